Context: an optimization exercise on an open-source flow, tuned for small area. The choices shown serve that exercise and are no tape-out recipe.
In this exercise RTL edits were held to simulation tests only and were not proved equivalent to the original.
The runs stand in the order in which they began. Some may have run side by side, so a run need not build on the results above it, and the first need not be the original design.
Not every run is shown, and edits may drop behaviour that the tests do not exercise.
Power is estimated from default activity; no workload was simulated.

==> flow/design.v <==
package tlb_pkg;
  localparam int TLB_ENTRY_COUNT = 32;
  localparam int TLB_INDEX_W     = 5;
  localparam int TLB_KEY_W       = 20;
  localparam int TLB_VALUE_W     = 22;
  localparam logic [TLB_INDEX_W-1:0] TLB_RANDOM_MIN = 5'd4;
  localparam logic [TLB_INDEX_W-1:0] TLB_RANDOM_MAX = 5'(TLB_ENTRY_COUNT - 1);
  localparam logic [TLB_KEY_W-1:0]   TLB_KEY_RESET  = 20'hC0000;
  localparam int TLB_V_BIT     = 0;
  localparam int TLB_W_BIT     = 1;
  localparam int TLB_FRAME_LSB = 2;
  localparam int TLB_FRAME_MSB = 21;
  typedef enum logic [1:0] {
    TLB_OP_PROBE         = 2'd0,
    TLB_OP_READ          = 2'd1,
    TLB_OP_WRITE_INDEXED = 2'd2,
    TLB_OP_WRITE_RANDOM  = 2'd3
  } tlb_op_t;
  typedef enum logic [1:0] {
    ST_IDLE      = 2'd0,
    ST_READ_WAIT = 2'd1,
    ST_RESPOND   = 2'd2
  } tlb_state_t;
  typedef logic [TLB_ENTRY_COUNT-1:0][TLB_KEY_W-1:0] tlb_key_array_t;
endpackage
module tlb_key_matcher
(
  input  logic [tlb_pkg::TLB_ENTRY_COUNT*tlb_pkg::TLB_KEY_W-1:0] keys,   
  input  logic [tlb_pkg::TLB_KEY_W-1:0]   page,
  output logic                   hit,
  output logic [tlb_pkg::TLB_INDEX_W-1:0] index
);
  always_comb begin
    hit   = 1'b0;
    index = '0;
    for (int i = tlb_pkg::TLB_ENTRY_COUNT - 1; i >= 0; i--) begin
      if (keys[i*tlb_pkg::TLB_KEY_W +: tlb_pkg::TLB_KEY_W] == page) begin
        hit   = 1'b1;
        index = tlb_pkg::TLB_INDEX_W'(i);
      end
    end
  end
endmodule
module tlb_controller
(
  input  logic                   clock,
  input  logic                   reset,
  input  logic                   transRequest,
  input  logic [tlb_pkg::TLB_KEY_W-1:0]   transPage,
  output logic                   transAccept,
  output logic                   transDone,
  output logic                   transMiss,
  output logic [19:0]            transFrame,
  output logic                   transWritable,
  output logic                   transValid,
  input  logic                   cmdValid,
  input  logic [1:0]             cmdOp,
  input  logic [tlb_pkg::TLB_INDEX_W-1:0] cmdIndex,
  input  logic [tlb_pkg::TLB_KEY_W-1:0]   cmdKey,
  input  logic [tlb_pkg::TLB_VALUE_W-1:0] cmdValue,
  output logic                   cmdReady,
  output logic                   rspValid,
  output logic [tlb_pkg::TLB_INDEX_W-1:0] rspIndex,
  output logic [tlb_pkg::TLB_KEY_W-1:0]   rspKey,
  output logic [tlb_pkg::TLB_VALUE_W-1:0] rspValue,
  output logic                   rspProbeMiss,
  output logic [tlb_pkg::TLB_INDEX_W-1:0] randomIndex,
  output logic [tlb_pkg::TLB_INDEX_W-1:0] vmIndex1,
  input  logic [tlb_pkg::TLB_VALUE_W-1:0] vmReadData1,
  output logic [tlb_pkg::TLB_INDEX_W-1:0] vmIndex2,
  input  logic [tlb_pkg::TLB_VALUE_W-1:0] vmReadData2,
  output logic [tlb_pkg::TLB_VALUE_W-1:0] vmWriteData2,
  output logic                   vmWriteEnable2
);
  logic [1:0]             state, state_next;
  logic [tlb_pkg::TLB_ENTRY_COUNT*tlb_pkg::TLB_KEY_W-1:0] keys;   
  logic [1:0]             op;
  logic [tlb_pkg::TLB_INDEX_W-1:0] random_q;
  logic                   trans_done_q, trans_miss_q;
  logic [tlb_pkg::TLB_INDEX_W-1:0] rsp_index_q;
  logic                   rsp_miss_q;
  logic [tlb_pkg::TLB_KEY_W-1:0]   rsp_key_q;
  logic                   trans_hit, probe_hit;
  logic [tlb_pkg::TLB_INDEX_W-1:0] trans_index, probe_index;
  logic                   cmd_accept, write_commit;
  logic [tlb_pkg::TLB_INDEX_W-1:0] write_index;
  assign op           = cmdOp;
  assign cmd_accept   = (state == tlb_pkg::ST_IDLE) && cmdValid;
  assign write_commit = cmd_accept && ((op == tlb_pkg::TLB_OP_WRITE_INDEXED) || (op == tlb_pkg::TLB_OP_WRITE_RANDOM));
  assign write_index  = (op == tlb_pkg::TLB_OP_WRITE_RANDOM) ? random_q : cmdIndex;
  tlb_key_matcher u_trans_match (
    .keys  (keys),
    .page  (transPage),
    .hit   (trans_hit),
    .index (trans_index)
  );
  tlb_key_matcher u_probe_match (
    .keys  (keys),
    .page  (cmdKey),
    .hit   (probe_hit),
    .index (probe_index)
  );
  always_ff @(posedge clock) begin
    if (reset) begin
      state        <= tlb_pkg::ST_IDLE;
      random_q     <= tlb_pkg::TLB_RANDOM_MAX;
      trans_done_q <= 1'b0;
      trans_miss_q <= 1'b0;
      rsp_index_q  <= '0;
      rsp_miss_q   <= 1'b0;
      rsp_key_q    <= '0;
      for (int i = 0; i < tlb_pkg::TLB_ENTRY_COUNT; i++) keys[i*tlb_pkg::TLB_KEY_W +: tlb_pkg::TLB_KEY_W] <= tlb_pkg::TLB_KEY_RESET;
    end else begin
      state        <= state_next;
      random_q     <= (random_q == tlb_pkg::TLB_RANDOM_MIN) ? tlb_pkg::TLB_RANDOM_MAX : random_q - 5'd1;
      trans_done_q <= transAccept;
      trans_miss_q <= !trans_hit;
      if (cmd_accept) begin
        rsp_miss_q <= 1'b0;
        case (op)
          tlb_pkg::TLB_OP_PROBE: begin
            rsp_index_q <= probe_index;
            rsp_miss_q  <= !probe_hit;
          end
          tlb_pkg::TLB_OP_READ: begin
            rsp_index_q <= cmdIndex;
            rsp_key_q   <= keys[cmdIndex*tlb_pkg::TLB_KEY_W +: tlb_pkg::TLB_KEY_W];
          end
          default: begin
            rsp_index_q       <= write_index;
            keys[write_index*tlb_pkg::TLB_KEY_W +: tlb_pkg::TLB_KEY_W] <= cmdKey;
          end
        endcase
      end
    end
  end
  always_comb begin
    state_next = state;
    case (state)
      tlb_pkg::ST_IDLE: begin
        if (cmdValid) state_next = (op == tlb_pkg::TLB_OP_READ) ? tlb_pkg::ST_READ_WAIT : tlb_pkg::ST_RESPOND;
      end
      tlb_pkg::ST_READ_WAIT: state_next = tlb_pkg::ST_IDLE;
      tlb_pkg::ST_RESPOND:   state_next = tlb_pkg::ST_IDLE;
      default:      state_next = tlb_pkg::ST_IDLE;
    endcase
  end
  always_comb begin
    cmdReady       = (state == tlb_pkg::ST_IDLE);
    rspValid       = !reset && ((state == tlb_pkg::ST_READ_WAIT) || (state == tlb_pkg::ST_RESPOND));
    rspIndex       = rspValid ? rsp_index_q : '0;
    rspKey         = '0;
    rspValue       = '0;
    rspProbeMiss   = !reset && (state == tlb_pkg::ST_RESPOND) && rsp_miss_q;
    vmIndex2       = '0;
    vmWriteData2   = '0;
    vmWriteEnable2 = 1'b0;
    if (!reset && (state == tlb_pkg::ST_READ_WAIT)) begin
      rspKey   = rsp_key_q;
      rspValue = vmReadData2;
    end
    if (cmd_accept && (op == tlb_pkg::TLB_OP_READ)) vmIndex2 = cmdIndex;
    if (write_commit && !reset) begin
      vmIndex2       = write_index;
      vmWriteData2   = cmdValue;
      vmWriteEnable2 = 1'b1;
    end
    transAccept   = transRequest && !write_commit;
    vmIndex1      = transAccept ? trans_index : '0;
    transDone     = trans_done_q && !reset;
    transMiss     = transDone && trans_miss_q;
    transFrame    = '0;
    transWritable = 1'b0;
    transValid    = 1'b0;
    if (transDone && !trans_miss_q) begin
      transFrame    = vmReadData1[tlb_pkg::TLB_FRAME_MSB:tlb_pkg::TLB_FRAME_LSB];
      transWritable = vmReadData1[tlb_pkg::TLB_W_BIT];
      transValid    = vmReadData1[tlb_pkg::TLB_V_BIT];
    end
  end
  assign randomIndex = random_q;
endmodule
==> flow/run.sh <==
#!/bin/bash
# synth_recipe.tcl (not shown) runs the flow's synth.tcl, then flattens the netlist and writes it again
# the make line also repeats each setting of config.mk as NAME=value (left out here)
make -C /OpenROAD-flow-scripts/flow DESIGN_CONFIG=/design/flow/config.mk WORK_HOME=/design/flow/orfs CLKGATE_MAP_FILE= SYNTH_SCRIPT=/design/flow/synth_recipe.tcl finish
==> flow/config.mk <==
export PLATFORM = sky130hd
export DESIGN_NAME = tlb_controller
export DESIGN_NICKNAME = tlb_controller
export VERILOG_FILES = /design/flow/design.v
export SDC_FILE = /design/flow/constraint.sdc
export NUM_CORES = 4
export LEC_CHECK = 0
export CAP_MARGIN = 20
export CORE_MARGIN = 2
export CORE_UTILIZATION = 40
export SLEW_MARGIN = 20
==> flow/constraint.sdc <==
create_clock -name core_clock -period 8.0 [get_ports {clock}]
set_input_delay 1.6000 -clock core_clock [delete_from_list [all_inputs] [get_ports {clock}]]
set_output_delay 1.6000 -clock core_clock [all_outputs]
set_load 0.01 [all_outputs]
==> results of run 1 <==
-- power by group --
group          switching [mW]  internal [mW]
clock network            1.62           2.26
logic                    2.40          0.791
registers              0.0940           3.41
-- layer usage --
metal,GRT usage,wire length (um),vias to the layer above
met4,0.3539,28790,18
met2,0.6123,107300,5089
met3,0.2087,48990,1501
li1,-,-,19560
met5,0.008003,242,-
met1,0.5749,102600,23980
-- final cells by class --
| type | count | area, sq um |
|---|---|---|
| diodes | 8 | 20.02 |
| clock buffers | 116 | 2342 |
| clock inverters | 27 | 341.6 |
| fillers | 11320 | 62090 |
| inverters | 44 | 165.2 |
| multi-input cells | 4214 | 31710 |
| flip-flops and latches | 675 | 13510 |
| well taps | 1524 | 1907 |
| repair buffers | 503 | 4278 |
-- cell usage after synthesis (all sizes together) (10+ instances only) --
cell type | n | area share
and3 | 18 | 0.0024
mux2i | 29 | 0.0062
nand4 | 182 | 0.024
a32oi | 10 | 0.0019
nand2 | 357 | 0.029
nor2b | 13 | 0.0017
mux4 | 200 | 0.096
clkbuf | 283 | 0.023
a31oi | 12 | 0.0016
a221o | 55 | 0.012
a21oi | 123 | 0.013
o21ai | 137 | 0.015
dfxtp | 675 | 0.29
a22oi | 430 | 0.069
o32ai | 10 | 0.0020
a2bb2oi | 24 | 0.0045
inv | 44 | 0.0035
xor2 | 618 | 0.12
buf | 160 | 0.015
xnor2 | 679 | 0.13
nor3 | 107 | 0.012
nor2 | 602 | 0.049
a211oi | 31 | 0.0059
nand3 | 116 | 0.012
nor4 | 161 | 0.021
a32o | 19 | 0.0040
o22ai | 28 | 0.0046
a22o | 35 | 0.0065
and2 | 111 | 0.015
o31ai | 12 | 0.0020
-- flip-flops by register name, summed over array words and instances, names as in the netlist --
name	flops
random_q	5
trans_miss_q	1
state	2
rsp_miss_q	1
rsp_index_q	5
trans_done_q	1
keys	640
rsp_key_q	20
-- metrics by stage --
step	instance area (sq um)	util	worst slack [ns]	cells	power [mW]
floorplan	46960	-	1.851	5376	4.922
global placement	51560	0.4431	0.6446	6960	6.497
detailed placement	51570	0.4432	0.5955	6960	6.501
CTS	54250	0.4662	0.9331	7103	10.30
global route	54260	0.4663	0.6102	7103	10.58
finish	54280	0.4664	0.6561	7111	10.57
-- worst max path at each step --
stage / startpoint / depth (start not counted) / slack (ns) / to
5_1_grt: transPage[19] / 14 / 0.61 / vmIndex1[0]
2_1_floorplan: cmdIndex[1] / 21 / 1.85 / keys[418]
3_5_place_dp: cmdOp[1] / 18 / 0.60 / keys[588]
3_3_place_gp: cmdOp[1] / 18 / 0.64 / keys[588]
6_report: transPage[7] / 12 / 0.66 / vmIndex1[0]
4_1_cts: transPage[11] / 15 / 0.93 / vmIndex1[1]
-- critical path, stage by stage --
cell and delay, ns:
buf_2 0.37, buf_4 0.48, buf_4 0.44, xor2_1 0.12
nor4_1 0.33, nand3_1 0.41, a21oi_1 0.27, o2111ai_1 0.11
a21oi_1 0.41, o21ai_0 0.23, a21oi_1 0.26, clkdlybuf4s50_1 0.67
-- cell families after synthesis --
family / share of synthesized area
DFF: 0.2877
muxes: 0.1028
buffers and inverters: 0.04135
AOI/OAI and AO/OA: 0.1518
adders and majority gates: 0.002824
xor gates and xnor gates: 0.2420
and+or+nand+nor: 0.1715
==> summary.md, run 1 <==
| Metric | Value |
|---|---|
| Reg-to-reg endpoint | keys[628] |
| Async SR Flop Fraction | 0 |
| Num rows | 125 |
| CTS tree | built |
| IO Count | 230 |
| Yosys reg bits | 675 |
| First-pass DRT Iterations | 7 |
| Final Hold Fails | 0 |
| Worst skew pair latency | 0.70 ns |
| # resized after CTS | 0 |
| Syn Inst Count | about 5.4k |
| Static Leak | 19.15 nW |
| Post-CTS Setup Bufs | 0 |
| Routed via count divided by cell count | 7.052 |
| Initial Util | 0.4036 |
| Max-Cap Viols | 0 |
| Critical Path Source Type | input port |
| Synth Cell Area | about 0.047 sq mm |
| Final period utilization | 0.9180 |
| Worst Clk Skew | 0.04578 ns |
| Most used DFF post-synth | dfxtp_1 |
| Fin Hold WS | 0.4934 ns |
| P&R area growth vs syn | 15.57% |
| Max Slew Vio Count | 0 |
| R2R cell count | 18 |
| Drt wl/cell | between 40 and 50 um |
| Slew headroom | 0.1857 |
| Worst ir drop on vdd | 160.0 uV |
| Net Count, Synth | 5503 |
| Initial detailed-routing violation count | 9489 |
| Die height | 346.7 um |
| Hold Path Cell Cnt | 2 |
| Sequential share of the synthesized area | 0.2877 |
| H-tree depth | 3 |
| Largest net degree at the start of global routing | ~170 |
| Arrival time of the worst setup path | 5.74 ns |
| TNS Setup | 0 ns |
| Post-Route WL | 287800 um |
| PwrDens | between 150 and 200 mW/mm^2 |
| Avg Cell Area, Syn | 8.736 sq um |
| Port buffer count | roughly 230 |
| Tot GR Track Use | 0.4614 |
| GRT Residual Overflow | 0 |
| Commonest non-fill, non-tap cell in the layout | xnor2_1 |
| Vias in the first global route | ~45k |
| Worst-Margin Slew | 1.212 ns |
| RR Startpoint | random_q[3] |
| Nets | around 5.6k |
| Num CTS Buffers | just over 80 |
| Crit Path Max Fanout | 11 |
| Commonest cells after routing, fill and taps aside | 676 x xnor2_1, 675 x dfxtp_1, 615 x xor2_1, 588 x nor2_1, 427 x a22oi_1 |
| Via Count | 50.15k |
| CTS clk-pin slew, worst paths | 0.06 ns |
| RSZ-0062 raised after global routing | false |
| Distinct cells, synth | 88 |
| Crit path time final | 7.344 ns |
| Clock root cell | clkbuf_16 |
| Die area | ~0.12 sq mm |
| Share of cells above drive strength 1 | 0.1317 |
| Core area | 0.1164 sq mm |
| Hold path start | rsp_key_q[11] |
| Residual DRC | 0 |
| HPWL Detailed | around 210000 um |
| Final setup viols | 0 |
| Longest Clk Path Bufs | 3 |
| Peak Freq | 136.2 MHz |
| Critical path type | input port to primary output |
| Status | finished clean |
| Initial antenna violation count | 19 |
| Yosys warnings | 2 |
| CTS Hold Bufs | 0 |
| First-pass GRT wire length | approximately 390000 um |
| Routability cong. | 1.128 |
| R2R setup slack | 2.31 ns |
| WP data required | roughly 6.4 ns |
| Die Wd | 346.7 um |
| Final ANT Viol Nets | 0 |
| Clock sink count | 675 |
| Worst setup EP type | primary output |
| EDFF count, synth | 0 |
| Hold Path End | rsp_key_q[11] |
| Hold Path Class | register to register |
==> run 2: changes to the inputs <==
==> flow/design.v (replaced) <==
package tlb_pkg;
  localparam int TLB_ENTRY_COUNT = 32;
  localparam int TLB_INDEX_W     = 5;
  localparam int TLB_KEY_W       = 20;
  localparam int TLB_VALUE_W     = 22;
  localparam logic [TLB_INDEX_W-1:0] TLB_RANDOM_MIN = 5'd4;
  localparam logic [TLB_INDEX_W-1:0] TLB_RANDOM_MAX = 5'(TLB_ENTRY_COUNT - 1);
  localparam logic [TLB_KEY_W-1:0]   TLB_KEY_RESET  = 20'hC0000;
  localparam int TLB_V_BIT     = 0;
  localparam int TLB_W_BIT     = 1;
  localparam int TLB_FRAME_LSB = 2;
  localparam int TLB_FRAME_MSB = 21;
endpackage
module tlb_aoi222 (input logic a1, a2, b1, b2, c1, c2, output logic y);
  assign y = !((a1 & a2) | (b1 & b2) | (c1 & c2));
endmodule
module tlb_aoi22 (input logic a1, a2, b1, b2, output logic y);
  assign y = !((a1 & a2) | (b1 & b2));
endmodule
module tlb_oai22 (input logic a1, a2, b1, b2, output logic y);
  assign y = !((a1 | a2) & (b1 | b2));
endmodule
module tlb_key_cmp
(
  input  logic [tlb_pkg::TLB_KEY_W-1:0] key,
  input  logic [tlb_pkg::TLB_KEY_W-1:0] pn,
  output logic                          match
);
  logic [6:0] ok_one;     
  logic [9:0] bad_zero;   
  for (genvar g = 0; g < 6; g++) begin : g_one
    tlb_aoi222 u_aoi (
      .a1(key[3*g]),   .a2(pn[3*g]),
      .b1(key[3*g+1]), .b2(pn[3*g+1]),
      .c1(key[3*g+2]), .c2(pn[3*g+2]),
      .y (ok_one[g])
    );
  end
  tlb_aoi22 u_aoi_last (
    .a1(key[18]), .a2(pn[18]),
    .b1(key[19]), .b2(pn[19]),
    .y (ok_one[6])
  );
  for (genvar g = 0; g < 10; g++) begin : g_zero
    tlb_oai22 u_oai (
      .a1(key[2*g]),   .a2(pn[2*g]),
      .b1(key[2*g+1]), .b2(pn[2*g+1]),
      .y (bad_zero[g])
    );
  end
  tlb_match_reduce u_red (.ok(ok_one), .bad(bad_zero), .match(match));
endmodule
module tlb_match_reduce (input logic [6:0] ok, input logic [9:0] bad, output logic match);
  assign match = (&ok) & !(|bad);
endmodule
module tlb_key_matcher
(
  input  logic [tlb_pkg::TLB_ENTRY_COUNT*tlb_pkg::TLB_KEY_W-1:0] keys,   
  input  logic [tlb_pkg::TLB_KEY_W-1:0]   page,
  output logic                   hit,
  output logic [tlb_pkg::TLB_INDEX_W-1:0] index
);
  localparam int N  = tlb_pkg::TLB_ENTRY_COUNT;
  localparam int KW = tlb_pkg::TLB_KEY_W;
  logic [N-1:0]  match;
  logic [KW-1:0] page_n;
  assign page_n = ~page;
  for (genvar i = 0; i < N; i++) begin : g_cmp
    tlb_key_cmp u_cmp (
      .key   (keys[i*KW +: KW]),
      .pn    (page_n),
      .match (match[i])
    );
  end
  tlb_prio u_prio (.match(match), .hit(hit), .index(index));
endmodule
module tlb_prio
(
  input  logic [tlb_pkg::TLB_ENTRY_COUNT-1:0] match,
  output logic                   hit,
  output logic [tlb_pkg::TLB_INDEX_W-1:0] index
);
  assign hit = |match;
  always_comb begin
    index = '0;
    for (int i = tlb_pkg::TLB_ENTRY_COUNT - 1; i >= 0; i--)
      if (match[i]) index = tlb_pkg::TLB_INDEX_W'(i);
  end
endmodule
module tlb_ao22 (input logic a1, a2, b1, b2, output logic y);
  assign y = (a1 & a2) | (b1 & b2);
endmodule
module tlb_read_bit
(
  input  logic [tlb_pkg::TLB_ENTRY_COUNT-1:0] sel,
  input  logic [tlb_pkg::TLB_ENTRY_COUNT-1:0] bits,
  output logic                                q
);
  logic [10:0] none;    
  for (genvar g = 0; g < 10; g++) begin : g_aoi
    tlb_aoi222 u_aoi (
      .a1(sel[3*g]),   .a2(bits[3*g]),
      .b1(sel[3*g+1]), .b2(bits[3*g+1]),
      .c1(sel[3*g+2]), .c2(bits[3*g+2]),
      .y (none[g])
    );
  end
  tlb_aoi22 u_aoi_last (
    .a1(sel[30]), .a2(bits[30]),
    .b1(sel[31]), .b2(bits[31]),
    .y (none[10])
  );
  tlb_read_reduce u_red (.none(none), .q(q));
endmodule
module tlb_read_reduce (input logic [10:0] none, output logic q);
  assign q = !(&none);
endmodule
module tlb_controller
(
  input  logic                   clock,
  input  logic                   reset,
  input  logic                   transRequest,
  input  logic [tlb_pkg::TLB_KEY_W-1:0]   transPage,
  output logic                   transAccept,
  output logic                   transDone,
  output logic                   transMiss,
  output logic [19:0]            transFrame,
  output logic                   transWritable,
  output logic                   transValid,
  input  logic                   cmdValid,
  input  logic [1:0]             cmdOp,
  input  logic [tlb_pkg::TLB_INDEX_W-1:0] cmdIndex,
  input  logic [tlb_pkg::TLB_KEY_W-1:0]   cmdKey,
  input  logic [tlb_pkg::TLB_VALUE_W-1:0] cmdValue,
  output logic                   cmdReady,
  output logic                   rspValid,
  output logic [tlb_pkg::TLB_INDEX_W-1:0] rspIndex,
  output logic [tlb_pkg::TLB_KEY_W-1:0]   rspKey,
  output logic [tlb_pkg::TLB_VALUE_W-1:0] rspValue,
  output logic                   rspProbeMiss,
  output logic [tlb_pkg::TLB_INDEX_W-1:0] randomIndex,
  output logic [tlb_pkg::TLB_INDEX_W-1:0] vmIndex1,
  input  logic [tlb_pkg::TLB_VALUE_W-1:0] vmReadData1,
  output logic [tlb_pkg::TLB_INDEX_W-1:0] vmIndex2,
  input  logic [tlb_pkg::TLB_VALUE_W-1:0] vmReadData2,
  output logic [tlb_pkg::TLB_VALUE_W-1:0] vmWriteData2,
  output logic                   vmWriteEnable2
);
  localparam int N  = tlb_pkg::TLB_ENTRY_COUNT;
  localparam int KW = tlb_pkg::TLB_KEY_W;
  localparam int IW = tlb_pkg::TLB_INDEX_W;
  logic              busy;
  logic [N*KW-1:0]   keys;    
  logic [N*KW-1:0]   keys_d;
  logic [IW-1:0]     random_q;
  logic              trans_done_q, trans_miss_q;
  logic [IW-1:0]     rsp_index_q;
  logic              rsp_miss_q;
  logic              trans_hit, probe_hit;
  logic [IW-1:0]     trans_index, probe_index;
  logic              write_commit;
  logic [IW-1:0]     cmd_index;    
  logic [KW-1:0]     wkey;
  logic [N-1:0]      we, rsel;
  assign write_commit = !busy && cmdValid && cmdOp[1];
  assign cmd_index    = (cmdOp[1] && cmdOp[0]) ? random_q : cmdIndex;
  tlb_key_matcher u_trans_match (
    .keys  (keys),
    .page  (transPage),
    .hit   (trans_hit),
    .index (trans_index)
  );
  tlb_key_matcher u_probe_match (
    .keys  (keys),
    .page  (cmdKey),
    .hit   (probe_hit),
    .index (probe_index)
  );
  assign wkey = reset ? tlb_pkg::TLB_KEY_RESET : cmdKey;
  always_comb begin
    for (int i = 0; i < N; i++) begin
      we[i]   = reset || (write_commit && (cmd_index == IW'(i)));
      rsel[i] = (rsp_index_q == IW'(i));
    end
  end
  for (genvar i = 0; i < N; i++) begin : g_entry
    for (genvar b = 0; b < KW; b++) begin : g_bit
      tlb_ao22 u_hold (
        .a1 (keys[i*KW + b]),
        .a2 (!we[i]),
        .b1 (wkey[b]),
        .b2 (we[i]),
        .y  (keys_d[i*KW + b])
      );
    end
  end
  for (genvar b = 0; b < KW; b++) begin : g_rbit
    logic [N-1:0] col;
    for (genvar i = 0; i < N; i++) begin : g_col
      assign col[i] = keys[i*KW + b];
    end
    tlb_read_bit u_rbit (
      .sel  (rsel),
      .bits (col),
      .q    (rspKey[b])
    );
  end
  always_ff @(posedge clock) begin
    keys         <= keys_d;
    busy         <= !reset && !busy && cmdValid;
    trans_done_q <= !reset && transAccept;
    trans_miss_q <= !trans_hit;
    rsp_index_q  <= (cmdOp == 2'd0) ? probe_index : cmd_index;
    rsp_miss_q   <= (cmdOp == 2'd0) && !probe_hit;
    if (reset || random_q == tlb_pkg::TLB_RANDOM_MIN) random_q <= tlb_pkg::TLB_RANDOM_MAX;
    else                                             random_q <= random_q - 5'd1;
  end
  assign cmdReady       = !busy;
  assign rspValid       = busy && !reset;
  assign rspIndex       = rsp_index_q;
  assign rspProbeMiss   = rsp_miss_q;
  assign rspValue       = vmReadData2;
  assign vmIndex2       = cmd_index;
  assign vmWriteData2   = cmdValue;
  assign vmWriteEnable2 = write_commit && !reset;
  assign transAccept    = transRequest && !write_commit;
  assign vmIndex1       = trans_index;
  assign transDone      = trans_done_q && !reset;
  assign transMiss      = trans_miss_q;
  assign transFrame     = vmReadData1[tlb_pkg::TLB_FRAME_MSB:tlb_pkg::TLB_FRAME_LSB];
  assign transWritable  = vmReadData1[tlb_pkg::TLB_W_BIT];
  assign transValid     = vmReadData1[tlb_pkg::TLB_V_BIT];
  assign randomIndex    = random_q;
endmodule
--- a/flow/config.mk
+++ b/flow/config.mk
@@ -9,3 +9,4 @@
 export CORE_MARGIN = 2
 export CORE_UTILIZATION = 40
 export SLEW_MARGIN = 20
+export SYNTH_HIERARCHICAL = 1
==> summary.md, run 2 <==
| Metric | Value |
|---|---|
| Arrival time of the worst setup path | 6.25 ns |
| Post-Route WL | 221300 um |
| Vias in the first global route | about 39k |
| Residual DRC | 0 |
| Initial detailed-routing violation count | 13.06k |
| GRT Residual Overflow | 0 |
| Routability cong. | between 1 and 1.5 |
| Synth cell count leaders | 654 x dfxtp_1, 640 x a22o_1, 640 x o22ai_1, 584 x a222oi_1, 216 x nand2_1 |
| Commonest non-fill, non-tap cell in the layout | dfxtp_1 |
| Routed via count divided by cell count | between 8 and 9 |
| Fillers | between 8k and 9k |
| Yosys warnings | 8 |
| Dominant cell type by area after synthesis | dfxtp_1 |
| Max Slew Vio Count | 0 |
| Worst skew pair latency | 0.67 ns |
| TNS Setup | 0 ns |
| P&R area growth vs syn | 17.77% |
| PwrDens | about 230 mW/mm^2 |
| Critical Path Source Type | input port |
| Drt wl/cell | approximately 42 um |
| Largest Register | keys |
| Final ANT Viol Nets | 0 |
| Placed Cells | 5108 |
| Max FFs per register | 640 |
| Clock sink count | 654 |
| Status | finished clean |
| Post-synth top area share | 0.3528 |
| Num CTS Buffers | 79 |
| Core area | 0.09180 sq mm |
| Synth Cell Area | 0.03711 sq mm |
| Initial Util | 0.4043 |
| HPWL Detailed | ~150000 um |
| Sequential share of the synthesized area | 0.3528 |
| Via Count | ~45k |
| Async SR Flop Fraction | 0 |
| Longest Clk Path Bufs | 3 |
| Die Wd | between 300 and 400 um |
| Syn Inst Count | 3668 |
| Avg Cell Area, Syn | 10.12 sq um |
| Peak Freq | 127.4 MHz |
| Tot GR Track Use | 0.4424 |
| Max-Cap Viols | 0 |
| Num rows | 111 |
| Power Total | 10.09 mW |
| Net Count, Synth | 3786 |
| Worst path slowest cell | nor4_2 |
| Final period utilization | 0.9814 |
| RSZ-0062 raised after global routing | false |
| # resized after CTS | 0 |
| Crit Path Max Fanout | 17 |
| Clock root cell | clkbuf_16 |
| Worst ir drop on vdd | 143.0 uV |
| First-pass DRT Iterations | 19 |
| H-tree depth | 3 |
| Worst setup EP type | primary output |
| Critical Path Start | transPage[8] |
| CTS tree | built |
| Largest net degree at the start of global routing | 58 |
| Share of cells above drive strength 1 | 0.1842 |
| IO Count | 230 |
| Reg-to-reg endpoint | rsp_index_q[0] |
| Die height | around 300 um |
| Slew headroom | 0.1226 |
| Initial antenna violation count | 16 |
| Critical-path cell list | clkdlybuf4s50_1 > inv_2 > buf_4 > o22ai_1 > nor4_2 > nand2_1 > nor4_2 > a2111oi_0 > o31ai_1 > o2111ai_1 > a221oi_1 > buf_4 > clkdlybuf4s50_1 |
| Crit path time final | 7.851 ns |
| Footprint of the multi-input gates | 0.02336 sq mm |
| Worst Clk Skew | 0.03342 ns |
| Worst-Margin Slew | roughly 1.3 ns |
| R2R setup slack | approximately 4 ns |
| Die area | around 0.095 sq mm |
| Flip-flop and latch area | 0.01309 sq mm |
| CTS clk-pin slew, worst paths | approximately 0.06 ns |
| Critical path type | input port to primary output |
| RR Startpoint | keys[226] |
| Most frequent cell after synthesis | dfxtp_1 |
| Commonest cells after routing, fill and taps aside | 654 x dfxtp_1, 640 x a22o_1, 640 x o22ai_1, 584 x a222oi_1, 216 x nand2_1 |
| Top post-synthesis cells by area | dfxtp_1 35%, a222oi_1 16%, a22o_1 15% |
| Max incr delay on CP | 0.92 ns |
| Yosys reg bits | 654 |
| Hold path start | busy |
| Worst Setup EP | vmIndex1[0] |
| Biggest regs | keys: 640 flops, random_q: 5 flops, rsp_index_q: 5 flops |
| R2R cell count | 11 |
| Hold Path Class | register to register |
| Final Hold Fails | 0 |
| Nets | 4066 |
| Final setup viols | 0 |
| CTS Hold Bufs | 0 |
| Post-CTS Setup Bufs | 0 |
| Distinct cells, synth | 60 |
| Port buffer count | 97 |
| First-pass GRT wire length | 306100 um |
| Most used DFF post-synth | dfxtp_1 |
| Static Leak | 14.89 nW |
| WP data required | approximately 6.4 ns |
| Post-route non-filler standard cell count | 5265 |
| EDFF count, synth | 0 |
run 2: cell count changes after synthesis, sizes merged, moves of 269 or more:
cell	before	now
clkbuf	283	14
a22o	35	640
xor2	618	1
a22oi	430	89
xnor2	679	1
o22ai	28	640
nor2	602	123
a222oi	2	584
run 2: layout make-up:
class	count	share of cell area
Inverter	57	0.005010
Timing Repair Buffer	295	0.06206
Antenna cell	11	0.0006298
Clock buffer	111	0.05431
Tap cell	1243	0.03558
Sequential cell	654	0.2996
Multi-Input combinational cell	2861	0.5346
Clock inverter	33	0.008302
run 2: power by group:
| part | internal (mW) | switching (mW) | total (mW) |
|---|---|---|---|
| sequential | 3.54 | 0.595 | 4.13 |
| combinational | 0.822 | 1.30 | 2.12 |
| clock | 2.24 | 1.60 | 3.84 |
| total | 6.60 | 3.49 | 10.1 |
run 2: cells by family (layout without fill, tap and decap cells):
kind of cell / count (synthesis) / in the layout / share of synthesized area
simple gates: 774 / 774 / 0.1496
fa+ha+maj: 1 / 1 / 0.0003371
mux: 7 / 7 / 0.002090
buf+inv: 153 / 496 / 0.02363
other cells: 0 / 11 / 0
flops: 654 / 654 / 0.3528
compound gates: 2077 / 2077 / 0.4711
xor+xnor: 2 / 2 / 0.0004721
run 2: per-stage QoR:
stage                     cell area [sq um]  setup WS (ns)  hold WS, ns  utilization
final                                 43710         0.1486       0.4469       0.4761
after global routing                  43690        0.07792       0.4759       0.4759
after CTS                             43650         0.4213       0.4532       0.4755
after detailed placement              40910         0.4386       0.4454       0.4457
after global placement                40900         0.3758       0.4378       0.4455
after floorplan                       37110          1.930       0.4187            -
run 2: modules after synthesis (local to each module, per instance), a selection:
module / cells inside / flops+latches / area, sq um
tlb_ao22: 1 / 0 / 8.758
tlb_aoi22: 1 / 0 / 12.51
tlb_aoi222: 1 / 0 / 10.01
tlb_controller: 958 / 654 / 15130
tlb_key_matcher: 20 / 0 / 75.07
tlb_match_reduce: 8 / 0 / 63.81
tlb_oai22: 1 / 0 / 6.256
tlb_prio: 65 / 0 / 385.4
tlb_read_reduce: 4 / 0 / 23.77
run 2: worst min-delay path by stage:
stage | depth (start not counted) | to
finish | 1 | busy
global route | 1 | busy
CTS | 1 | busy
detailed placement | 1 | busy
global placement | 1 | busy
floorplan | 1 | busy
run 2: layer usage:
layer	part of all wire	track usage	wire [um]
met5	0.00015	0.02022	34
met4	0.079	0.2744	17380
met3	0.17	0.1639	37120
met2	0.39	0.6067	85600
met1	0.37	0.5804	81200
run 2: worst max-delay path: cells and delay by family:
kind                   cells  cell delay, ns
AND/OR/NAND/NOR            3            1.28
AO/OA/AOI/OAI              5            1.15
buffers and inverters      5            2.18
==> run 3: changes to the inputs <==
--- a/flow/design.v
+++ b/flow/design.v
@@ -14,11 +14,26 @@
 module tlb_aoi222 (input logic a1, a2, b1, b2, c1, c2, output logic y);
   assign y = !((a1 & a2) | (b1 & b2) | (c1 & c2));
 endmodule
-module tlb_aoi22 (input logic a1, a2, b1, b2, output logic y);
-  assign y = !((a1 & a2) | (b1 & b2));
-endmodule
 module tlb_oai22 (input logic a1, a2, b1, b2, output logic y);
   assign y = !((a1 | a2) & (b1 | b2));
+endmodule
+module tlb_ao22 (input logic a1, a2, b1, b2, output logic y);
+  assign y = (a1 & a2) | (b1 & b2);
+endmodule
+module tlb_nand4 (input logic a, b, c, d, output logic y);
+  assign y = !(a & b & c & d);
+endmodule
+module tlb_nand2 (input logic a, b, output logic y);
+  assign y = !(a & b);
+endmodule
+module tlb_nor2 (input logic a, b, output logic y);
+  assign y = !(a | b);
+endmodule
+module tlb_or4 (input logic a, b, c, d, output logic y);
+  assign y = a | b | c | d;
+endmodule
+module tlb_or3 (input logic a, b, c, output logic y);
+  assign y = a | b | c;
 endmodule
 module tlb_key_cmp
 (
@@ -26,7 +41,7 @@
   input  logic [tlb_pkg::TLB_KEY_W-1:0] pn,
   output logic                          match
 );
-  logic [6:0] ok_one;     
+  logic [5:0] ok_one;     
   logic [9:0] bad_zero;   
   for (genvar g = 0; g < 6; g++) begin : g_one
     tlb_aoi222 u_aoi (
@@ -36,11 +51,6 @@
       .y (ok_one[g])
     );
   end
-  tlb_aoi22 u_aoi_last (
-    .a1(key[18]), .a2(pn[18]),
-    .b1(key[19]), .b2(pn[19]),
-    .y (ok_one[6])
-  );
   for (genvar g = 0; g < 10; g++) begin : g_zero
     tlb_oai22 u_oai (
       .a1(key[2*g]),   .a2(pn[2*g]),
@@ -48,10 +58,30 @@
       .y (bad_zero[g])
     );
   end
-  tlb_match_reduce u_red (.ok(ok_one), .bad(bad_zero), .match(match));
-endmodule
-module tlb_match_reduce (input logic [6:0] ok, input logic [9:0] bad, output logic match);
-  assign match = (&ok) & !(|bad);
+  tlb_match_reduce u_red (
+    .ok    (ok_one),
+    .bad   (bad_zero),
+    .k18   (key[18]), .pn18 (pn[18]),
+    .k19   (key[19]), .pn19 (pn[19]),
+    .match (match)
+  );
+endmodule
+module tlb_match_reduce
+(
+  input  logic [5:0] ok,
+  input  logic [9:0] bad,
+  input  logic       k18, pn18, k19, pn19,
+  output logic       match
+);
+  logic s1, s2, s3, s4, v, w, x;
+  tlb_nand4 u_s1 (.a(ok[0]),  .b(ok[1]),  .c(ok[2]), .d(ok[3]), .y(s1));
+  tlb_or4   u_s2 (.a(bad[0]), .b(bad[1]), .c(bad[2]), .d(bad[3]), .y(s2));
+  tlb_or4   u_s3 (.a(bad[4]), .b(bad[5]), .c(bad[6]), .d(bad[7]), .y(s3));
+  tlb_or4   u_s4 (.a(bad[8]), .b(bad[9]), .c(s1), .d(s2), .y(s4));
+  tlb_nand2 u_v  (.a(ok[4]),  .b(ok[5]),  .y(v));
+  tlb_or3   u_w  (.a(s3), .b(s4), .c(v), .y(w));
+  tlb_ao22  u_x  (.a1(k18), .a2(pn18), .b1(k19), .b2(pn19), .y(x));
+  tlb_nor2  u_m  (.a(w), .b(x), .y(match));
 endmodule
 module tlb_key_matcher
 (
@@ -87,16 +117,13 @@
       if (match[i]) index = tlb_pkg::TLB_INDEX_W'(i);
   end
 endmodule
-module tlb_ao22 (input logic a1, a2, b1, b2, output logic y);
-  assign y = (a1 & a2) | (b1 & b2);
-endmodule
 module tlb_read_bit
 (
   input  logic [tlb_pkg::TLB_ENTRY_COUNT-1:0] sel,
   input  logic [tlb_pkg::TLB_ENTRY_COUNT-1:0] bits,
   output logic                                q
 );
-  logic [10:0] none;    
+  logic [9:0] none;    
   for (genvar g = 0; g < 10; g++) begin : g_aoi
     tlb_aoi222 u_aoi (
       .a1(sel[3*g]),   .a2(bits[3*g]),
@@ -105,15 +132,25 @@
       .y (none[g])
     );
   end
-  tlb_aoi22 u_aoi_last (
-    .a1(sel[30]), .a2(bits[30]),
-    .b1(sel[31]), .b2(bits[31]),
-    .y (none[10])
-  );
-  tlb_read_reduce u_red (.none(none), .q(q));
-endmodule
-module tlb_read_reduce (input logic [10:0] none, output logic q);
-  assign q = !(&none);
+  tlb_read_reduce u_red (
+    .none (none),
+    .s30  (sel[30]), .b30 (bits[30]),
+    .s31  (sel[31]), .b31 (bits[31]),
+    .q    (q)
+  );
+endmodule
+module tlb_read_reduce
+(
+  input  logic [9:0] none,
+  input  logic       s30, b30, s31, b31,
+  output logic       q
+);
+  logic r1, r2, r3, x;
+  tlb_nand4 u_r1 (.a(none[0]), .b(none[1]), .c(none[2]), .d(none[3]), .y(r1));
+  tlb_nand4 u_r2 (.a(none[4]), .b(none[5]), .c(none[6]), .d(none[7]), .y(r2));
+  tlb_nand2 u_r3 (.a(none[8]), .b(none[9]), .y(r3));
+  tlb_ao22  u_x  (.a1(s30), .a2(b30), .b1(s31), .b2(b31), .y(x));
+  tlb_or4   u_q  (.a(r1), .b(r2), .c(r3), .d(x), .y(q));
 endmodule
 module tlb_controller
 (
--- a/flow/config.mk
+++ b/flow/config.mk
@@ -8,5 +8,8 @@
 export CAP_MARGIN = 20
 export CORE_MARGIN = 2
 export CORE_UTILIZATION = 40
+export CTS_BUF_LIST = sky130_fd_sc_hd__clkbuf_16
+export CTS_CLUSTER_DIAMETER = 60
+export CTS_CLUSTER_SIZE = 30
 export SLEW_MARGIN = 20
 export SYNTH_HIERARCHICAL = 1
==> summary.md, run 3 <==
| Metric | Value |
|---|---|
| Status | complete, but fails checks |
| Fail Reasons | negative setup slack |
| HPWL Detailed | 141000 um |
| CP Depth | 15 |
| Top post-synthesis cells by area | dfxtp_1 37%, a22o_1 18%, a222oi_1 16% |
| Final Hold Fails | 0 |
| First-pass DRT Iterations | 23 |
| Critical path type | input port to primary output |
| P&R area growth vs syn | 18.48% |
| Most frequent cell after synthesis | a22o_1 |
| Arrival time of the worst setup path | 6.43 ns |
| Residual DRC | 0 |
| Area of placed instances | 0.03946 sq mm |
| EDFF count, synth | 0 |
| Static Leak | 14.92 nW |
| R2R setup slack | 3.52 ns |
| Sequential share of the synthesized area | 0.3695 |
| Tot GR Track Use | 0.4356 |
| Num CTS Buffers | 67 |
| Num rows | 109 |
| Placed Cells | 4997 |
| Worst ir drop on vdd | 151.1 uV |
| CTS tree | built |
| Avg Cell Area, Syn | between 9 and 10 sq um |
| RSZ-0062 raised after global routing | false |
| Initial antenna violation count | 8 |
| Die Wd | about 300 um |
| CP delay by family, top | buffers and inverters |
| WP data required | about 6.4 ns |
| Final Instance Area | 0.04198 sq mm |
| Largest Register | keys |
| CTS clk-pin slew, worst paths | around 0.07 ns |
| Max FFs per register | 640 |
| Post-Route WL | 209800 um |
| Post-CTS Setup Bufs | 0 |
| Post-synth top area share | 0.3695 |
| Routability cong. | 1.055 |
| Commonest cells after routing, fill and taps aside | 724 x a22o_1, 654 x dfxtp_1, 640 x o22ai_1, 584 x a222oi_1, 216 x or4_1 |
| Crit path time final | about 8.0 ns |
| Via Count | approximately 44k |
| Worst-Margin Slew | 1.320 ns |
| Most used DFF post-synth | dfxtp_1 |
| Routed via count divided by cell count | 8.670 |
| Worst setup EP type | primary output |
| Longest Clk Path Bufs | 3 |
| Dominant cell type by area after synthesis | dfxtp_1 |
| Final setup viols | 1 |
| GRT Residual Overflow | 0 |
| Biggest regs | keys: 640 flops, random_q: 5 flops, rsp_index_q: 5 flops |
| Crit Path Max Fanout | 15 |
| Dpl ws | -0.1535 ns |
| Synth cell count leaders | 724 x a22o_1, 654 x dfxtp_1, 640 x o22ai_1, 584 x a222oi_1, 216 x or4_1 |
| R2R cell count | 12 |
| Async SR Flop Fraction | 0 |
| Hold Path Class | register to register |
| CP Buf/Inv Count | 6 |
| Port buffer count | 97 |
| First-pass GRT wire length | 290600 um |
| Synth Cell Area | 0.03544 sq mm |
| Worst path slowest cell | a2111oi_1 |
| Yosys reg bits | 654 |
| Commonest non-fill, non-tap cell in the layout | a22o_1 |
| Distinct cells, synth | 57 |
| Critical-path cell list | clkdlybuf4s50_1 > inv_2 > buf_12 > buf_4 > a222oi_1 > nand4_1 > or4_1 > or3_1 > nor2_1 > nor3_1 > o21a_1 > a2111oi_1 > a221oi_4 > buf_4 > clkdlybuf4s50_1 |
| IO Count | 230 |
| Vias in the first global route | approximately 40k |
| Max Slew Vio Count | 0 |
| Reg-to-reg endpoint | rsp_index_q[0] |
| Clock sink count | 654 |
| Post-route non-filler standard cell count | 5123 |
| PwrDens | around 230 mW/mm^2 |
| Setup ws final | -0.02825 ns |
| Net Count, Synth | 3722 |
| Drt wl/cell | 40.96 um |
| Fin util | 0.4765 |
| TNS Setup | -0.02825 ns |
| Worst skew pair latency | ~0.66 ns |
| Core area | 0.08810 sq mm |
| Max-Cap Viols | 0 |
| Critical Path Start | transPage[9] |
| Nets | 4019 |
| Fin Hold WS | 0.4656 ns |
| Share of cells above drive strength 1 | 0.1203 |
| H-tree depth | 3 |
| Max incr delay on CP | 0.56 ns |
| Slew headroom | 0.1200 |
| Worst Setup EP | vmIndex1[0] |
| Die area | 0.09098 sq mm |
| RR Startpoint | keys[581] |
| Largest net degree at the start of global routing | 49 |
| Initial Util | 0.4022 |
| Clock root cell | clkbuf_16 |
| Syn Inst Count | 3604 |
| Peak Freq | 124.6 MHz |
| Final ANT Viol Nets | 0 |
| Worst Clk Skew | 0.02794 ns |
| Critical Path Source Type | input port |
| Die height | ~300 um |
| Final period utilization | 1.004 |
| Initial detailed-routing violation count | 11.99k |
| Power Total | 9.586 mW |
| Yosys warnings | 8 |
## run 3: changes by cell type after synthesis, moves of 44 or more
cell / previous run / this run
nand4b_1: 68 / 4
or3_1: 21 / 65
nand2_1: 216 / 108
nor4b_2: 64 / 0
a22oi_2: 84 / 0
a22o_1: 640 / 724
nand4_1: 44 / 108
nor4_2: 128 / 0
or4_1: 4 / 216
## run 3: cell type report
cell class,instances,area [sq um]
repair buffers,324,3043
well taps,1165,1458
clock buffers,69,1727
flip-flops and latches,654,13090
diodes,2,5.005
multi-input cells,2797,21700
inverters,57,215.2
clock inverters,55,738.2
fillers,8462,46120
## run 3: repair_timing
action / 4_1_cts / 5_1_grt
hold buffers: 0 / 0
endpoints found under the setup margin: 1 / 1
resized for setup: 1 / 7
pin swaps: 0 / 1
## run 3: how the worst min path moves through the flow
| stage | startpoint | to | slack, ns | cells after the start |
|---|---|---|---|---|
| after floorplan | busy | busy | 0.42 | 1 |
| after global placement | busy | busy | 0.44 | 1 |
| after detailed placement | busy | busy | 0.45 | 1 |
| after CTS | busy | busy | 0.46 | 1 |
| after global routing | busy | busy | 0.50 | 1 |
| final | busy | busy | 0.47 | 1 |
## run 3: cells by family (layout without fill, tap and decap cells)
group / count (synthesis) / in the layout / share of synthesized area
xor gates and xnor gates: 2 / 2 / 0.0004944
other: 0 / 2 / 0
buffers and inverters: 153 / 505 / 0.02475
AOI/OAI and AO/OA: 2077 / 2077 / 0.4844
adders and majority gates: 1 / 1 / 0.0003530
muxes: 7 / 7 / 0.002189
and+or+nand+nor: 710 / 710 / 0.1183
DFF: 654 / 654 / 0.3695
## run 3: report_power, final
group,switching [mW],leakage (nW),internal [mW]
combinational,1.14,8.32,0.798
sequential,0.577,5.44,3.53
clock,1.76,1.16,1.77
## run 3: per-layer routing
| layer | wire length [um] | part of all wire | track usage |
|---|---|---|---|
| met4 | 17290 | 0.082 | 0.2803 |
| met1 | 75900 | 0.36 | 0.5750 |
| met2 | 79510 | 0.38 | 0.5787 |
| met5 | 119 | 0.00057 | 0 |
| met3 | 37000 | 0.18 | 0.1764 |
## run 3: worst reg2reg max path, stage by stage (launching register included)
cell       delay, ns
dfxtp_1         0.51
o22ai_1         0.14
or4_1           0.56
or4_1           0.49
or3_1           0.41
nor2_1          0.44
nor2b_1         0.20
nor3_1          0.06
o31ai_1         0.40
o2111ai_1       0.19
a221oi_1        0.79
a22oi_1         0.15
nand2_1         0.09
## run 3: modules after synthesis (local to each module, per instance), excerpt
module | flip-flops and latches | area [sq um] | times used
tlb_prio | 0 | 385.4 | 2
tlb_aoi222 | 0 | 10.01 | 584
tlb_ao22 | 0 | 8.758 | 724
tlb_or4 | 0 | 7.507 | 212
tlb_oai22 | 0 | 6.256 | 640
tlb_or3 | 0 | 6.256 | 64
tlb_nand2 | 0 | 3.754 | 84
==> run 4: changes to the inputs <==
==> flow/flow/run.sh (new file) <==
#!/bin/bash
set -euo pipefail
export BUFFER_PORTS_ARGS="-buffer_cell sky130_fd_sc_hd__buf_1"
export CTS_ARGS="-sink_clustering_enable -repair_clock_nets -sink_clustering_size 30 -sink_clustering_max_diameter 60 -buf_list sky130_fd_sc_hd__clkbuf_16 -dont_use_dummy_load"
bash standard.sh finish > standard_flow.log 2>&1
==> flow/standard.sh (new file) <==
#!/bin/bash
# synth_recipe.tcl (not shown) runs the flow's synth.tcl, then flattens the netlist and writes it again
# the make line also repeats each setting of config.mk as NAME=value (left out here)
make -C /OpenROAD-flow-scripts/flow DESIGN_CONFIG=/design/flow/config.mk WORK_HOME=/design/flow/orfs CLKGATE_MAP_FILE= SYNTH_SCRIPT=/design/flow/synth_recipe.tcl "${@:-finish}"
==> flow/config.mk (replaced) <==
export PLATFORM = sky130hd
export DESIGN_NAME = tlb_controller
export DESIGN_NICKNAME = tlb_controller
export VERILOG_FILES = /design/flow/design.v
export SDC_FILE = /design/flow/constraint.sdc
export NUM_CORES = 4
export LEC_CHECK = 0
export CAP_MARGIN = 20
export CELL_PAD_IN_SITES_DETAIL_PLACEMENT = 1
export CELL_PAD_IN_SITES_GLOBAL_PLACEMENT = 1
export CORE_MARGIN = 2
export CORE_UTILIZATION = 50
export SLEW_MARGIN = 20
export SYNTH_HIERARCHICAL = 1
removed: flow/run.sh
==> summary.md, run 4 <==
| Metric | Value |
|---|---|
| Post-synth top area share | 0.3695 |
| Fin util | 0.5652 |
| Clock power share | 0.285 |
| Routed via count divided by cell count | 9.916 |
| Drt wl/cell | 47.74 um |
| Synth cell count leaders | 724 x a22o_1, 654 x dfxtp_1, 640 x o22ai_1, 584 x a222oi_1, 216 x or4_1 |
| Switching pwr | 3.152 mW |
| Flop pwr share | 0.483 |
| Biggest regs | keys: 640 flops, random_q: 5 flops, rsp_index_q: 5 flops |
| Worst Clk Skew | between 0.05 and 0.06 ns |
| Worst skew pair latency | 0.69 ns |
| Final Hold Fails | 0 |
| Hold Path Class | register to register |
| TNS Setup | 0 ns |
| Residual DRC | 0 |
| Dpl ws | roughly 0.75 ns |
| Commonest cells after routing, fill and taps aside | 724 x a22o_1, 654 x dfxtp_1, 640 x o22ai_1, 584 x a222oi_1, 216 x or4_1 |
| Via Count | 47.71k |
| Worst-Margin Slew | about 1.3 ns |
| Reg-to-reg endpoint | rsp_index_q[0] |
| Commonest non-fill, non-tap cell in the layout | a22o_1 |
| Max-Cap Viols | 0 |
| Sequential share of the synthesized area | 0.3695 |
| Most frequent cell after synthesis | a22o_1 |
| Largest net degree at the start of global routing | 65 |
| GR peak layer | met2 |
| Critical Path Source Type | input port |
| RR Startpoint | keys[622] |
| Dominant cell type by area after synthesis | dfxtp_1 |
| Worst ir drop on vdd | 200.4 uV |
| Placed Cells | around 4.7k |
| Clock root cell | clkbuf_16 |
| Post-route non-filler standard cell count | 4811 |
| H-tree depth | 2 |
| Net Count, Synth | 3722 |
| Setup ws final | 0.4785 ns |
| Final Instance Area | approximately 0.04 sq mm |
| # resized after CTS | 0 |
| CTS Hold Bufs | 0 |
| PwrDens | 216.8 mW/mm^2 |
| Post-CTS Setup Bufs | 0 |
| Hold Path Cell Cnt | 1 |
| Die height | about 270 um |
| Final ANT Viol Nets | 0 |
| Area of placed instances | 0.03818 sq mm |
| Met3 global-route usage | 0.3401 |
| Worst setup EP type | primary output |
| First-pass GRT wire length | between 300000 and 400000 um |
| Final setup viols | 0 |
| Vias in the first global route | 45.03k |
| Arrival time of the worst setup path | 5.92 ns |
| Avg Cell Area, Syn | 9.832 sq um |
| Fillers | 7848 |
| Tot GR Track Use | 0.5943 |
| Die Wd | approximately 270 um |
| Hold Path End | busy |
| Port buffer count | a little under 100 |
| HPWL Detailed | 146800 um |
| Most used DFF post-synth | dfxtp_1 |
| Syn Inst Count | between 3k and 4k |
| Switching share of power | 0.3667 |
| RSZ-0062 raised after global routing | false |
| Num rows | 97 |
| Hold path start | busy |
| Yosys warnings | 8 |
| Peak Freq | around 130 MHz |
| Die area | 0.07302 sq mm |
| Longest Clk Path Bufs | 3 |
| Yosys reg bits | roughly 650 |
| CTS tree | built |
| IO Count | 230 |
| Synth Cell Area | about 0.035 sq mm |
| Crit Path Max Fanout | 17 |
| Gate power share | 0.233 |
| Distinct cells, synth | 57 |
| Top post-synthesis cells by area | dfxtp_1 37%, a22o_1 18%, a222oi_1 16% |
| Met2 global-route usage | 0.7939 |
| Static Leak | 13.94 nW |
| Async SR Flop Fraction | 0 |
| GRT Residual Overflow | 0 |
| Max Slew Vio Count | 0 |
| P&R area growth vs syn | 11.89% |
| Largest Register | keys |
| EDFF count, synth | 0 |
| GR Layer Usage met1 | 0.6884 |
| Routability cong. | 1.166 |
| WP data required | 6.40 ns |
| Post-Route WL | 229700 um |
| Initial detailed-routing violation count | approximately 15k |
| Nets | 3968 |
| Critical path type | input port to primary output |
| R2R setup slack | 3.12 ns |
| Int Pwr | 5.443 mW |
| Core area | 0.07015 sq mm |
| Clock sink count | about 650 |
| Num CTS Buffers | 54 |
| Initial Util | 0.5051 |
| R2R cell count | 12 |
| First-pass DRT Iterations | 22 |
| Share of cells above drive strength 1 | 0.09615 |
| Initial antenna violation count | 27 |
| Max FFs per register | 640 |
| Final period utilization | 0.9402 |
| Fin Hold WS | ~0.46 ns |
| CTS clk-pin slew, worst paths | 0.07 ns |
| Slew headroom | 0.1505 |
| Status | finished clean |
| Crit path time final | 7.522 ns |
| Power Total | 8.596 mW |
## run 4: cell counts after synthesis
Identical to the previous run, type by type.
## run 4: kinds of logic (layout without fill, tap and decap cells)
| logic type | after synthesis | count (layout) | synth area share |
|---|---|---|---|
| xor+xnor | 2 | 2 | 0.0004944 |
| buf+inv | 153 | 397 | 0.02475 |
| compound gates | 2077 | 2077 | 0.4844 |
| other cells | 0 | 23 | 0 |
| flops | 654 | 654 | 0.3695 |
| simple gates | 710 | 710 | 0.1183 |
| mux | 7 | 7 | 0.002189 |
| fa+ha+maj | 1 | 1 | 0.0003530 |
## run 4: metal layers
metal / part of all wire / up-vias
met3: 0.19 / 1886
met2: 0.37 / 5665
li1: - / 17390
met5: 0.00086 / -
met4: 0.11 / 26
met1: 0.32 / 22740
## run 4: modules after synthesis, one instance, submodules excluded, excerpt
module	times used	cells	area, sq um
tlb_aoi222	584	1	10.01
tlb_nor2	64	1	3.754
tlb_prio	2	65	385.4
tlb_oai22	640	1	6.256
tlb_nand2	84	1	3.754
tlb_ao22	724	1	8.758
tlb_or4	212	1	7.507
tlb_key_matcher	2	20	75.07
tlb_controller	1	958	15130
tlb_or3	64	1	6.256
tlb_nand4	104	1	6.256
## run 4: worst max-delay path by stage
stage / slack [ns] / endpoint / from
CTS: 0.75 / vmIndex1[0] / transPage[0]
global route: 0.55 / vmIndex1[0] / transPage[0]
floorplan: 1.31 / vmIndex1[0] / transPage[1]
global placement: 0.76 / vmIndex1[0] / transPage[1]
finish: 0.48 / vmIndex1[0] / transPage[0]
detailed placement: 0.75 / vmIndex1[0] / transPage[0]
## run 4: cell type report
class                      count  area [sq um]  area share
timing repair buffer         286          2062     0.05201
multi-input combinational   2797         21690      0.5472
inverter                      57         214.0    0.005396
sequential                   654         13090      0.3302
antenna                       23         57.56    0.001452
clock buffer                  54          1351     0.03408
tap                          940          1176     0.02966
## run 4: power by group through the flow
stage	registers (mW)	clock network [mW]	logic [mW]
after floorplan	3.92	0	1.12
after detailed placement	4.15	0	1.80
after CTS	4.09	2.40	1.82
after global routing	4.15	2.53	1.98
final	4.15	2.45	2.00
after global placement	4.13	0	1.75
## run 4: worst max-delay path, cell delays in order
cell and delay (ns):
buf_1 0.08, inv_2 0.43, buf_4 0.40, o22ai_1 0.14
or4_1 0.52, or4_1 0.46, or3_1 0.37, nor2_1 0.41
inv_1 0.09, a2111oi_0 0.52, o31ai_1 0.26, o2111ai_1 0.16
a221oi_1 0.11, buf_4 0.19, buf_1 0.12
==> run 5: changes to the inputs <==
--- a/flow/design.v
+++ b/flow/design.v
@@ -29,6 +29,12 @@
 module tlb_nor2 (input logic a, b, output logic y);
   assign y = !(a | b);
 endmodule
+module tlb_nand3 (input logic a, b, c, output logic y);
+  assign y = !(a & b & c);
+endmodule
+module tlb_and2 (input logic a, b, output logic y);
+  assign y = a & b;
+endmodule
 module tlb_or4 (input logic a, b, c, d, output logic y);
   assign y = a | b | c | d;
 endmodule
@@ -36,41 +42,54 @@
   assign y = a | b | c;
 endmodule
 module tlb_key_cmp
-(
-  input  logic [tlb_pkg::TLB_KEY_W-1:0] key,
-  input  logic [tlb_pkg::TLB_KEY_W-1:0] pn,
+#(
+  parameter bit FAST = 1'b0    
+)
+(
+  input  logic [tlb_pkg::TLB_KEY_W-1:0] key_n,
+  input  logic [tlb_pkg::TLB_KEY_W-1:0] page,
   output logic                          match
 );
   logic [5:0] ok_one;     
   logic [9:0] bad_zero;   
   for (genvar g = 0; g < 6; g++) begin : g_one
     tlb_aoi222 u_aoi (
-      .a1(key[3*g]),   .a2(pn[3*g]),
-      .b1(key[3*g+1]), .b2(pn[3*g+1]),
-      .c1(key[3*g+2]), .c2(pn[3*g+2]),
+      .a1(key_n[3*g]),   .a2(page[3*g]),
+      .b1(key_n[3*g+1]), .b2(page[3*g+1]),
+      .c1(key_n[3*g+2]), .c2(page[3*g+2]),
       .y (ok_one[g])
     );
   end
   for (genvar g = 0; g < 10; g++) begin : g_zero
     tlb_oai22 u_oai (
-      .a1(key[2*g]),   .a2(pn[2*g]),
-      .b1(key[2*g+1]), .b2(pn[2*g+1]),
+      .a1(key_n[2*g]),   .a2(page[2*g]),
+      .b1(key_n[2*g+1]), .b2(page[2*g+1]),
       .y (bad_zero[g])
     );
   end
-  tlb_match_reduce u_red (
-    .ok    (ok_one),
-    .bad   (bad_zero),
-    .k18   (key[18]), .pn18 (pn[18]),
-    .k19   (key[19]), .pn19 (pn[19]),
-    .match (match)
-  );
+  if (FAST) begin : g_fast
+    tlb_match_reduce_fast u_red (
+      .ok    (ok_one),
+      .bad   (bad_zero),
+      .k18   (key_n[18]), .p18  (page[18]),
+      .k19   (key_n[19]), .p19  (page[19]),
+      .match (match)
+    );
+  end else begin : g_small
+    tlb_match_reduce u_red (
+      .ok    (ok_one),
+      .bad   (bad_zero),
+      .k18   (key_n[18]), .p18  (page[18]),
+      .k19   (key_n[19]), .p19  (page[19]),
+      .match (match)
+    );
+  end
 endmodule
 module tlb_match_reduce
 (
   input  logic [5:0] ok,
   input  logic [9:0] bad,
-  input  logic       k18, pn18, k19, pn19,
+  input  logic       k18, p18, k19, p19,
   output logic       match
 );
   logic s1, s2, s3, s4, v, w, x;
@@ -80,12 +99,35 @@
   tlb_or4   u_s4 (.a(bad[8]), .b(bad[9]), .c(s1), .d(s2), .y(s4));
   tlb_nand2 u_v  (.a(ok[4]),  .b(ok[5]),  .y(v));
   tlb_or3   u_w  (.a(s3), .b(s4), .c(v), .y(w));
-  tlb_ao22  u_x  (.a1(k18), .a2(pn18), .b1(k19), .b2(pn19), .y(x));
+  tlb_ao22  u_x  (.a1(k18), .a2(p18), .b1(k19), .b2(p19), .y(x));
   tlb_nor2  u_m  (.a(w), .b(x), .y(match));
 endmodule
+module tlb_match_reduce_fast
+(
+  input  logic [5:0] ok,
+  input  logic [9:0] bad,
+  input  logic       k18, p18, k19, p19,
+  output logic       match
+);
+  logic [4:0] y;
+  logic       b1, b2, b3, b4, c1, c2;
+  for (genvar j = 0; j < 5; j++) begin : g_pair
+    tlb_nor2 u_y (.a(bad[2*j]), .b(bad[2*j+1]), .y(y[j]));
+  end
+  tlb_nand4 u_b1 (.a(ok[0]), .b(ok[1]), .c(ok[2]), .d(ok[3]), .y(b1));
+  tlb_nand4 u_b2 (.a(ok[4]), .b(ok[5]), .c(y[0]),  .d(y[1]),  .y(b2));
+  tlb_nand3 u_b3 (.a(y[2]),  .b(y[3]),  .c(y[4]),  .y(b3));
+  tlb_ao22  u_b4 (.a1(k18), .a2(p18), .b1(k19), .b2(p19), .y(b4));
+  tlb_nor2  u_c1 (.a(b1), .b(b2), .y(c1));
+  tlb_nor2  u_c2 (.a(b3), .b(b4), .y(c2));
+  tlb_and2  u_m  (.a(c1), .b(c2), .y(match));
+endmodule
 module tlb_key_matcher
-(
-  input  logic [tlb_pkg::TLB_ENTRY_COUNT*tlb_pkg::TLB_KEY_W-1:0] keys,   
+#(
+  parameter bit FAST = 1'b0
+)
+(
+  input  logic [tlb_pkg::TLB_ENTRY_COUNT*tlb_pkg::TLB_KEY_W-1:0] keys_n,   
   input  logic [tlb_pkg::TLB_KEY_W-1:0]   page,
   output logic                   hit,
   output logic [tlb_pkg::TLB_INDEX_W-1:0] index
@@ -93,12 +135,10 @@
   localparam int N  = tlb_pkg::TLB_ENTRY_COUNT;
   localparam int KW = tlb_pkg::TLB_KEY_W;
   logic [N-1:0]  match;
-  logic [KW-1:0] page_n;
-  assign page_n = ~page;
   for (genvar i = 0; i < N; i++) begin : g_cmp
-    tlb_key_cmp u_cmp (
-      .key   (keys[i*KW +: KW]),
-      .pn    (page_n),
+    tlb_key_cmp #(.FAST(FAST)) u_cmp (
+      .key_n (keys_n[i*KW +: KW]),
+      .page  (page),
       .match (match[i])
     );
   end
@@ -121,7 +161,7 @@
 (
   input  logic [tlb_pkg::TLB_ENTRY_COUNT-1:0] sel,
   input  logic [tlb_pkg::TLB_ENTRY_COUNT-1:0] bits,
-  output logic                                q
+  output logic                                q_n
 );
   logic [9:0] none;    
   for (genvar g = 0; g < 10; g++) begin : g_aoi
@@ -136,21 +176,22 @@
     .none (none),
     .s30  (sel[30]), .b30 (bits[30]),
     .s31  (sel[31]), .b31 (bits[31]),
-    .q    (q)
+    .q_n  (q_n)
   );
 endmodule
 module tlb_read_reduce
 (
   input  logic [9:0] none,
   input  logic       s30, b30, s31, b31,
-  output logic       q
-);
-  logic r1, r2, r3, x;
+  output logic       q_n
+);
+  logic r1, r2, r3, r, x;
   tlb_nand4 u_r1 (.a(none[0]), .b(none[1]), .c(none[2]), .d(none[3]), .y(r1));
   tlb_nand4 u_r2 (.a(none[4]), .b(none[5]), .c(none[6]), .d(none[7]), .y(r2));
   tlb_nand2 u_r3 (.a(none[8]), .b(none[9]), .y(r3));
+  tlb_or3   u_r  (.a(r1), .b(r2), .c(r3), .y(r));
   tlb_ao22  u_x  (.a1(s30), .a2(b30), .b1(s31), .b2(b31), .y(x));
-  tlb_or4   u_q  (.a(r1), .b(r2), .c(r3), .d(x), .y(q));
+  tlb_nor2  u_q  (.a(r), .b(x), .y(q_n));
 endmodule
 module tlb_controller
 (
@@ -187,8 +228,8 @@
   localparam int KW = tlb_pkg::TLB_KEY_W;
   localparam int IW = tlb_pkg::TLB_INDEX_W;
   logic              busy;
-  logic [N*KW-1:0]   keys;    
-  logic [N*KW-1:0]   keys_d;
+  logic [N*KW-1:0]   keys_n;    
+  logic [N*KW-1:0]   keys_n_d;
   logic [IW-1:0]     random_q;
   logic              trans_done_q, trans_miss_q;
   logic [IW-1:0]     rsp_index_q;
@@ -197,23 +238,23 @@
   logic [IW-1:0]     trans_index, probe_index;
   logic              write_commit;
   logic [IW-1:0]     cmd_index;    
-  logic [KW-1:0]     wkey;
+  logic [KW-1:0]     wkey_n;
   logic [N-1:0]      we, rsel;
   assign write_commit = !busy && cmdValid && cmdOp[1];
   assign cmd_index    = (cmdOp[1] && cmdOp[0]) ? random_q : cmdIndex;
-  tlb_key_matcher u_trans_match (
-    .keys  (keys),
+  tlb_key_matcher #(.FAST(1'b1)) u_trans_match (
+    .keys_n (keys_n),
     .page  (transPage),
     .hit   (trans_hit),
     .index (trans_index)
   );
   tlb_key_matcher u_probe_match (
-    .keys  (keys),
+    .keys_n (keys_n),
     .page  (cmdKey),
     .hit   (probe_hit),
     .index (probe_index)
   );
-  assign wkey = reset ? tlb_pkg::TLB_KEY_RESET : cmdKey;
+  assign wkey_n = reset ? ~tlb_pkg::TLB_KEY_RESET : ~cmdKey;
   always_comb begin
     for (int i = 0; i < N; i++) begin
       we[i]   = reset || (write_commit && (cmd_index == IW'(i)));
@@ -223,27 +264,27 @@
   for (genvar i = 0; i < N; i++) begin : g_entry
     for (genvar b = 0; b < KW; b++) begin : g_bit
       tlb_ao22 u_hold (
-        .a1 (keys[i*KW + b]),
+        .a1 (keys_n[i*KW + b]),
         .a2 (!we[i]),
-        .b1 (wkey[b]),
+        .b1 (wkey_n[b]),
         .b2 (we[i]),
-        .y  (keys_d[i*KW + b])
+        .y  (keys_n_d[i*KW + b])
       );
     end
   end
   for (genvar b = 0; b < KW; b++) begin : g_rbit
     logic [N-1:0] col;
     for (genvar i = 0; i < N; i++) begin : g_col
-      assign col[i] = keys[i*KW + b];
+      assign col[i] = keys_n[i*KW + b];
     end
     tlb_read_bit u_rbit (
       .sel  (rsel),
       .bits (col),
-      .q    (rspKey[b])
+      .q_n  (rspKey[b])
     );
   end
   always_ff @(posedge clock) begin
-    keys         <= keys_d;
+    keys_n       <= keys_n_d;
     busy         <= !reset && !busy && cmdValid;
     trans_done_q <= !reset && transAccept;
     trans_miss_q <= !trans_hit;
==> flow/flow/run.sh (replaced) <==
#!/bin/bash
set -euo pipefail
export BUFFER_PORTS_ARGS="-buffer_cell sky130_fd_sc_hd__buf_1"
export CTS_ARGS="-sink_clustering_enable -repair_clock_nets -sink_clustering_size 24 -sink_clustering_max_diameter 100 -buf_list sky130_fd_sc_hd__clkbuf_16 -dont_use_dummy_load"
export RECOVER_POWER=100
bash standard.sh finish > standard_flow.log 2>&1
--- a/flow/config.mk
+++ b/flow/config.mk
@@ -10,5 +10,6 @@
 export CELL_PAD_IN_SITES_GLOBAL_PLACEMENT = 1
 export CORE_MARGIN = 2
 export CORE_UTILIZATION = 50
+export SETUP_SLACK_MARGIN = 0.2
 export SLEW_MARGIN = 20
 export SYNTH_HIERARCHICAL = 1
==> summary.md, run 5 <==
| Metric | Value |
|---|---|
| Dominant cell type by area after synthesis | dfxtp_1 |
| Worst setup EP type | primary output |
| Nets | 4024 |
| Via Count | 47.57k |
| Tot GR Track Use | 0.5895 |
| Worst path slowest cell | a222oi_1 |
| Static Leak | approximately 14 nW |
| Die Wd | 270.7 um |
| EDFF count, synth | 0 |
| Commonest non-fill, non-tap cell in the layout | a22o_1 |
| Fillers | roughly 7.9k |
| CTS clk-pin slew, worst paths | 0.10 ns |
| Final period utilization | 0.9828 |
| Post-synth top area share | 0.3681 |
| Critical Path Source Type | register |
| Worst ir drop on vdd | 213.6 uV |
| CTS tree | built |
| Most frequent cell after synthesis | a22o_1 |
| Arrival time of the worst setup path | 6.26 ns |
| H-tree depth | 2 |
| Clock root cell | clkbuf_16 |
| CP delay by family, top | simple AND/OR/NAND/NOR gates |
| Most used DFF post-synth | dfxtp_1 |
| Dpl ws | 1.003 ns |
| Slew headroom | -1.939 |
| Port buffer count | 97 |
| TNS Setup | 0 ns |
| Crit Path Max Fanout | 20 |
| Num rows | 97 |
| Max Slew Vio Count | between 300 and 400 |
| Synth cell count leaders | 724 x a22o_1, 654 x dfxtp_1, 640 x o22ai_1, 584 x a222oi_1, 335 x nor2_1 |
| GRT Residual Overflow | 0 |
| P&R area growth vs syn | 8.920% |
| Final ANT Viol Nets | 0 |
| Num CTS Buffers | 34 |
| Max FFs per register | 640 |
| Yosys reg bits | 654 |
| Final setup viols | 0 |
| Final Hold Fails | 0 |
| # resized after CTS | 0 |
| Initial Util | 0.5062 |
| HPWL Detailed | around 150000 um |
| Routed via count divided by cell count | 9.803 |
| Largest Register | keys_n |
| Fail Reasons | max-capacitance violations, max-slew violations |
| Sequential share of the synthesized area | 0.3681 |
| Distinct cells, synth | 57 |
| Vias in the first global route | approximately 45k |
| Met2 global-route usage | 0.7727 |
| Routability cong. | 1.142 |
| Worst Clk Skew | 0.07262 ns |
| CTS Hold Bufs | 0 |
| Setup ws final | ~0.14 ns |
| Share of cells above drive strength 1 | 0.06839 |
| GR peak layer | met2 |
| Status | complete, but fails checks |
| First-pass GRT wire length | 321400 um |
| Commonest cells after routing, fill and taps aside | 724 x a22o_1, 654 x dfxtp_1, 640 x o22ai_1, 584 x a222oi_1, 329 x nor2_1 |
| Worst skew pair latency | approximately 0.64 ns |
| Largest net degree at the start of global routing | 65 |
| Post-CTS Setup Bufs | 0 |
| Met3 global-route usage | 0.3456 |
| Avg Cell Area, Syn | about 9.6 sq um |
| Initial antenna violation count | 19 |
| Top post-synthesis cells by area | dfxtp_1 37%, a22o_1 18%, a222oi_1 16% |
| Core area | 0.07027 sq mm |
| IO Count | 230 |
| Worst-Margin Slew | 4.362 ns |
| RSZ-0062 raised after global routing | false |
| Die area | 0.07329 sq mm |
| PwrDens | 217.9 mW/mm^2 |
| Hold Path Class | register to register |
| Async SR Flop Fraction | 0 |
| Max-Cap Viols | 15 |
| Crit path time final | 7.863 ns |
| WP data required | 6.40 ns |
| Synth Cell Area | 0.03557 sq mm |
| Yosys warnings | 8 |
| Longest Clk Path Bufs | 3 |
| Power Total | 8.443 mW |
| GR Layer Usage met1 | 0.6891 |
| Critical-path cell list | or3_1 > nor2_1 > clkbuf_1 > a222oi_1 > nand4_1 > or3_1 > nor2_1 > buf_1 |
| Critical path type | register to primary output |
| Residual DRC | 0 |
| Die height | 270.7 um |
| Clock sink count | roughly 650 |
| Initial detailed-routing violation count | 15.44k |
| Net Count, Synth | 3830 |
| Max incr delay on CP | 1.27 ns |
| Peak Freq | approximately 130 MHz |
| First-pass DRT Iterations | 23 |
| Syn Inst Count | about 3.7k |
| Drt wl/cell | between 40 and 50 um |
| Biggest regs | keys_n: 640 flops, random_q: 5 flops, rsp_index_q: 5 flops |
| Post-Route WL | roughly 230000 um |
| CP Buf/Inv Count | 2 |
## run 5: cell count changes after synthesis, sizes merged, moves of 18 or more
cell    delta
or4      -116
nand2b    +18
nand2     -32
nor2     +214
nand4     +32
nand3     +32
and2      +32
inv       -40
nor2b     -18
## run 5: logic make-up after synthesis
family,count (synthesis),share of synthesized area
compound gates,2077,0.4826
simple gates,858,0.1259
flops,654,0.3681
buf+inv,113,0.02044
mux,7,0.002181
xor+xnor,2,0.0004925
fa+ha+maj,1,0.0003517
## run 5: final cells by class
cell class | instances | area [sq um] | share of cell area
diodes | 9 | 22.52 | 0.0005813
clock buffers | 34 | 850.8 | 0.02196
inverters | 17 | 63.81 | 0.001647
multi-input cells | 2945 | 21760 | 0.5617
flip-flops and latches | 654 | 13090 | 0.3379
well taps | 940 | 1176 | 0.03036
repair buffers | 254 | 1775 | 0.04583
## run 5: report_power, final
group          internal [mW]  switching, mW
registers               3.58          0.715
logic                  0.783           1.43
clock network          0.766           1.17
## run 5: per-layer routing
metal | vias to the layer above | share of wire | wire length [um]
met5 | - | 0.0023 | 530
met4 | 32 | 0.11 | 24870
met3 | 1898 | 0.20 | 45310
met2 | 5662 | 0.36 | 83650
met1 | 22490 | 0.33 | 75140
li1 | 17490 | - | -
## run 5: per-stage QoR
step | instances | hold slack [ns] | utilization | cell area, sq um
floorplan | 3712 | 0.4187 | - | 35570
global placement | 4806 | 0.4329 | 0.5407 | 38000
detailed placement | 4807 | 0.4718 | 0.5408 | 38010
CTS | 4841 | 0.4850 | 0.5529 | 38860
global route | 4847 | 0.5010 | 0.5511 | 38730
finish | 4853 | 0.4861 | 0.5513 | 38740
## run 5: worst reg2reg max path, cell delays in order, from the launching register on
cell	delay, ns
dfxtp_1	0.64
nand4_1	0.15
o21ai_0	1.58
a31oi_1	1.59
a22o_1	0.51
## run 5: path summary, 6_finish.rpt
check / from / to / slack [ns] / depth (start not counted)
hold / removal: busy / busy / 0.49 / 1
hold reg to reg: busy / busy / 0.49 / 1
setup / recovery: rsp_index_q[3] / rspKey[7] / 0.14 / 8
setup reg to reg: random_q[3] / keys_n[243] / 3.41 / 4
## run 5: Yosys stat by module, one instance, submodules excluded, a selection
module          area [sq um]  cells  flip-flops and latches
tlb_and2               6.256      1                       0
tlb_ao22               8.758      1                       0
tlb_aoi222             10.01      1                       0
tlb_controller         15120    958                     654
tlb_nand3              5.005      1                       0
tlb_nand4              6.256      1                       0
tlb_nor2               3.754      1                       0
tlb_or4                7.507      1                       0
==> run 6: changes to the inputs <==
==> flow/flow/run.sh (replaced) <==
#!/bin/bash
set -euo pipefail
export BUFFER_PORTS_ARGS="-buffer_cell sky130_fd_sc_hd__buf_1"
export CTS_ARGS="-sink_clustering_enable -repair_clock_nets -sink_clustering_size 24 -sink_clustering_max_diameter 100 -buf_list sky130_fd_sc_hd__clkbuf_16 -dont_use_dummy_load"
bash standard.sh finish > standard_flow.log 2>&1
==> summary.md, run 6 <==
| Metric | Value |
|---|---|
| First-pass GRT wire length | roughly 320000 um |
| Arrival time of the worst setup path | 5.87 ns |
| Final setup viols | 0 |
| Post-Route WL | ~230000 um |
| Die area | 0.07329 sq mm |
| RSZ-0062 raised after global routing | false |
| Residual DRC | 0 |
| Share of cells above drive strength 1 | 0.08120 |
| Placed Cells | 4807 |
| RR Startpoint | keys_n[581] |
| Tot GR Track Use | 0.5895 |
| First-pass DRT Iterations | 21 |
| R2R cell count | 12 |
| Initial Util | 0.5062 |
| Die Wd | 270.7 um |
| Worst Clk Skew | 0.07434 ns |
| Vias in the first global route | around 45k |
| Max Slew Vio Count | 0 |
| Peak Freq | about 130 MHz |
| Slew headroom | 0.1236 |
| Worst skew pair latency | 0.64 ns |
| Status | finished clean |
| Commonest cells after routing, fill and taps aside | 724 x a22o_1, 654 x dfxtp_1, 640 x o22ai_1, 584 x a222oi_1, 329 x nor2_1 |
| Initial antenna violation count | 19 |
| Yosys warnings | 8 |
| Most frequent cell after synthesis | a22o_1 |
| Final ANT Viol Nets | 0 |
| Syn Inst Count | 3712 |
| Worst ir drop on vdd | 213.3 uV |
| Post-synth top area share | 0.3681 |
| Nets | around 4k |
| Die height | 270.7 um |
| Synth Cell Area | approximately 0.036 sq mm |
| Clock root cell | clkbuf_16 |
| Biggest regs | keys_n: 640 flops, random_q: 5 flops, rsp_index_q: 5 flops |
| WP data required | 6.40 ns |
| Commonest non-fill, non-tap cell in the layout | a22o_1 |
| Core area | 0.07027 sq mm |
| Clock sink count | 654 |
| R2R setup slack | 3.58 ns |
| Reg-to-reg endpoint | rsp_index_q[0] |
| EDFF count, synth | 0 |
| Initial detailed-routing violation count | 15.67k |
| CTS tree | built |
| H-tree depth | 2 |
| Synth cell count leaders | 724 x a22o_1, 654 x dfxtp_1, 640 x o22ai_1, 584 x a222oi_1, 335 x nor2_1 |
| Max FFs per register | 640 |
| Fillers | 7826 |
| Hold Path Class | register to register |
| Hold Path Cell Cnt | 1 |
| Largest net degree at the start of global routing | between 60 and 70 |
| Drt wl/cell | ~47 um |
| Final Hold Fails | 0 |
| Async SR Flop Fraction | 0 |
| Top post-synthesis cells by area | dfxtp_1 37%, a22o_1 18%, a222oi_1 16% |
| Post-route non-filler standard cell count | 4857 |
| Dominant cell type by area after synthesis | dfxtp_1 |
| # resized after CTS | 0 |
| Hold Path End | busy |
| Worst setup EP type | primary output |
| Post-CTS Setup Bufs | 0 |
| Critical path type | register to primary output |
| Critical Path Source Type | register |
| Hold path start | busy |
| Routed via count divided by cell count | 9.846 |
| TNS Setup | 0 ns |
| Max-Cap Viols | 0 |
| Num CTS Buffers | 34 |
| Num rows | between 90 and 100 |
| PwrDens | 216.9 mW/mm^2 |
| Static Leak | 14.23 nW |
| Most used DFF post-synth | dfxtp_1 |
| Longest Clk Path Bufs | 3 |
| Crit path time final | 7.467 ns |
| Via Count | 47.82k |
| GRT Residual Overflow | 0 |
| Crit Path Max Fanout | 20 |
| P&R area growth vs syn | 9.455% |
| Port buffer count | 97 |
| CTS Hold Bufs | 0 |
| Final period utilization | 0.9333 |
| Net Count, Synth | 3830 |
| Distinct cells, synth | 57 |
| CTS clk-pin slew, worst paths | 0.10 ns |
| HPWL Detailed | 146900 um |
| Sequential share of the synthesized area | 0.3681 |
| Avg Cell Area, Syn | 9.583 sq um |
| Largest Register | keys_n |
| IO Count | 230 |
| Yosys reg bits | approximately 650 |
| Worst-Margin Slew | 1.315 ns |
| Routability cong. | roughly 1.1 |
-- run 6: per-stage QoR --
stage               area (sq um)  hold WS, ns  setup WS [ns]  power (mW)  utilization
floorplan                  35570       0.4187          3.232       5.133            -
global placement           38000       0.4329          1.063       6.190       0.5407
detailed placement         38010       0.4718          1.003       6.273       0.5408
CTS                        38860       0.4850          1.007       8.108       0.5529
global route               38900       0.5014         0.8741       8.504       0.5536
finish                     38930       0.4872         0.5334       8.444       0.5540
-- run 6: critical path: stages, from the launching register on --
cell	delay (ns)
dfxtp_1	1.16
or3_1	0.35
nor2_1	0.08
buf_4	0.26
a222oi_1	1.14
nand4_1	1.03
or3_1	0.64
nor2_1	0.34
buf_1	0.23
-- run 6: metal layers --
metal / global-route usage / vias up / part of all wire
met3: 0.3456 / 1910 / 0.20
met4: 0.4616 / 18 / 0.11
li1: - / 17520 / -
met5: 0.007237 / - / 0.00070
met2: 0.7727 / 5760 / 0.37
met1: 0.6891 / 22610 / 0.32
-- run 6: logic make-up after synthesis --
family | after synthesis | share of synthesized area
xor+xnor | 2 | 0.0004925
compound gates | 2077 | 0.4826
fa+ha+maj | 1 | 0.0003517
buf+inv | 113 | 0.02044
flops | 654 | 0.3681
simple gates | 858 | 0.1259
mux | 7 | 0.002181
-- run 6: worst max-delay path by stage --
stage	from	end	depth (start not counted)	slack (ns)
global route	rsp_index_q[2]	rspKey[7]	8	0.87
detailed placement	transPage[6]	vmIndex1[0]	13	1.00
floorplan	transPage[12]	vmIndex1[0]	9	3.23
finish	rsp_index_q[3]	rspKey[7]	8	0.53
CTS	transPage[6]	vmIndex1[0]	13	1.01
global placement	transPage[6]	vmIndex1[0]	13	1.06
-- run 6: Yosys stat by module, one instance, submodules excluded, excerpt --
module / cells / flip-flops and latches / times used
tlb_nor2: 1 / 0 / 276
tlb_prio: 65 / 0 / 2
tlb_and2: 1 / 0 / 32
tlb_oai22: 1 / 0 / 640
tlb_controller: 958 / 654 / 1
tlb_nand4: 1 / 0 / 136
tlb_nand2: 1 / 0 / 52
tlb_aoi222: 1 / 0 / 584
-- run 6: where the power goes --
group          switching (mW)  leakage, nW  internal [mW]  total, mW
Clock                    1.17        0.419          0.765       1.93
Sequential              0.716         5.51           3.58       4.29
Combinational            1.43         8.30          0.788       2.22
Total                    3.31         14.2           5.13       8.44
-- run 6: area by class of cell --
cell class	count	area [sq um]	share of cell area
repair buffers	254	1847	0.04743
well taps	940	1176	0.03021
flip-flops and latches	654	13090	0.3363
inverters	17	63.81	0.001639
clock buffers	34	850.8	0.02185
multi-input cells	2945	21870	0.5618
diodes	13	32.53	0.0008356
==> run 7: changes to the inputs <==
==> flow/flow/run.sh (replaced) <==
#!/bin/bash
set -euo pipefail
export BUFFER_PORTS_ARGS="-buffer_cell sky130_fd_sc_hd__buf_1"
export CTS_ARGS="-sink_clustering_enable -repair_clock_nets -sink_clustering_size 30 -sink_clustering_max_diameter 60 -buf_list sky130_fd_sc_hd__clkbuf_16 -dont_use_dummy_load"
bash standard.sh finish > standard_flow.log 2>&1
==> summary.md, run 7 <==
| Metric | Value |
|---|---|
| Power Total | 8.964 mW |
| Fin Hold WS | 0.5009 ns |
| Post-Route WL | 230500 um |
| Largest net degree at the start of global routing | 65 |
| Final setup viols | 0 |
| Final Instance Area | 0.03945 sq mm |
| Post-synth top area share | 0.3681 |
| CTS tree | built |
| Post-route non-filler standard cell count | between 4k and 5k |
| Setup ws final | 0.8511 ns |
| Adder-Cell Fraction of Synth Area | 0.0003518 |
| Critical path type | register to primary output |
| Die height | 270.7 um |
| Dominant cell type by area after synthesis | dfxtp_1 |
| Worst setup EP type | primary output |
| Num CTS Buffers | 54 |
| Via Count | around 48k |
| Residual DRC | 0 |
| Longest Clk Path Bufs | 3 |
| Distinct cells, synth | 57 |
| Nets | 4043 |
| Num rows | 97 |
| Yosys warnings | 8 |
| Max-Cap Viols | 0 |
| Uppermost routed layer | met5 |
| H-tree depth | 2 |
| Critical Path Source Type | register |
| Worst ir drop on vdd | about 220 uV |
| Initial Util | 0.5062 |
| RSZ-0062 raised after global routing | false |
| Critical-path cell list | or3_1 > nor2_1 > buf_4 > a222oi_1 > nand4_1 > or3_1 > nor2_1 > buf_1 |
| Hold Path Class | register to register |
| Worst Clk Skew | about 0.048 ns |
| Worst-Margin Slew | 1.404 ns |
| Max FFs per register | 640 |
| P&R area growth vs syn | 10.90% |
| Int Pwr | 5.547 mW |
| Largest family of logic cells by synthesized area | compound AO/OA/AOI/OAI gates |
| Final ANT Viol Nets | 0 |
| Dpl ws | 1.003 ns |
| Status | finished clean |
| Clock power share | 0.272 |
| Crit Path Max Fanout | 20 |
| Initial detailed-routing violation count | 15.63k |
| Drt wl/cell | between 40 and 50 um |
| First-pass DRT Iterations | 22 |
| CP delay by family, top | simple AND/OR/NAND/NOR gates |
| GRT Residual Overflow | 0 |
| CP Buf/Inv Count | 2 |
| Die area | 0.07329 sq mm |
| # resized after CTS | 0 |
| Peak Freq | 139.9 MHz |
| Commonest non-fill, non-tap cell in the layout | a22o_1 |
| Met2 routed WL | 84740 um |
| Routability cong. | 1.142 |
| Top post-synthesis cells by area | dfxtp_1 37%, a22o_1 18%, a222oi_1 16% |
| Switching share of power | 0.3813 |
| Most frequent cell after synthesis | a22o_1 |
| Post-synthesis simple-gate area fraction | 0.1259 |
| Placed Cells | 4807 |
| Crit path time final | 7.149 ns |
| Syn Inst Count | ~3.7k |
| Avg Cell Area, Syn | 9.583 sq um |
| IO Count | 230 |
| Share of cells above drive strength 1 | 0.08565 |
| Biggest regs | keys_n: 640 flops, random_q: 5 flops, rsp_index_q: 5 flops |
| CTS clk-pin slew, worst paths | 0.08 ns |
| Arrival time of the worst setup path | 5.55 ns |
| Switching pwr | between 3 and 4 mW |
| Async SR Flop Fraction | 0 |
| Largest Register | keys_n |
| Most used DFF post-synth | dfxtp_1 |
| Tot GR Track Use | 0.5930 |
| XOR/XNOR Fraction of Synth Area | 0.0004925 |
| Slew headroom | 0.06245 |
| Max Slew Vio Count | 0 |
| Met3 wire length | 45890 um |
| Yosys reg bits | ~650 |
| EDFF count, synth | 0 |
| Gate power share | 0.248 |
| Sequential share of the synthesized area | 0.3681 |
| Synth Cell Area | 0.03557 sq mm |
| First-pass GRT wire length | ~320000 um |
| Routed via count divided by cell count | 9.830 |
| Max incr delay on CP | 1.26 ns |
| Final Hold Fails | 0 |
| Worst path slowest cell | dfxtp_1 |
| Post-Route M1 WL | around 75000 um |
| Vias in the first global route | 45.18k |
| Clock sink count | approximately 650 |
| Clock root cell | clkbuf_16 |
| Die Wd | 270.7 um |
| Initial antenna violation count | 20 |
| Compound-cell area share of the yosys netlist | 0.4826 |
| Static Leak | ~14 nW |
| CTS Hold Bufs | 0 |
| Port buffer count | 97 |
| Commonest cells after routing, fill and taps aside | 724 x a22o_1, 654 x dfxtp_1, 640 x o22ai_1, 584 x a222oi_1, 329 x nor2_1 |
| Area of placed instances | 0.03801 sq mm |
| WP data required | about 6.4 ns |
| Final period utilization | 0.8936 |
| Multiplexer share of the synthesized area | 0.002181 |
| TNS Setup | 0 ns |
| Synth cell count leaders | 724 x a22o_1, 654 x dfxtp_1, 640 x o22ai_1, 584 x a222oi_1, 335 x nor2_1 |
| Flop pwr share | 0.480 |
| Post-CTS Setup Bufs | 0 |
| Fin util | 0.5613 |
| HPWL Detailed | 146900 um |
| Core area | 0.07027 sq mm |
| Worst skew pair latency | ~0.66 ns |
| Net Count, Synth | approximately 3.8k |
| PwrDens | 227.3 mW/mm^2 |
==> run 7: changes by cell type in the layout (fill, tap and decap cells not counted) <==
cell | previous run | this run
clkbuf_16 | 34 | 54
diode_2 | 13 | 20
buf_2 | 20 | 19
==> run 7: power groups by stage <==
| stage | combinational, mW | sequential, mW | clock (mW) |
|---|---|---|---|
| floorplan | 1.12 | 4.01 | 0 |
| global placement | 1.92 | 4.27 | 0 |
| detailed placement | 1.98 | 4.29 | 0 |
| CTS | 1.99 | 4.22 | 2.41 |
| global route | 2.20 | 4.30 | 2.53 |
| finish | 2.22 | 4.30 | 2.44 |
==> run 7: routing by layer <==
layer  GRT usage  vias up
li1            -    17580
met3      0.3428     1901
met5     0.04211        -
met2      0.7780     5794
met1      0.6948    22710
met4      0.4594       18
==> run 7: path summary, 6_finish.rpt <==
| check | startpoint | end | slack, ns | depth (start not counted) |
|---|---|---|---|---|
| max | rsp_index_q[2] | rspKey[4] | 0.85 | 8 |
| min | busy | busy | 0.50 | 1 |
| max reg2reg | keys_n[582] | rsp_index_q[0] | 3.55 | 12 |
| min reg2reg | busy | busy | 0.50 | 1 |
==> run 7: final cells by class <==
cell class	count	area [sq um]
diodes	20	50.05
clock buffers	54	1351
fillers	7802	30820
inverters	17	63.81
multi-input cells	2945	21870
flip-flops and latches	654	13090
well taps	940	1176
repair buffers	253	1842
==> run 7: logic make-up (layout without fill, tap and decap cells) <==
kind of cell	count (synthesis)	in the layout
other	0	20
AOI/OAI and AO/OA	2077	2077
adders and majority gates	1	1
buffers and inverters	113	324
xor gates and xnor gates	2	2
and+or+nand+nor	858	858
DFF	654	654
muxes	7	7
==> run 7: modules after synthesis (local to each module, per instance), a selection <==
module | cells inside | cell area (sq um)
tlb_aoi222 | 1 | 10.01
tlb_or3 | 1 | 6.256
tlb_controller | 958 | 15120
tlb_ao22 | 1 | 8.758
tlb_nand4 | 1 | 6.256
tlb_or4 | 1 | 7.507
tlb_nand2 | 1 | 3.754
tlb_nand3 | 1 | 5.005
tlb_and2 | 1 | 6.256
tlb_prio | 65 | 385.4

## re-timing with driven ports
The flow's constraints put no driver on any port. The routed layouts listed below were extracted and timed again, unchanged, in two steps. Step 1 assumes that a clkbuf_16 drives the clock port and a buf_2 every other input. Step 2 moves the port delays by t, midway between the first and last clock arrival at a register: inputs arrive t later, outputs are due t later. That takes back most of the time a late clock gives input paths. Three values: no drivers, after step 1, after step 2; two values: the first two.
run | t (ns) | setup WS [ns] | clock arrival spread, ns | slew at the worst register clock pin (ns)
run 1 | 0.763 | 0.656 / 0.632 / 0.318 | 0.046 / 0.046 | 0.07 / 0.07
run 2 | 0.734 | 0.149 / 0.124 / 0.124 | 0.040 / 0.040 | 0.07 / 0.07
run 3 | 0.718 | -0.028 / -0.052 / -0.052 | 0.034 / 0.034 | 0.09 / 0.09
run 4 | 0.736 | 0.478 / 0.454 / 0.454 | 0.059 / 0.059 | 0.09 / 0.09
run 5 | 0.679 | 0.137 / 0.067 / -0.183 | 0.085 / 0.086 | 0.11 / 0.11
run 6 | 0.679 | 0.533 / 0.462 / 0.886 | 0.086 / 0.085 | 0.11 / 0.11
run 7 | 0.709 | 0.851 / 0.780 / 0.856 | 0.054 / 0.053 | 0.08 / 0.08
For run 1, which loses most, drivers alone change the setup slack by -0.024 ns; drivers and shift together by -0.338 ns.
